Context: an optimization exercise on an open-source flow, tuned for small area and a short achievable clock period. The choices shown serve that exercise and are no tape-out recipe. In this exercise RTL edits were held to simulation tests only and were not proved equivalent to the original. Runs are listed by start time; runs that overlapped did not see each other's results, and the first one shown may already differ from the original design. The series may have gaps, and a smaller design here may also do less where the tests do not look. Power is estimated from default activity; no workload was simulated.

===== design.v =====
module name_field_slot #(
    parameter int DATA_W = 160
) (
    input  logic              clk,
    input  logic              rst,
    input  logic              wr,
    input  logic [DATA_W-1:0] wdata,
    input  logic              grant,
    output logic [DATA_W-1:0] hold_data,
    output logic              pend,
    output logic              ovf
);
    logic [DATA_W-1:0] data_q, data_d;
    logic              pend_q, pend_d;
    logic              ovf_q, ovf_d;
    always_comb begin
        data_d = wr ? wdata : data_q;
        pend_d = wr | (pend_q & ~grant);
        ovf_d  = ovf_q | (wr & pend_q & ~grant);
    end
    always_ff @(posedge clk or posedge rst) begin
        if (rst) begin
            data_q <= '0;
            pend_q <= 1'b0;
            ovf_q  <= 1'b0;
        end else begin
            data_q <= data_d;
            pend_q <= pend_d;
            ovf_q  <= ovf_d;
        end
    end
    assign hold_data = data_q;
    assign pend      = pend_q;
    assign ovf       = ovf_q;
endmodule
module name_field_arbiter #(
    parameter int NUM_FIELDS = 10,
    parameter int DATA_W     = 160,
    parameter int IDX_W      = 4
) (
    input  logic                         clk,
    input  logic                         rst,
    input  logic [NUM_FIELDS*DATA_W-1:0] field_data,
    input  logic [NUM_FIELDS-1:0]        field_w,
    output logic [DATA_W-1:0]            out_data,
    output logic [IDX_W-1:0]             out_field,
    output logic                         out_last,
    output logic                         out_valid,
    input  logic                         out_ready,
    output logic [NUM_FIELDS-1:0]        overflow
);
    logic [NUM_FIELDS-1:0][DATA_W-1:0] hold_data;
    logic [NUM_FIELDS-1:0]             pend;
    logic [NUM_FIELDS-1:0]             grant_vec;
    logic [DATA_W-1:0]     out_data_q, out_data_d;
    logic [IDX_W-1:0]      out_field_q, out_field_d;
    logic                  out_last_q, out_last_d;
    logic                  out_valid_q, out_valid_d;
    logic [IDX_W-1:0]      rr_q, rr_d;
    logic [NUM_FIELDS-1:0] seen_q, seen_d;
    logic                  slot_free;
    logic                  grant_vld;
    logic [IDX_W-1:0]      grant_idx;
    logic [NUM_FIELDS-1:0] seen_set;
    for (genvar i = 0; i < NUM_FIELDS; i++) begin : g_slot
        name_field_slot #(.DATA_W(DATA_W)) u_slot (
            .clk       (clk),
            .rst       (rst),
            .wr        (field_w[i]),
            .wdata     (field_data[i*DATA_W +: DATA_W]),
            .grant     (grant_vec[i]),
            .hold_data (hold_data[i]),
            .pend      (pend[i]),
            .ovf       (overflow[i])
        );
    end
    assign slot_free = ~out_valid_q | out_ready;
    always_comb begin
        grant_vld = 1'b0;
        grant_idx = '0;
        for (int k = 0; k < NUM_FIELDS; k++) begin
            if (slot_free && !grant_vld && pend[(int'(rr_q) + k) % NUM_FIELDS]) begin
                grant_vld = 1'b1;
                grant_idx = IDX_W'((int'(rr_q) + k) % NUM_FIELDS);
            end
        end
        grant_vec = grant_vld ? (NUM_FIELDS'(1) << grant_idx) : '0;
    end
    always_comb begin
        out_data_d  = out_data_q;
        out_field_d = out_field_q;
        out_last_d  = out_last_q;
        out_valid_d = out_valid_q;
        rr_d        = rr_q;
        seen_d      = seen_q;
        seen_set    = seen_q | grant_vec;
        if (grant_vld) begin
            out_data_d  = hold_data[grant_idx];
            out_field_d = grant_idx;
            out_valid_d = 1'b1;
            rr_d        = (grant_idx == IDX_W'(NUM_FIELDS - 1)) ? '0 : grant_idx + 1'b1;
            if (&seen_set) begin
                out_last_d = 1'b1;
                seen_d     = '0;
            end else begin
                out_last_d = 1'b0;
                seen_d     = seen_set;
            end
        end else if (slot_free) begin
            out_valid_d = 1'b0;
            out_last_d  = 1'b0;
        end
    end
    always_ff @(posedge clk or posedge rst) begin
        if (rst) begin
            out_data_q  <= '0;
            out_field_q <= '0;
            out_last_q  <= 1'b0;
            out_valid_q <= 1'b0;
            rr_q        <= '0;
            seen_q      <= '0;
        end else begin
            out_data_q  <= out_data_d;
            out_field_q <= out_field_d;
            out_last_q  <= out_last_d;
            out_valid_q <= out_valid_d;
            rr_q        <= rr_d;
            seen_q      <= seen_d;
        end
    end
    assign out_data  = out_data_q;
    assign out_field = out_field_q;
    assign out_last  = out_last_q;
    assign out_valid = out_valid_q;
endmodule

===== run.sh =====
#!/bin/bash
# synth_recipe.tcl (not shown) runs the flow's synth.tcl, then flattens the netlist and writes it again
# the make line also repeats each setting of config.mk as NAME=value (left out here)
make -C /OpenROAD-flow-scripts/flow DESIGN_CONFIG=/design/flow/config.mk WORK_HOME=/design/flow/orfs CLKGATE_MAP_FILE= SYNTH_SCRIPT=/design/flow/synth_recipe.tcl finish

===== config.mk =====
export PLATFORM = sky130hd
export DESIGN_NAME = name_field_arbiter
export DESIGN_NICKNAME = name_field_arbiter
export VERILOG_FILES = /design/flow/design.v
export SDC_FILE = /design/flow/constraint.sdc
export NUM_CORES = 4
export LEC_CHECK = 0
export CAP_MARGIN = 20
export CORE_AREA = 5 5 635 635
export DIE_AREA = 0 0 640 640
export SLEW_MARGIN = 20

===== constraint.sdc =====
create_clock -name core_clock -period 6.5 [get_ports {clk}]
set_input_delay 1.3000 -clock core_clock [delete_from_list [all_inputs] [get_ports {clk}]]
set_output_delay 1.3000 -clock core_clock [all_outputs]
set_load 0.01 [all_outputs]

==> reports/metrics.cfg, run 1 <==
[timing]
timing.fmax_ghz = 0.160
fin_skew_ns = 0.0951
fin_crit_ns = 6.25
min_period_over_period_pct = 96.1
slew_headroom_pct = 32.4
fin_setup_tns_ns = 0
setup_viol = 0
tightest_slew_ns = 0.986
final-max-slew-violation-count = 0
hold_viol = 0
rsz0062_at_grt = false

[floorplanning]
dieArea_um2 = 410000
fp.dieW_um = 640
coreArea_um2 = 396000
initial_core_util_pct = 20.9
die_y_um = 640
rows = 231
pin_count = 1789

[setup_path]
timing.rr.end = out_data_q[89]$_DFFE_PP0P_
critPathLaunchType = register
regToRegSetupSlack_ns = 0.25
worstPathArrival_ns = 6.98
critPathCaptureType = register
crit_fanout = 24
r2r_start = rr_q[1]$_DFFE_PP0P_
cp_data_required_time_ns = 7.23
ff2ff_path_depth = 23
criticalPathCategory = register to register

[detailed_routing]
wl_per_cell_um = 34.9
via_per_inst = 4.78
first_iter_violations = 5735
dr.pass1.iters = 7
final_antenna_net_count = 0
via_count = 64800
route.detailed.drc = 0
totalWireLength_um = 474000

[logic_synthesis]
syn_avg_cell_area_um2 = 13.8
synth_fa_ha_area_share_pct = 0.562
synthXorXnorAreaFrac_pct = 0.337
ys_types = 102
synthTopCellsByArea = dfrtp_1 (54%), mux2_2 (22%), mux2i_1 (6.1%)
synth_area_leader_cell = dfrtp_1
synth_top_area_share_pct = 54.4
synth_comb_area_leader = multiplexers
synthSimpleGateAreaFrac_pct = 3.26
ys_ff_latch = 1800
syn_area_um2 = 82700
synth-edff-count = 0
muxShareOfSynthArea_pct = 32.6
synthArstFlopShare_pct = 100
synth_nets = 7636
ys.flop_type = dfrtp_1
synth_compound_area_share_pct = 6.30
seq_area_frac_synth_pct = 54.4
synthCells = 5989
yosysWarnings = 2

[clock_network]
hold_buffers = 0
htreeDepth = 4
cts_inserted_buffers = 214
tritoncts = built
clk_pin_slew_ns = 0.06
worstSkewPairLatency_ns = 0.91
cts-root-buf = clkbuf_16
clockBufferDepth = 4
cts_sinks = 1800

[global_route]
grt_pass1_vias = 66800
grt_first_pass_wirelength_um = 620000
grt_max_degree = 128
antenna_found_initial = 261
track_usage_pct = 22.1
overflow = 0

[finish]
final_cell_mix = dfrtp_1 (1800), clkdlybuf4s50_1 (1778), mux2_2 (1610), mux2i_1 (504), nor2_1 (364)
final_layout_size_suffix_gt1_share_pct = 32.3
syn_to_final_growth_pct = 42.1
layout_commonest_cell = dfrtp_1
finalNetCount = 9639

[worst_hold_path]
hold_start = out_field_q[0]$_DFFE_PP0P_
hold_depth = 2
hold_path_class = register to register
min_to = out_field_q[0]$_DFFE_PP0P_

[flow_run]
max-cap-violations = 0

[placement]
portBuffers = 1788
gp_congestion = 0.964
dp_hpwl_um = 374000

[outcome]
status = finished clean

[cell usage after synthesis, drive strengths merged (7+ instances only)]
cell type,instances
a211o,7
a211oi,175
a21boi,11
a21o,21
a21oi,62
a31o,10
a31oi,14
and2,13
and3,12
buf,140
clkbuf,297
dfrtp,1800
ha,34
inv,19
mux2,1611
mux2i,505
mux4,167
nand2,67
nand2b,19
nand3,21
nand4,11
nor2,364
nor2b,18
nor3,27
nor3b,7
o211ai,9
o21a,8
o21ai,206
o22ai,166
xnor2,21
xor2,7
[cell families (layout without fill, tap and decap cells)]
logic type	count (synthesis)	in the layout
compound gates	780	780
mux	2283	2283
other cells	0	158
xor+xnor	28	28
simple gates	600	600
fa+ha+maj	38	38
buf+inv	460	2638
flops	1800	1800
[cell type report]
type / count / area, um2
repair buffers: 2224 / 22400
clock buffers: 299 / 6100
multi-input cells: 3729 / 35800
clock inverters: 92 / 1250
well taps: 5242 / 6560
diodes: 158 / 395
inverters: 23 / 90.1
fillers: 39900 / 278000
flip-flops and latches: 1800 / 45000
[critical path: stages, from the launching register on]
cell	delay, ns
dfrtp_1	0.38
buf_4	0.18
ha_1	0.24
buf_4	0.21
xnor2_2	0.40
nand2b_1	0.11
ha_1	0.32
a311oi_2	0.42
or4b_1	0.48
o211a_1	0.16
mux2_4	0.32
nor3_1	0.35
nand3_1	0.21
a211oi_1	0.26
buf_4	0.19
o41ai_4	0.07
buf_4	0.20
buf_4	0.22
nand2_4	0.10
buf_12	0.20
buf_4	0.39
o22ai_1	0.13
a211oi_1	0.28
nor2_1	0.11
[stage by stage]
stage	instances	area, um2	utilization (%)	worst slack [ns]	hold WS, ns
after detailed placement	13000	110000	27.7	0.118	0.472
after floorplan	5989	82800	-	-19.77	0.443
after global routing	13500	117000	29.7	0.00941	0.505
final	13600	118000	29.7	0.250	0.486
after global placement	13000	110000	27.7	0.260	0.462
after CTS	13400	117000	29.6	0.113	0.484
[worst max-delay path by stage]
| stage | slack, ns | from | end |
|---|---|---|---|
| 3_5_place_dp | 0.12 | rr_q[1]$_DFFE_PP0P_ | out_data_q[73]$_DFFE_PP0P_ |
| 6_report | 0.25 | rr_q[1]$_DFFE_PP0P_ | out_data_q[89]$_DFFE_PP0P_ |
| 2_1_floorplan | -19.77 | rst | g_slot[0].u_slot.data_q[0]$_DFFE_PP0P_ |
| 4_1_cts | 0.11 | rr_q[1]$_DFFE_PP0P_ | out_data_q[75]$_DFFE_PP0P_ |
| 5_1_grt | 0.009 | rr_q[1]$_DFFE_PP0P_ | out_last_q$_DFFE_PP0P_ |
| 3_3_place_gp | 0.26 | rr_q[1]$_DFFE_PP0P_ | out_data_q[73]$_DFFE_PP0P_ |
[metal layers]
metal / share of wire [%] / track usage, % / vias to the layer above
li1: - / - / 26400
met1: 40 / 28.1 / 34300
met2: 45 / 34.3 / 3041
met3: 8.1 / 5.84 / 889
met4: 6.0 / 12.0 / 100
met5: 0.13 / 0 / -
[state kept, by name (all words and copies together) (netlist names)]
signal	flops
out_valid_q	1
g_slot.u_slot.ovf_q	10
seen_q	10
g_slot.u_slot.pend_q	10
out_data_q	160
out_field_q	4
g_slot.u_slot.data_q	1600
rr_q	4
out_last_q	1
[timing repair]
action	CTS	global route
setup buffers	0	2
endpoints found under the setup margin	1	83
resized for setup	1	16
pin swaps	0	2
cloned	0	1
Power of run 1 is not shown: default switching activity piles up to over one toggle a cycle in this logic, so the estimate is an artifact.
==> run 2: changes to the inputs <==
==> design.v (replaced) <==
module name_field_arbiter #(
    parameter int NUM_FIELDS = 10,
    parameter int DATA_W     = 160,
    parameter int IDX_W      = 4
) (
    input  logic                         clk,
    input  logic                         rst,
    input  logic [NUM_FIELDS*DATA_W-1:0] field_data,
    input  logic [NUM_FIELDS-1:0]        field_w,
    output logic [DATA_W-1:0]            out_data,
    output logic [IDX_W-1:0]             out_field,
    output logic                         out_last,
    output logic                         out_valid,
    input  logic                         out_ready,
    output logic [NUM_FIELDS-1:0]        overflow
);
    localparam int NF = NUM_FIELDS;
    logic [NF-1:0][DATA_W-1:0] hold_q;
    logic [NF-1:0]             pend_q;
    logic [NF-1:0]             ovf_q;
    logic [NF-1:0]             mask_q;
    logic [NF-1:0]             seen_q;
    logic                      valid_q;
    logic [DATA_W-1:0]         data_q;
    logic [IDX_W-1:0]          field_q;
    logic                      last_q;
    logic                      slot_free;
    logic [NF-1:0]             req_hi;
    logic [NF-1:0]             sel;       
    logic                      any_pend;
    logic [NF-1:0]             grant;
    logic [NF-1:0]             mask_nx;
    logic [NF-1:0]             seen_set;
    logic [DATA_W-1:0]         sel_data;
    logic [IDX_W-1:0]          sel_idx;
    assign slot_free = ~valid_q | out_ready;
    assign any_pend  = |pend_q;
    logic [NF-1:0] hi_before, lo_before;
    logic          any_hi;
    assign req_hi = pend_q & mask_q;
    assign any_hi = |req_hi;
    assign hi_before[0] = 1'b0;
    assign lo_before[0] = 1'b0;
    for (genvar i = 1; i < NF; i++) begin : g_before
        assign hi_before[i] = |req_hi[i-1:0];
        assign lo_before[i] = |pend_q[i-1:0];
    end
    assign sel = any_hi ? (req_hi & ~hi_before) : (pend_q & ~lo_before);
    assign grant = slot_free ? sel : '0;
    assign mask_nx[0] = sel[NF-1];
    for (genvar k = 1; k < NF; k++) begin : g_mask
        assign mask_nx[k] = sel[NF-1] | (|sel[k-1:0]);
    end
    always_comb begin
        sel_data = '0;
        sel_idx  = '0;
        for (int i = 0; i < NF; i++) begin
            sel_data = sel_data | (hold_q[i] & {DATA_W{sel[i]}});
            sel_idx  = sel_idx  | (sel[i] ? IDX_W'(i) : '0);
        end
    end
    assign seen_set = seen_q | sel;
    always_ff @(posedge clk) begin
        for (int i = 0; i < NF; i++)
            if (field_w[i]) hold_q[i] <= field_data[i*DATA_W +: DATA_W];
    end
    always_ff @(posedge clk or posedge rst) begin
        if (rst) begin
            pend_q  <= '0;
            ovf_q   <= '0;
            mask_q  <= '1;
            seen_q  <= '0;
            valid_q <= 1'b0;
        end else begin
            pend_q <= field_w | (pend_q & ~grant);
            ovf_q  <= ovf_q | (field_w & pend_q & ~grant);
            if (slot_free) begin
                valid_q <= any_pend;
                if (any_pend) begin
                    mask_q <= mask_nx;
                    seen_q <= (&seen_set) ? '0 : seen_set;
                end
            end
        end
    end
    always_ff @(posedge clk) begin
        if (slot_free) begin
            data_q  <= sel_data;
            field_q <= sel_idx;
            last_q  <= &seen_set;
        end
    end
    assign out_data  = data_q;
    assign out_field = field_q;
    assign out_last  = last_q;
    assign out_valid = valid_q;
    assign overflow  = ovf_q;
endmodule
--- a/config.mk
+++ b/config.mk
@@ -6,6 +6,6 @@
 export NUM_CORES = 4
 export LEC_CHECK = 0
 export CAP_MARGIN = 20
-export CORE_AREA = 5 5 635 635
-export DIE_AREA = 0 0 640 640
+export CORE_MARGIN = 2
+export CORE_UTILIZATION = 55
 export SLEW_MARGIN = 20
==> reports/metrics.cfg, run 2 <==
[outcome]
status = stopped before the end  ; was finished clean
failed_stage = I/O pin placement
firstError = [ERROR PPL-0024] Number of IO pins (1789) exceeds maximum number of available positions (1232). Increase the die perimeter from 1364.50um to 2433.04um.

[logic_synthesis]
ys_ff_latch = 1806  ; was 1800
synthCells = 2947  ; was 5989
synthArstFlopShare_pct = 2.27  ; was 100%
synth_area_leader_cell = edfxtp_1  ; was dfrtp_1
seq_area_frac_synth_pct = 86.4  ; was 54.4%
synth-edff-count = 1765  ; was 0
ys.flop_type = edfxtp_1  ; was dfrtp_1
yosysMostFrequentCell = edfxtp_1  ; was dfrtp_1
synthTopCellsByArea = edfxtp_1 (85%), a222oi_1 (5.2%), a221oi_1 (2.2%)  ; was dfrtp_1 (54%), mux2_2 (22%), mux2i_1 (6.1%)
syn_avg_cell_area_um2 = 21.2  ; was 13.8 um2
synthTopCellsByCount = edfxtp_1 (1765), a222oi_1 (323), nand3_1 (165)  ; was dfrtp_1 (1800), mux2_2 (1610), mux2i_1 (505)
syn_area_um2 = 62500  ; was 82700 um2
synth_nets = 4560  ; was 7636
synth_top_area_share_pct = 84.8  ; was 54.4%
yosysWarnings = 1  ; was 2
ys_types = 44  ; was 102

[floorplanning]
initial_core_util_pct = 55.5  ; was 20.9%
fp.dieW_um = 341  ; was 640 um
die_y_um = 341  ; was 640 um
rows = 123  ; was 231

-- run 2: cell types whose count changed after synthesis, sizes merged, moves of 197 or more --
cell,change
edfxtp,+1765
mux2i,-505
o21ai,-197
dfrtp,-1769
mux2,-1611
nor2,-350
a222oi,+322
-- run 2: cells by family after synthesis --
group / count (synthesis) / share of synthesized area (%)
AOI/OAI and AO/OA: 706 / 10.4
and+or+nand+nor: 241 / 1.95
buffers and inverters: 194 / 1.25
DFF: 1806 / 86.4
==> run 3: changes to the inputs <==
--- a/config.mk
+++ b/config.mk
@@ -6,6 +6,7 @@
 export NUM_CORES = 4
 export LEC_CHECK = 0
 export CAP_MARGIN = 20
-export CORE_MARGIN = 2
-export CORE_UTILIZATION = 55
+export CORE_AREA = 5 5 615 615
+export DIE_AREA = 0 0 620 620
+export SETUP_SLACK_MARGIN = 4.0
 export SLEW_MARGIN = 20
==> reports/metrics.cfg, run 3 <==
[outcome]
status = finished clean  ; was stopped before the end

[logic_synthesis]
synthTopCellsByArea = edfxtp_1 (85%), a222oi_1 (5.2%), a221oi_1 (2.2%)  ; unchanged
ys_ff_latch = 1806  ; unchanged
ys.flop_type = edfxtp_1  ; unchanged
synth_area_leader_cell = edfxtp_1  ; unchanged
synthTopCellsByCount = edfxtp_1 (1765), a222oi_1 (323), nand3_1 (165)  ; unchanged
synthArstFlopShare_pct = 2.27  ; unchanged
syn_area_um2 = 62500  ; unchanged
synth_comb_area_leader = compound AO/OA/AOI/OAI gates  ; unchanged
syn_avg_cell_area_um2 = 21.2  ; unchanged
synth_compound_area_share_pct = 10.4  ; unchanged
yosysMostFrequentCell = edfxtp_1  ; unchanged
synth_top_area_share_pct = 84.8  ; unchanged
synthCells = 2947  ; unchanged
muxShareOfSynthArea_pct = 0  ; unchanged
seq_area_frac_synth_pct = 86.4  ; unchanged
yosysWarnings = 1  ; unchanged
synth_fa_ha_area_share_pct = 0  ; unchanged
synthXorXnorAreaFrac_pct = 0  ; unchanged
synth-edff-count = 1765  ; unchanged
ys_types = 44  ; unchanged
synthSimpleGateAreaFrac_pct = 1.95  ; unchanged
synth_nets = 4560  ; unchanged

[detailed_routing]
via_per_inst = 4.61
totalWireLength_um = 476000
dr.pass1.iters = 11
first_iter_violations = 9410
wl_per_cell_um = 45.5
route.detailed.drc = 0
final_antenna_net_count = 0
via_count = 48200

[worst_hold_path]
hold_start = mask_q[3]$_DFFE_PP1P_
hold_depth = 2
min_to = mask_q[3]$_DFFE_PP1P_
hold_path_class = register to register

[floorplanning]
initial_core_util_pct = 16.8  ; was 55.5%
dieArea_um2 = 384000
pin_count = 1789
coreArea_um2 = 371000
fp.dieW_um = 620  ; was 341 um
die_y_um = 620  ; was 341 um
rows = 224  ; was 123

[timing]
slew_headroom_pct = 27.0
timing.fmax_ghz = 0.328
rsz0062_at_grt = true
hold_viol = 0
min_period_over_period_pct = 46.9
fin_skew_ns = 0.0324
fin_crit_ns = 3.05
tightest_slew_ns = 1.10
final-max-slew-violation-count = 0
setup_viol = 0
fin_setup_tns_ns = 0
setup_ws_ns = 3.45

[clock_network]
cts_sinks = 1806
tritoncts = built
worstSkewPairLatency_ns = 0.89
cts_inserted_buffers = 217
cts-root-buf = clkbuf_16
clk_pin_slew_ns = 0.06
hold_buffers = 0
htreeDepth = 4
clockBufferDepth = 4

[finish]
largest_register_ffs = 1600
finalNonFillerCells = 10500
syn_to_final_growth_pct = 63.1
final_layout_size_suffix_gt1_share_pct = 20.8
layout_commonest_cell = edfxtp_1
final_cell_mix = edfxtp_1 (1765), clkdlybuf4s50_1 (1602), a222oi_1 (323), clkbuf_16 (229), buf_6 (204)
top_regs = hold_q x1600, data_q x160
regMostFlops = hold_q
n_fill_cell = 37000
finalNetCount = 6818

[setup_path]
cp_data_required_time_ns = 7.08
ff2ff_path_depth = 12
worstPathArrival_ns = 3.63
critPathLaunchType = register
criticalPathCategory = register to register
r2r_start = mask_q[6]$_DFFE_PP1P_
regToRegSetupSlack_ns = 3.45
critPathCaptureType = register
crit_path_start = mask_q[6]$_DFFE_PP1P_
crit_fanout = 6
timing.rr.end = data_q[137]$_DFFE_PN_

[global_route]
grt_max_degree = 81
track_usage_pct = 23.3
antenna_found_initial = 281
grt_pass1_vias = 46300
grt_first_pass_wirelength_um = 569000
overflow = 0

[placement]
dp_hpwl_um = 328000
pre_cts_slack_ns = 2.24
gp_congestion = 0.960
placed_cells = 9598
portBuffers = 1788

[power_and_ir_drop]
powerDensity_nw_per_um2 = 430
p_leak_nw = 34.7
ir_drop_mv = 0.362

[flow_run]
max-cap-violations = 0

## run 3: what timing repair did
item,in CTS,in global routing
cloned,79,11
setup buffers,204,66
endpoints found under the setup margin,402,395
pin swaps,192,197
resized for setup,1419,136
## run 3: stage by stage
step | hold WS (ns) | util (%) | cell area [um2] | power [mW]
final | 0.516 | 27.4 | 102000 | 43.9
after global routing | 0.527 | 27.4 | 102000 | 44.9
after CTS | 0.515 | 26.9 | 100000 | 43.1
after detailed placement | 0.468 | 23.4 | 87000 | 25.9
after global placement | 0.460 | 23.4 | 87000 | 25.9
after floorplan | 0.449 | - | 62500 | 19.1
## run 3: final cells by class
cell class                 instances  area [um2]  area share, %
tap                             4972        6220           6.10
antenna                          107         268          0.263
sequential                      1806       54100           53.0
clock buffer                     246        5570           5.47
timing repair buffer            2223       25400           24.9
clock inverter                   147        1660           1.63
multi-input combinational        950        8770           8.60
inverter                           7        26.3         0.0258
## run 3: how the worst max path moves through the flow
stage | endpoint | slack, ns
CTS | out_last | 3.41
finish | data_q[137]$_DFFE_PN_ | 3.45
global placement | data_q[57]$_DFFE_PN_ | 2.35
floorplan | data_q[100]$_DFFE_PN_ | 3.89
global route | out_data[120] | 3.44
detailed placement | data_q[57]$_DFFE_PN_ | 2.24
## run 3: where the power goes
group | switching [mW] | total [mW] | internal [mW] | leakage, nW
Sequential | 1.35 | 16.2 | 14.8 | 17.7
Combinational | 8.33 | 15.0 | 6.64 | 13.5
Clock | 5.50 | 12.7 | 7.22 | 3.49
Total | 15.2 | 43.9 | 28.7 | 34.7
## run 3: per-layer routing
| layer | GRT usage (%) | vias up | share of wire (%) |
|---|---|---|---|
| met3 | 10.4 | 992 | 13 |
| li1 | - | 17800 | - |
| met2 | 36.6 | 4363 | 45 |
| met1 | 28.1 | 24900 | 37 |
| met4 | 8.30 | 172 | 4.2 |
| met5 | 0 | - | 0.24 |
## run 3: worst max-delay path: stages, from the launching register on
cell      delay (ns)
dfstp_2         0.56
a222oi_1        0.07
buf_4           0.17
nand3_4         0.13
buf_6           0.12
nor3_4          0.04
buf_12          0.15
buf_16          0.15
buf_12          0.14
buf_8           0.12
buf_8           0.12
a222oi_1        0.74
nand3_1         0.22
## run 3: cells by family after synthesis
logic type / Yosys count
and+or+nand+nor: 241
DFF: 1806
buffers and inverters: 194
AOI/OAI and AO/OA: 706
==> run 4: changes to the inputs <==
--- a/config.mk
+++ b/config.mk
@@ -8,5 +8,4 @@
 export CAP_MARGIN = 20
 export CORE_AREA = 5 5 615 615
 export DIE_AREA = 0 0 620 620
-export SETUP_SLACK_MARGIN = 4.0
 export SLEW_MARGIN = 20
==> reports/metrics.cfg, run 4 <==
[global_route]
use_met1_pct = 24.5  ; was 28.1%
antenna_found_initial = 291  ; was 281
grt_pass1_vias = 43500  ; was 46300
use_met3_pct = 9.82  ; was 10.4%
track_usage_pct = 20.6  ; was 23.3%
grt.busiest_layer = met2  ; unchanged
grt_max_degree = 109  ; was 81
overflow = 0  ; unchanged
grt_first_pass_wirelength_um = 510000  ; was 569000 um
use_met2_pct = 32.3  ; was 36.6%

[outcome]
status = finished clean  ; unchanged

[clock_network]
clk_pin_slew_ns = 0.06  ; about the same
ctsResizeCount = 0  ; was 1419
clockBufferDepth = 4  ; unchanged
cts-root-buf = clkbuf_16  ; unchanged
cts_inserted_buffers = 214  ; was 217
post-cts-setup-buffer-count = 0  ; was 204
tritoncts = built  ; unchanged
worstSkewPairLatency_ns = 0.91  ; was 0.89 ns
htreeDepth = 4  ; unchanged
hold_buffers = 0  ; unchanged
cts_sinks = 1806  ; unchanged

[logic_synthesis]
syn_area_um2 = 62500  ; unchanged
synth_top_area_share_pct = 84.8  ; unchanged
ys_ff_latch = 1806  ; unchanged
synthArstFlopShare_pct = 2.27  ; unchanged
seq_area_frac_synth_pct = 86.4  ; unchanged
syn_avg_cell_area_um2 = 21.2  ; unchanged
synth_area_leader_cell = edfxtp_1  ; unchanged
synthCells = 2947  ; unchanged
yosysMostFrequentCell = edfxtp_1  ; unchanged
yosysWarnings = 1  ; unchanged
synth-edff-count = 1765  ; unchanged
synth_nets = 4560  ; unchanged
ys_types = 44  ; unchanged
ys.flop_type = edfxtp_1  ; unchanged
synthTopCellsByArea = edfxtp_1 (85%), a222oi_1 (5.2%), a221oi_1 (2.2%)  ; unchanged
synthTopCellsByCount = edfxtp_1 (1765), a222oi_1 (323), nand3_1 (165)  ; unchanged

[power_and_ir_drop]
switching_share_pct = 33.1  ; was 34.6%
powerDensity_nw_per_um2 = 403  ; was 430 nW/um2
p_seq_share_pct = 41.9  ; was 36.9%
clkPwrFrac_pct = 32.3  ; was 29.0%
p_leak_nw = 30.9  ; was 34.7 nW
ir_drop_mv = 0.336  ; was 0.362 mV
switchingPower_mw = 12.6  ; was 15.2 mW
power_report.internal_total_mw = 25.4  ; was 28.7 mW
power_frac_comb_pct = 25.8  ; was 34.1%

[timing]
setup_ws_ns = 2.37  ; was 3.45 ns
slew_headroom_pct = 6.24  ; was 27.0%
fin_skew_ns = 0.0872  ; was 0.0324 ns
timing.fmax_ghz = 0.242  ; was 0.328 GHz
hold_viol = 0  ; unchanged
fin_crit_ns = 4.13  ; was 3.05 ns
min_period_over_period_pct = 63.5  ; was 46.9%
final-max-slew-violation-count = 0  ; unchanged
fin_setup_tns_ns = 0  ; unchanged
tightest_slew_ns = 1.41  ; was 1.10 ns
setup_viol = 0  ; unchanged
rsz0062_at_grt = false  ; was true

[detailed_routing]
totalWireLength_um = 418000  ; was 476000 um
first_iter_violations = 7690  ; was 9410
route.detailed.drc = 0  ; unchanged
final_antenna_net_count = 0  ; unchanged
wl_per_cell_um = 41.4  ; was 45.5 um
via_count = 44400  ; was 48200
dr.pass1.iters = 13  ; was 11
via_per_inst = 4.40  ; was 4.61

[setup_path]
critPathCaptureType = register  ; unchanged
critPathLaunchType = register  ; unchanged
worstPathArrival_ns = 4.81  ; was 3.63 ns
critical_path.top_delay_family = simple AND/OR/NAND/NOR gates  ; was buffers and inverters
crit_fanout = 44  ; was 6
cp_data_required_time_ns = 7.18  ; was 7.08 ns
criticalPathCategory = register to register  ; unchanged
path_cells = nor4_1 > nand4_1 > a21oi_4 > buf_4 > buf_4 > a22o_1 > a221oi_1 > nand3_1  ; was a222oi_1 > buf_4 > nand3_4 > buf_6 > nor3_4 > buf_12 > buf_16 > buf_12 > buf_8 > buf_8 > a222oi_1 > nand3_1
worst_path_largest_cell_delay_ns = 0.93  ; was 0.74 ns
cp_num_buf_inv = 2  ; was 7
slowest_stage = nor4_1  ; was a222oi_1
critPathMostFrequentCell = buf_4

[floorplanning]
dieArea_um2 = 384000  ; unchanged
fp.dieW_um = 620  ; unchanged
rows = 224  ; unchanged
pin_count = 1789  ; unchanged
die_y_um = 620  ; unchanged
coreArea_um2 = 371000  ; unchanged
initial_core_util_pct = 16.8  ; unchanged

[placement]
gp_congestion = 0.938  ; was 0.960
pre_cts_slack_ns = 2.43  ; was 2.24 ns
dp_hpwl_um = 324000  ; was 328000 um
portBuffers = 1788  ; unchanged

[flow_run]
max-cap-violations = 0  ; unchanged

[worst_hold_path]
hold_path_class = register to register  ; unchanged

[finish]
multiInputGateArea_um2 = 7770  ; was 8770 um2
layout_commonest_cell = clkdlybuf4s50_1  ; was edfxtp_1
largest_register_ffs = 1600  ; unchanged
finalNetCount = 6458  ; was 6818
final_cell_mix = clkdlybuf4s50_1 (1778), edfxtp_1 (1765), a222oi_1 (323), clkbuf_16 (215), nand3_1 (165)  ; was edfxtp_1 (1765), clkdlybuf4s50_1 (1602), a222oi_1 (323), clkbuf_16 (229), buf_6 (204)
syn_to_final_growth_pct = 50.7  ; was 63.1%
seq_area_um2 = 54000  ; was 54100 um2
top_regs = hold_q x1600, data_q x160  ; unchanged
final_layout_size_suffix_gt1_share_pct = 8.96  ; was 20.8%
regMostFlops = hold_q  ; unchanged
n_fill_cell = 37800  ; was 37000

[run 4: power groups by stage]
| stage | clock (mW) | sequential (mW) | combinational [mW] |
|---|---|---|---|
| 2_1_floorplan | 0 | 15.6 | 3.52 |
| 3_3_place_gp | 0 | 16.2 | 9.71 |
| 3_5_place_dp | 0 | 16.1 | 9.81 |
| 4_1_cts | 12.6 | 15.9 | 9.84 |
| 5_1_grt | 13.0 | 16.0 | 10.2 |
| 6_report | 12.3 | 15.9 | 9.81 |
[run 4: worst paths after layout]
kind | start | end | slack [ns] | depth (start not counted)
worst max-delay path | pend_q[0]$_DFF_PP0_ | data_q[15]$_DFFE_PN_ | 2.37 | 8
worst min-delay path | ovf_q[2]$_DFF_PP0_ | ovf_q[2]$_DFF_PP0_ | 0.48 | 1
worst max register to register | pend_q[0]$_DFF_PP0_ | data_q[15]$_DFFE_PN_ | 2.37 | 8
worst min register to register | ovf_q[2]$_DFF_PP0_ | ovf_q[2]$_DFF_PP0_ | 0.48 | 1
max in group asynchronous | rst | seen_q[1]$_DFFE_PP0P_ | 5.17 | 3
min in group asynchronous | rst | ovf_q[7]$_DFF_PP0_ | 0.92 | 3
[run 4: layout make-up]
type | instances | area share [%]
Multi-Input combinational cell | 947 | 8.25
Inverter | 7 | 0.0279
Tap cell | 4972 | 6.60
Timing Repair Buffer | 1869 | 20.1
Sequential cell | 1806 | 57.3
Antenna cell | 92 | 0.244
Clock inverter | 154 | 1.61
Clock buffer | 241 | 5.81
[run 4: per-layer routing]
metal | wire, um | share of wire, %
met1 | 154000 | 37
met2 | 189000 | 45
met3 | 56600 | 14
met4 | 17200 | 4.1
met5 | 1210 | 0.29
[run 4: cell families after synthesis]
family / Yosys count / share of synthesized area [%]
flops: 1806 / 86.4
compound gates: 706 / 10.4
buf+inv: 194 / 1.25
simple gates: 241 / 1.95
[run 4: per-stage QoR]
| stage | hold WS (ns) | area [um2] | utilization [%] | cells | power [mW] |
|---|---|---|---|---|---|
| after floorplan | 0.449 | 62500 | - | 2947 | 19.1 |
| after global placement | 0.464 | 86900 | 23.4 | 9591 | 25.9 |
| after detailed placement | 0.468 | 87000 | 23.4 | 9601 | 26.0 |
| after CTS | 0.476 | 94000 | 25.3 | 9996 | 38.4 |
| after global routing | 0.499 | 94100 | 25.3 | 10000 | 39.2 |
| final | 0.476 | 94200 | 25.4 | 10100 | 38.0 |
==> run 5: changes to the inputs <==
==> design.v (replaced) <==
module name_field_arbiter #(
    parameter int NUM_FIELDS = 10,
    parameter int DATA_W     = 160,
    parameter int IDX_W      = 4
) (
    input  logic                         clk,
    input  logic                         rst,
    input  logic [NUM_FIELDS*DATA_W-1:0] field_data,
    input  logic [NUM_FIELDS-1:0]        field_w,
    output logic [DATA_W-1:0]            out_data,
    output logic [IDX_W-1:0]             out_field,
    output logic                         out_last,
    output logic                         out_valid,
    input  logic                         out_ready,
    output logic [NUM_FIELDS-1:0]        overflow
);
    localparam int NF = NUM_FIELDS;
    function automatic logic [NF-1:0] arb(input logic [NF-1:0] p,
                                          input logic [NF-1:0] m);
        logic [NF-1:0] pm;
        logic          any_pm;
        logic          hi_before, lo_before;
        pm        = p & m;
        any_pm    = |pm;
        hi_before = 1'b0;
        lo_before = 1'b0;
        for (int i = 0; i < NF; i++) begin
            arb[i]    = p[i] & ~(m[i] ? hi_before : (any_pm | lo_before));
            hi_before = hi_before | pm[i];
            lo_before = lo_before | p[i];
        end
    endfunction
    function automatic logic [NF-1:0] mask_after(input logic [NF-1:0] g);
        logic acc;
        acc = g[NF-1];
        for (int k = 0; k < NF; k++) begin
            mask_after[k] = acc;
            acc = acc | g[k];
        end
    endfunction
    logic [NF-1:0][DATA_W-1:0] hold_q;
    logic [NF-1:0]             pend_q;
    logic [NF-1:0]             ovf_q;
    logic [NF-1:0]             mask_q;
    logic [NF-1:0]             sel_q;     
    logic [NF-1:0]             dsel_q;    
    logic [NF-1:0]             seen_q;
    logic                      valid_q;
    logic [DATA_W-1:0]         data_q;
    logic [IDX_W-1:0]          field_q;
    logic                      last_q;
    logic                      slot_free;
    logic                      any_pend;
    logic [NF-1:0]             grant;
    logic [NF-1:0]             load;
    logic [NF-1:0]             seen_set;
    logic [DATA_W-1:0]         sel_data;
    logic [IDX_W-1:0]          sel_idx;
    logic [NF-1:0]             pend_keep, pend_drain;   
    logic [NF-1:0]             mask_drain;
    logic [NF-1:0]             sel_keep, sel_drain;
    assign slot_free = ~valid_q | out_ready;
    assign any_pend  = |sel_q;
    assign grant     = slot_free ? sel_q : '0;
    assign pend_keep  = pend_q | field_w;
    assign pend_drain = (pend_q & ~sel_q) | field_w;
    assign mask_drain = any_pend ? mask_after(sel_q) : mask_q;
    assign sel_keep   = arb(pend_keep, mask_q);
    assign sel_drain  = arb(pend_drain, mask_drain);
    assign load = slot_free ? dsel_q : '0;
    always_comb begin
        sel_data = data_q & {DATA_W{~slot_free}};
        sel_idx  = '0;
        for (int i = 0; i < NF; i++) begin
            sel_data = sel_data | (hold_q[i] & {DATA_W{load[i]}});
            sel_idx  = sel_idx  | (dsel_q[i] ? IDX_W'(i) : '0);
        end
    end
    assign seen_set = seen_q | dsel_q;
    always_ff @(posedge clk) begin
        dsel_q <= slot_free ? sel_drain : sel_keep;
    end
    always_ff @(posedge clk) begin
        for (int i = 0; i < NF; i++)
            if (field_w[i]) hold_q[i] <= field_data[i*DATA_W +: DATA_W];
    end
    always_ff @(posedge clk or posedge rst) begin
        if (rst) begin
            pend_q  <= '0;
            ovf_q   <= '0;
            mask_q  <= '1;
            sel_q   <= '0;
            seen_q  <= '0;
            valid_q <= 1'b0;
        end else begin
            pend_q <= field_w | (pend_q & ~grant);
            ovf_q  <= ovf_q | (field_w & pend_q & ~grant);
            sel_q  <= slot_free ? sel_drain : sel_keep;
            if (slot_free) begin
                valid_q <= any_pend;
                mask_q  <= mask_drain;
                if (any_pend) seen_q <= (&seen_set) ? '0 : seen_set;
            end
        end
    end
    always_ff @(posedge clk) begin
        data_q <= sel_data;
        if (slot_free) begin
            field_q <= sel_idx;
            last_q  <= &seen_set;
        end
    end
    assign out_data  = data_q;
    assign out_field = field_q;
    assign out_last  = last_q;
    assign out_valid = valid_q;
    assign overflow  = ovf_q;
endmodule
==> flow/run.sh (new file) <==
#!/bin/bash
# Layout flow: the standard ORFS flow (standard.sh), unchanged except for two
# ORFS knobs it already reads from the environment:
#   - port buffers are sky130_fd_sc_hd__buf_1 instead of the resizer's default pick
#     (a 10 um2 delay buffer); every input and output port still gets its buffer;
#   - pins may sit on every routing track (min distance 1 track) instead of every
#     second one, so the 1789 ports fit on a smaller die.
# Each tool's full output goes to flow_std.log in this folder.
set -euo pipefail
export BUFFER_PORTS_ARGS="-buffer_cell sky130_fd_sc_hd__buf_1"
export PLACE_PINS_ARGS="-min_distance 1 -min_distance_in_tracks"
bash standard.sh finish > flow_std.log 2>&1
==> standard.sh (new file) <==
#!/bin/bash
# synth_recipe.tcl (not shown) runs the flow's synth.tcl, then flattens the netlist and writes it again
# the make line also repeats each setting of config.mk as NAME=value (left out here)
make -C /OpenROAD-flow-scripts/flow DESIGN_CONFIG=/design/flow/config.mk WORK_HOME=/design/flow/orfs CLKGATE_MAP_FILE= SYNTH_SCRIPT=/design/flow/synth_recipe.tcl "${@:-finish}"
--- a/config.mk
+++ b/config.mk
@@ -6,6 +6,7 @@
 export NUM_CORES = 4
 export LEC_CHECK = 0
 export CAP_MARGIN = 20
-export CORE_AREA = 5 5 615 615
-export DIE_AREA = 0 0 620 620
+export CORE_AREA = 5 5 375 375
+export DIE_AREA = 0 0 380 380
+export SETUP_SLACK_MARGIN = 3.9
 export SLEW_MARGIN = 20
removed: run.sh
==> reports/metrics.cfg, run 5 <==
[clock_network]
htreeDepth = 4  ; unchanged
tritoncts = built  ; unchanged
cts-root-buf = clkbuf_16  ; unchanged
clockBufferDepth = 3  ; was 4
clk_pin_slew_ns = 0.06  ; about the same
cts_sinks = 1826  ; was 1806
worstSkewPairLatency_ns = 0.81  ; was 0.91 ns
hold_buffers = 0  ; unchanged
cts_inserted_buffers = 184  ; was 214

[finish]
final_cell_mix = edfxtp_1 (1605), buf_1 (1602), a22oi_1 (463), a221oi_1 (301), nor2_1 (205)  ; was clkdlybuf4s50_1 (1778), edfxtp_1 (1765), a222oi_1 (323), clkbuf_16 (215), nand3_1 (165)
regMostFlops = hold_q  ; unchanged
final_layout_size_suffix_gt1_share_pct = 15.2  ; was 8.96%
finalNetCount = 7108  ; was 6458
top_regs = hold_q x1600, data_q x160  ; unchanged
n_fill_cell = 10700  ; was 37800
multiInputGateArea_um2 = 10700  ; was 7770 um2
layout_commonest_cell = edfxtp_1  ; was clkdlybuf4s50_1
largest_register_ffs = 1600  ; unchanged
syn_to_final_growth_pct = 28.7  ; was 50.7%
seq_area_um2 = 53200  ; was 54000 um2

[placement]
gp_congestion = 1.06  ; was 0.938
portBuffers = 1788  ; unchanged
dp_hpwl_um = 209000  ; was 324000 um

[setup_path]
timing.rr.end = data_q[8]$_DFF_P_  ; was data_q[15]$_DFFE_PN_
crit_path_start = out_ready  ; was pend_q[0]$_DFF_PP0_
worst_path_largest_cell_delay_ns = 0.53  ; was 0.93 ns
crit_end = data_q[8]$_DFF_P_  ; was data_q[15]$_DFFE_PN_
critPathMostFrequentCell = a221oi_1  ; was buf_4
r2r_start = valid_q$_DFFE_PP0N_  ; was pend_q[0]$_DFF_PP0_
regToRegSetupSlack_ns = 3.79  ; was 2.37 ns
critPathCaptureType = register  ; unchanged
cp_data_required_time_ns = 7.14  ; was 7.18 ns
slowest_stage = bufbuf_16  ; was nor4_1
path_depth = 8  ; unchanged
ff2ff_path_depth = 8  ; unchanged
criticalPathCategory = primary input to register  ; was register to register
crit_fanout = 81  ; was 44
cp_num_buf_inv = 3  ; was 2
worstPathArrival_ns = 3.40  ; was 4.81 ns
critPathLaunchType = primary input  ; was register
critical_path.top_delay_family = buffers and inverters  ; was simple AND/OR/NAND/NOR gates
path_cells = buf_1 > nor2b_4 > buf_12 > bufbuf_16 > a221oi_1 > o21ai_0 > a221oi_1 > nand3_1  ; was nor4_1 > nand4_1 > a21oi_4 > buf_4 > buf_4 > a22o_1 > a221oi_1 > nand3_1

[timing]
slew_headroom_pct = 24.1  ; was 6.24%
fin_skew_ns = 0.0428  ; was 0.0872 ns
final-max-slew-violation-count = 0  ; unchanged
setup_viol = 0  ; unchanged
tightest_slew_ns = 1.14  ; was 1.41 ns
fin_crit_ns = 2.76  ; was 4.13 ns
min_period_over_period_pct = 42.4  ; was 63.5%
hold_viol = 0  ; unchanged
rsz0062_at_grt = true  ; was false
fin_setup_tns_ns = 0  ; unchanged
timing.fmax_ghz = 0.363  ; was 0.242 GHz

[logic_synthesis]
synthCells = 3609  ; was 2947
seq_area_frac_synth_pct = 82.6  ; was 86.4%
synth_area_leader_cell = edfxtp_1  ; unchanged
synthTopCellsByCount = edfxtp_1 (1605), a22oi_1 (481), a221oi_1 (320)  ; was edfxtp_1 (1765), a222oi_1 (323), nand3_1 (165)
synthArstFlopShare_pct = 2.79  ; was 2.27%
ys_types = 69  ; was 44
ys.flop_type = edfxtp_1  ; unchanged
yosysMostFrequentCell = edfxtp_1  ; unchanged
yosysWarnings = 1  ; unchanged
synth_top_area_share_pct = 75.3  ; was 84.8%
syn_avg_cell_area_um2 = 17.7  ; was 21.2 um2
synthTopCellsByArea = edfxtp_1 (75%), a22oi_1 (5.6%), dfxtp_1 (5.3%)  ; was edfxtp_1 (85%), a222oi_1 (5.2%), a221oi_1 (2.2%)
ys_ff_latch = 1826  ; was 1806
synth_nets = 5222  ; was 4560
synth-edff-count = 1605  ; was 1765
syn_area_um2 = 64000  ; was 62500 um2

[global_route]
track_usage_pct = 43.0  ; was 20.6%
antenna_found_initial = 385  ; was 291
grt_pass1_vias = 47600  ; was 43500
grt_first_pass_wirelength_um = 419000  ; was 510000 um
grt_max_degree = 101  ; was 109
overflow = 0  ; unchanged

[detailed_routing]
route.detailed.drc = 0  ; unchanged
final_antenna_net_count = 0  ; unchanged
first_iter_violations = 8194  ; was 7690
wl_per_cell_um = 41.7  ; was 41.4 um
via_per_inst = 6.50  ; was 4.40
dr.pass1.iters = 6  ; was 13
via_count = 50500  ; was 44400
totalWireLength_um = 324000  ; was 418000 um

[power_and_ir_drop]
powerDensity_nw_per_um2 = 413  ; was 403 nW/um2
p_leak_nw = 27.1  ; was 30.9 nW
ir_drop_mv = 0.268  ; was 0.336 mV
finalPower_mw = 34.0  ; was 38.0 mW

[worst_hold_path]
hold_path_class = register to register  ; unchanged

[outcome]
status = finished clean  ; unchanged

[flow_run]
max-cap-violations = 0  ; unchanged

[floorplanning]
initial_core_util_pct = 47.1  ; was 16.8%
dieArea_um2 = 144000  ; was 384000 um2
pin_count = 1789  ; unchanged
fp.dieW_um = 380  ; was 620 um
die_y_um = 380  ; was 620 um
coreArea_um2 = 136000  ; was 371000 um2
rows = 135  ; was 224

[run 5: changes by cell type in the layout (fill, tap and decap cells not counted), moves of 182 or more]
cell / change
clkdlybuf4s50_1: -1778
buf_1: +1602
a22oi_1: +461
a222oi_1: -323
diode_2: +242
nor2_1: +192
buf_6: +182
[run 5: final cells by class]
type                    count  share of cell area [%]
inverters                   8                  0.0562
repair inverters            1                  0.0106
diodes                    334                    1.01
clock buffers             272                    6.42
repair buffers           1912                    11.6
flip-flops and latches   1826                    64.6
clock inverters            66                   0.587
multi-input cells        1562                    13.0
well taps                1781                    2.70
[run 5: layer usage]
layer | routed length, um | GRT usage, %
met5 | 979 | 3.11
met2 | 135000 | 58.9
met4 | 29900 | 33.9
met1 | 107000 | 51.4
met3 | 50600 | 20.9
[run 5: kinds of logic after synthesis]
kind of cell	after synthesis	synth area share (%)
buffers and inverters	236	1.45
AND/OR/NAND/NOR	486	3.56
AO/OA/AOI/OAI	1061	12.4
flip-flops	1826	82.6
[run 5: through the flow]
step           cells  utilization, %  hold WS, ns  instance area [um2]  worst slack [ns]
6_report        7762            60.7        0.460                82400              3.74
5_1_grt         7667            60.5        0.478                82200              3.76
4_1_cts         7409            59.7        0.460                81100              3.75
3_5_place_dp    7023            53.9        0.456                73100              2.28
3_3_place_gp    7023            53.9        0.449                73100              2.30
2_1_floorplan   3609               -        0.442                64800              3.70
[run 5: worst register-to-register path: stages (launching register included)]
cell and delay (ns):
dfrtp_1 0.41, buf_4 0.14, nor2b_4 0.13, buf_12 0.18
bufbuf_16 0.80, a221oi_1 0.36, o21ai_0 0.13, a221oi_1 0.26
nand3_1 0.15
[run 5: worst min-delay path by stage]
| stage | start | endpoint | slack, ns | depth (start not counted) |
|---|---|---|---|---|
| after global routing | hold_q[1140]$_DFFE_PP_ | data_q[20]$_DFF_P_ | 0.48 | 2 |
| after floorplan | hold_q[1120]$_DFFE_PP_ | data_q[0]$_DFF_P_ | 0.44 | 2 |
| final | hold_q[1140]$_DFFE_PP_ | data_q[20]$_DFF_P_ | 0.46 | 2 |
| after global placement | hold_q[1140]$_DFFE_PP_ | data_q[20]$_DFF_P_ | 0.45 | 2 |
| after detailed placement | ovf_q[1]$_DFF_PP0_ | ovf_q[1]$_DFF_PP0_ | 0.46 | 1 |
| after CTS | hold_q[937]$_DFFE_PP_ | data_q[137]$_DFF_P_ | 0.46 | 2 |
[run 5: what timing repair did]
action                     in CTS  in global routing
pin swaps                       8                 11
setup endpoints to repair     616                254
setup buffers                  29                 15
resized for setup             688                 58
cloned                         19                  4
[run 5: power by group]
part | switching [mW] | internal, mW | leakage, nW | total, mW
Clock | 4.54 | 5.78 | 2.84 | 10.3
Sequential | 1.23 | 14.6 | 17.7 | 15.8
Combinational | 4.88 | 3.00 | 6.58 | 7.88
Total | 10.7 | 23.4 | 27.1 | 34.0
==> run 6: changes to the inputs <==
--- a/design.v
+++ b/design.v
@@ -52,7 +52,6 @@
     logic                      slot_free;
     logic                      any_pend;
     logic [NF-1:0]             grant;
-    logic [NF-1:0]             load;
     logic [NF-1:0]             seen_set;
     logic [DATA_W-1:0]         sel_data;
     logic [IDX_W-1:0]          sel_idx;
@@ -67,12 +66,11 @@
     assign mask_drain = any_pend ? mask_after(sel_q) : mask_q;
     assign sel_keep   = arb(pend_keep, mask_q);
     assign sel_drain  = arb(pend_drain, mask_drain);
-    assign load = slot_free ? dsel_q : '0;
     always_comb begin
-        sel_data = data_q & {DATA_W{~slot_free}};
+        sel_data = '0;
         sel_idx  = '0;
         for (int i = 0; i < NF; i++) begin
-            sel_data = sel_data | (hold_q[i] & {DATA_W{load[i]}});
+            sel_data = sel_data | (hold_q[i] & {DATA_W{dsel_q[i]}});
             sel_idx  = sel_idx  | (dsel_q[i] ? IDX_W'(i) : '0);
         end
     end
@@ -104,8 +102,8 @@
         end
     end
     always_ff @(posedge clk) begin
-        data_q <= sel_data;
         if (slot_free) begin
+            data_q  <= sel_data;
             field_q <= sel_idx;
             last_q  <= &seen_set;
         end
==> flow/run.sh (replaced) <==
#!/bin/bash
# Layout flow: the standard ORFS flow (standard.sh), unchanged except for two
# ORFS knobs it already reads from the environment:
#   - port buffers are sky130_fd_sc_hd__buf_1 instead of the resizer's default pick
#     (a 10 um2 delay buffer); every input and output port still gets its buffer;
#   - pins sit on the top and bottom edges only (met2), on every track (min
#     distance 1 track) instead of every second one, so the 1789 ports fit on a
#     smaller die; met3 pins on adjacent tracks gave the router a spacing error.
# Each tool's full output goes to flow_std.log in this folder.
set -euo pipefail
export BUFFER_PORTS_ARGS="-buffer_cell sky130_fd_sc_hd__buf_1"
export PLACE_PINS_ARGS="-min_distance 1 -min_distance_in_tracks -exclude left:* -exclude right:*"
bash standard.sh finish > flow_std.log 2>&1
--- a/config.mk
+++ b/config.mk
@@ -6,7 +6,9 @@
 export NUM_CORES = 4
 export LEC_CHECK = 0
 export CAP_MARGIN = 20
-export CORE_AREA = 5 5 375 375
-export DIE_AREA = 0 0 380 380
+export CORE_AREA = 5 5 515 275
+export CTS_CLUSTER_DIAMETER = 80
+export CTS_CLUSTER_SIZE = 24
+export DIE_AREA = 0 0 520 280
 export SETUP_SLACK_MARGIN = 3.9
 export SLEW_MARGIN = 20
==> reports/metrics.cfg, run 6 <==
[outcome]
status = finished clean  ; unchanged

[power_and_ir_drop]
p_seq_share_pct = 56.7  ; was 46.5%
ir_drop_mv = 0.239  ; was 0.268 mV
p_leak_nw = 24.7  ; was 27.1 nW
power_report.internal_total_mw = 19.3  ; was 23.4 mW
switchingPower_mw = 7.96  ; was 10.7 mW
switching_share_pct = 29.2  ; was 31.3%
power_frac_comb_pct = 20.3  ; was 23.2%
clkPwrFrac_pct = 23.0  ; was 30.4%
powerDensity_nw_per_um2 = 351  ; was 413 nW/um2

[setup_path]
r2r_start = dsel_q[4]$_DFF_P_  ; was valid_q$_DFFE_PP0N_
cp_num_buf_inv = 1  ; was 3
path_cells = buf_6  ; was buf_1 > nor2b_4 > buf_12 > bufbuf_16 > a221oi_1 > o21ai_0 > a221oi_1 > nand3_1
cp_data_required_time_ns = 5.20  ; was 7.14 ns
critPathCaptureType = primary output  ; was register
ff2ff_path_depth = 4  ; was 8
regToRegSetupSlack_ns = 3.93  ; was 3.79 ns
critical_path.top_delay_family = flip-flops  ; was buffers and inverters
worstPathArrival_ns = 1.36  ; was 3.40 ns
crit_fanout = 1  ; was 81
timing.rr.end = data_q[97]$_DFFE_PN_  ; was data_q[8]$_DFF_P_
slowest_stage = edfxtp_1  ; was bufbuf_16
worst_path_largest_cell_delay_ns = 0.47  ; was 0.53 ns
criticalPathCategory = register to primary output  ; was primary input to register
critPathLaunchType = register  ; was primary input

[global_route]
overflow = 0  ; unchanged
antenna_found_initial = 377  ; was 385
grt_max_degree = 115  ; was 101
grt_pass1_vias = 43400  ; was 47600
track_usage_pct = 35.8  ; was 43.0%
grt_first_pass_wirelength_um = 353000  ; was 419000 um

[timing]
timing.fmax_ghz = 0.375  ; was 0.363 GHz
slew_headroom_pct = 23.6  ; was 24.1%
fin_setup_tns_ns = 0  ; unchanged
fin_skew_ns = 0.0272  ; was 0.0428 ns
setup_ws_ns = 3.84  ; was 3.74 ns
hold_viol = 0  ; unchanged
tightest_slew_ns = 1.15  ; was 1.14 ns
final-max-slew-violation-count = 0  ; unchanged
fin_crit_ns = 2.66  ; was 2.76 ns
rsz0062_at_grt = true  ; unchanged
min_period_over_period_pct = 41.0  ; was 42.4%
setup_viol = 0  ; unchanged

[floorplanning]
rows = 99  ; was 135
pin_count = 1789  ; unchanged
dieArea_um2 = 146000  ; was 144000 um2
fp.dieW_um = 520  ; was 380 um
coreArea_um2 = 137000  ; was 136000 um2
die_y_um = 280  ; was 380 um
initial_core_util_pct = 46.8  ; was 47.1%

[logic_synthesis]
synth-edff-count = 1765  ; was 1605
synthTopCellsByCount = edfxtp_1 (1765), a22oi_1 (480), clkbuf_1 (167)  ; was edfxtp_1 (1605), a22oi_1 (481), a221oi_1 (320)
seq_area_frac_synth_pct = 84.9  ; was 82.6%
synth_top_area_share_pct = 82.6  ; was 75.3%
ys.flop_type = edfxtp_1  ; unchanged
synthArstFlopShare_pct = 2.79  ; unchanged
synth_area_leader_cell = edfxtp_1  ; unchanged
yosysWarnings = 1  ; unchanged
ys_ff_latch = 1826  ; unchanged
syn_area_um2 = 64200  ; was 64000 um2
yosysMostFrequentCell = edfxtp_1  ; unchanged
syn_avg_cell_area_um2 = 19.7  ; was 17.7 um2
synth_nets = 4866  ; was 5222
synthTopCellsByArea = edfxtp_1 (83%), a22oi_1 (5.6%), a221oi_1 (2.2%)  ; was edfxtp_1 (75%), a22oi_1 (5.6%), dfxtp_1 (5.3%)
ys_types = 56  ; was 69
synthCells = 3253  ; was 3609

[finish]
regMostFlops = hold_q  ; unchanged
finalNonFillerCells = 7276  ; was 7762
largest_register_ffs = 1600  ; unchanged
n_fill_cell = 11300  ; was 10700
syn_to_final_growth_pct = 21.1  ; was 28.7%
finalNetCount = 6628  ; was 7108
multiInputGateArea_um2 = 9160  ; was 10700 um2
top_regs = hold_q x1600, data_q x160  ; unchanged
seq_area_um2 = 54500  ; was 53200 um2
final_cell_mix = edfxtp_1 (1765), buf_1 (1630), a22oi_1 (480), nand4_1 (163)  ; was edfxtp_1 (1605), buf_1 (1602), a22oi_1 (463), a221oi_1 (301), nor2_1 (205)
final_layout_size_suffix_gt1_share_pct = 8.13  ; was 15.2%
layout_commonest_cell = edfxtp_1  ; unchanged
fin_util_pct = 56.6  ; was 60.7%

[worst_hold_path]
min_to = mask_q[8]$_DFFE_PP1N_  ; was data_q[20]$_DFF_P_
hold_depth = 2  ; unchanged
hold_path_class = register to register  ; unchanged
hold_start = mask_q[8]$_DFFE_PP1N_  ; was hold_q[1140]$_DFFE_PP_

[detailed_routing]
first_iter_violations = 5159  ; was 8194
totalWireLength_um = 274000  ; was 324000 um
wl_per_cell_um = 37.6  ; was 41.7 um
dr.pass1.iters = 6  ; unchanged
via_per_inst = 6.11  ; was 6.50
route.detailed.drc = 0  ; unchanged
via_count = 44500  ; was 50500
final_antenna_net_count = 0  ; unchanged

[clock_network]
clockBufferDepth = 3  ; unchanged
tritoncts = built  ; unchanged
cts_sinks = 1826  ; unchanged
cts-root-buf = clkbuf_16  ; unchanged
cts_inserted_buffers = 86  ; was 184
worstSkewPairLatency_ns = 0.73  ; was 0.81 ns
htreeDepth = 3  ; was 4
clk_pin_slew_ns = 0.11  ; was 0.06 ns

[flow_run]
max-cap-violations = 0  ; unchanged

[placement]
portBuffers = 1788  ; unchanged
pre_cts_slack_ns = 2.74  ; was 2.28 ns
gp_congestion = 0.970  ; was 1.06
dp_hpwl_um = 192000  ; was 209000 um
placed_cells = 6729  ; was 7023

-- run 6: worst max path at each step --
stage | startpoint | end | slack [ns] | depth (start not counted)
floorplan | field_w[0] | sel_q[9]$_DFF_PP0_ | 3.69 | 6
global route | last_q$_DFFE_PN_ | out_last | 3.80 | 1
global placement | field_w[4] | dsel_q[9]$_DFF_P_ | 2.73 | 6
detailed placement | field_w[5] | dsel_q[9]$_DFF_P_ | 2.74 | 6
finish | last_q$_DFFE_PN_ | out_last | 3.84 | 1
CTS | last_q$_DFFE_PN_ | out_last | 3.78 | 1
-- run 6: timing repair --
item	4_1_cts	5_1_grt
setup buffers	6	8
setup endpoints to repair	572	245
pin swaps	3	11
hold buffers	0	0
resized for setup	273	76
gates cloned	1	1
-- run 6: power by group through the flow --
stage,sequential (mW),clock (mW),combinational (mW)
6_report,15.5,6.27,5.52
5_1_grt,15.6,6.73,5.73
4_1_cts,15.4,6.28,5.30
3_5_place_dp,15.7,0,4.93
3_3_place_gp,15.6,0,4.90
2_1_floorplan,15.6,0,2.25
-- run 6: cell families after synthesis --
family	after synthesis	share of synthesized area [%]
simple gates	309	2.75
flops	1826	84.9
buf+inv	205	1.20
compound gates	913	11.2
-- run 6: through the flow --
step	instance area (um2)	power, mW	hold slack [ns]
after floorplan	64300	17.9	0.452
after global placement	73200	20.5	0.455
after detailed placement	73200	20.6	0.453
after CTS	76400	27.0	0.496
after global routing	77700	28.0	0.514
final	77700	27.2	0.493
-- run 6: layer usage --
| metal | wire length (um) | GRT usage (%) | up-vias |
|---|---|---|---|
| li1 | - | - | 17700 |
| met1 | 82700 | 36.9 | 22200 |
| met2 | 133000 | 55.6 | 3202 |
| met3 | 18000 | 6.81 | 1341 |
| met4 | 40400 | 46.6 | 8 |
| met5 | 51 | 0 | - |
-- run 6: area by class of cell --
| cell class | instances | share of cell area, % |
|---|---|---|
| timing repair buffer | 1865 | 10.6 |
| sequential | 1826 | 70.2 |
| tap | 1818 | 2.93 |
| clock buffer | 121 | 3.05 |
| clock inverter | 7 | 0.0821 |
| antenna | 403 | 1.30 |
| multi-input combinational | 1222 | 11.8 |
| inverter | 14 | 0.0837 |
==> run 7: changes to the inputs <==
==> flow/run.sh (replaced) <==
#!/bin/bash
# Layout flow: the standard ORFS flow (standard.sh), unchanged except for three
# ORFS knobs it already reads from the environment:
#   - clock nets may use met2 (the platform's default lowest clock layer is met3),
#     so the clock port's wire can leave its met2 pin without a via stack that
#     crowds the pins on the neighbouring tracks;
#   - port buffers are sky130_fd_sc_hd__buf_1 instead of the resizer's default pick
#     (a 10 um2 delay buffer); every input and output port still gets its buffer;
#   - pins sit on the top and bottom edges only (met2), on every track (min
#     distance 1 track) instead of every second one, so the 1789 ports fit on a
#     smaller die; met3 pins on adjacent tracks gave the router a spacing error.
# Each tool's full output goes to flow_std.log in this folder.
set -euo pipefail
export BUFFER_PORTS_ARGS="-buffer_cell sky130_fd_sc_hd__buf_1"
export MIN_CLK_ROUTING_LAYER=met2
export PLACE_PINS_ARGS="-min_distance 1 -min_distance_in_tracks -exclude left:* -exclude right:*"
bash standard.sh finish > flow_std.log 2>&1
--- a/config.mk
+++ b/config.mk
@@ -11,4 +11,4 @@
 export CTS_CLUSTER_SIZE = 24
 export DIE_AREA = 0 0 520 280
 export SETUP_SLACK_MARGIN = 3.9
-export SLEW_MARGIN = 20
+export SLEW_MARGIN = 60
==> reports/metrics.cfg, run 7 <==
[logic_synthesis]
yosysWarnings = 1  ; unchanged
synthTopCellsByArea = edfxtp_1 (83%), a22oi_1 (5.6%), a221oi_1 (2.2%)  ; unchanged
yosysMostFrequentCell = edfxtp_1  ; unchanged
synthArstFlopShare_pct = 2.79  ; unchanged
ys_ff_latch = 1826  ; unchanged
seq_area_frac_synth_pct = 84.9  ; unchanged
syn_avg_cell_area_um2 = 19.7  ; unchanged
synth_area_leader_cell = edfxtp_1  ; unchanged
syn_area_um2 = 64200  ; unchanged
synth_comb_area_leader = compound AO/OA/AOI/OAI gates  ; unchanged
synth_top_area_share_pct = 82.6  ; unchanged
synthSimpleGateAreaFrac_pct = 2.75  ; unchanged
synthCells = 3253  ; unchanged
synth_compound_area_share_pct = 11.2  ; unchanged
ys_types = 56  ; unchanged
synthXorXnorAreaFrac_pct = 0  ; unchanged
muxShareOfSynthArea_pct = 0  ; unchanged
synth-edff-count = 1765  ; unchanged
synth_fa_ha_area_share_pct = 0  ; unchanged
synthTopCellsByCount = edfxtp_1 (1765), a22oi_1 (480), clkbuf_1 (167)  ; unchanged
ys.flop_type = edfxtp_1  ; unchanged
synth_nets = 4866  ; unchanged

[finish]
multiInputGateArea_um2 = 9150  ; was 9160 um2
final_layout_size_suffix_gt1_share_pct = 8.65  ; was 8.13%
largest_register_ffs = 1600  ; unchanged
final_cell_mix = edfxtp_1 (1765), buf_1 (1628), a22oi_1 (480), nand4_1 (163), a22o_1 (160)  ; was edfxtp_1 (1765), buf_1 (1630), a22oi_1 (480), nand4_1 (163)
regMostFlops = hold_q  ; unchanged
layout_commonest_cell = edfxtp_1  ; unchanged
syn_to_final_growth_pct = 22.4  ; was 21.1%
top_regs = hold_q x1600, data_q x160  ; unchanged
n_fill_cell = 11200  ; was 11300
finalNetCount = 6660  ; was 6628
seq_area_um2 = 54500  ; about the same

[detailed_routing]
via_per_inst = 6.11  ; about the same
topRoutingLayerUsed = met5  ; unchanged
final_antenna_net_count = 0  ; unchanged
met2_length_um = 135000  ; was 133000 um
first_iter_violations = 5452  ; was 5159
totalWireLength_um = 274000  ; about the same
route.detailed.drc = 0  ; unchanged
wl_met1_um = 82500  ; was 82700 um
via_count = 44700  ; was 44500
dr.pass1.iters = 5  ; was 6
wl_met3_um = 17900  ; was 18000 um
wl_per_cell_um = 37.5  ; was 37.6 um

[floorplanning]
dieArea_um2 = 146000  ; unchanged
initial_core_util_pct = 46.8  ; unchanged
rows = 99  ; unchanged
pin_count = 1789  ; unchanged
coreArea_um2 = 137000  ; unchanged
die_y_um = 280  ; unchanged
fp.dieW_um = 520  ; unchanged

[power_and_ir_drop]
clkPwrFrac_pct = 22.6  ; was 23.0%
finalPower_mw = 27.3  ; was 27.2 mW
power_report.internal_total_mw = 19.4  ; was 19.3 mW
p_leak_nw = 25.1  ; was 24.7 nW
switchingPower_mw = 7.94  ; was 7.96 mW
powerDensity_nw_per_um2 = 348  ; was 351 nW/um2
switching_share_pct = 29.1  ; was 29.2%
ir_drop_mv = 0.224  ; was 0.239 mV
p_seq_share_pct = 56.3  ; was 56.7%
power_frac_comb_pct = 21.1  ; was 20.3%

[setup_path]
regToRegSetupSlack_ns = 3.93  ; about the same
worst_path_largest_cell_delay_ns = 0.47  ; about the same
crit_fanout = 1  ; unchanged
slowest_stage = edfxtp_1  ; unchanged
path_cells = buf_6  ; unchanged
cp_num_buf_inv = 1  ; unchanged
worstPathArrival_ns = 1.36  ; about the same
critPathCaptureType = primary output  ; unchanged
criticalPathCategory = register to primary output  ; unchanged
cp_data_required_time_ns = 5.20  ; about the same
critical_path.top_delay_family = flip-flops  ; unchanged
critPathLaunchType = register  ; unchanged

[clock_network]
clk_pin_slew_ns = 0.10  ; was 0.11 ns
cts_inserted_buffers = 86  ; unchanged
htreeDepth = 3  ; unchanged
clockBufferDepth = 3  ; unchanged
cts-root-buf = clkbuf_16  ; unchanged
hold_buffers = 0  ; unchanged
tritoncts = built  ; unchanged
worstSkewPairLatency_ns = 0.73  ; about the same
cts_sinks = 1826  ; unchanged

[flow_run]
max-cap-violations = 0  ; unchanged

[global_route]
grt_pass1_vias = 43500  ; was 43400
antenna_found_initial = 380  ; was 377
track_usage_pct = 35.9  ; was 35.8%
grt_first_pass_wirelength_um = 354000  ; was 353000 um
grt_max_degree = 89  ; was 115
overflow = 0  ; unchanged

[timing]
setup_viol = 0  ; unchanged
hold_viol = 0  ; unchanged
slew_headroom_pct = 56.1  ; was 23.6%
setup_ws_ns = 3.84  ; about the same
timing.fmax_ghz = 0.376  ; was 0.375 GHz
fin_skew_ns = 0.0388  ; was 0.0272 ns
final-max-slew-violation-count = 0  ; unchanged
whs_ns = 0.479  ; was 0.493 ns
min_period_over_period_pct = 40.9  ; was 41.0%
fin_setup_tns_ns = 0  ; unchanged
fin_crit_ns = 2.66  ; about the same
rsz0062_at_grt = true  ; unchanged
tightest_slew_ns = 0.658  ; was 1.15 ns

[placement]
dp_hpwl_um = 197000  ; was 192000 um
pre_cts_slack_ns = 2.69  ; was 2.74 ns
gp_congestion = 0.970  ; unchanged
portBuffers = 1788  ; unchanged

[outcome]
status = finished clean  ; unchanged

[worst_hold_path]
hold_path_class = register to register  ; unchanged

-- run 7: cells by family (layout without fill, tap and decap cells) --
logic type	Yosys count	count (layout)
DFF	1826	1826
AOI/OAI and AO/OA	913	913
and+or+nand+nor	309	309
buffers and inverters	205	2037
other	0	411
-- run 7: layer usage --
| layer | up-vias | track usage, % |
|---|---|---|
| met5 | - | 0.225 |
| met4 | 6 | 44.7 |
| met3 | 1288 | 6.09 |
| met2 | 3243 | 57.0 |
| met1 | 22300 | 37.3 |
| li1 | 17800 | - |
-- run 7: timing repair --
action | 4_1_cts | 5_1_grt
setup buffers | 5 | 5
hold endpoints to repair | 0 | 0
pin swaps | 4 | 1
setup endpoints to repair | 218 | 145
resized for setup | 225 | 102
gates cloned | 0 | 0
-- run 7: final timing paths --
kind                                    startpoint                  to  cells past startpoint
worst min-delay path            ovf_q[1]$_DFF_PP0_  ovf_q[1]$_DFF_PP0_                      1
min in group asynchronous                      rst  ovf_q[7]$_DFF_PP0_                      3
worst max-delay path              last_q$_DFFE_PN_            out_last                      1
worst min register to register  ovf_q[1]$_DFF_PP0_  ovf_q[1]$_DFF_PP0_                      1
max in group asynchronous                      rst  ovf_q[3]$_DFF_PP0_                      3
worst max register to register  sel_q[4]$_DFF_PP0_   dsel_q[4]$_DFF_P_                      7
-- run 7: power groups by stage --
stage          sequential [mW]  clock (mW)  combinational, mW
2_1_floorplan             15.6           0               2.25
3_3_place_gp              15.6           0               4.90
3_5_place_dp              15.6           0               5.21
4_1_cts                   15.3        6.19               5.48
5_1_grt                   15.5        6.65               5.97
6_report                  15.4        6.17               5.76
-- run 7: cell type report --
type                       instances  area share, %
sequential                      1826           69.4
multi-input combinational       1222           11.6
timing repair buffer            1897           11.6
clock buffer                     119           2.95
tap                             1818           2.90
antenna                          411           1.31
clock inverter                     7         0.0860
inverter                          14         0.0828
-- run 7: through the flow --
stage | utilization (%) | area [um2] | instances
3_3_place_gp | 53.4 | 73200 | 6729
6_report | 57.2 | 78600 | 7314
5_1_grt | 57.2 | 78500 | 7274
2_1_floorplan | - | 64300 | 3253
3_5_place_dp | 54.0 | 74100 | 6758
4_1_cts | 56.1 | 77000 | 6889
==> run 8: changes to the inputs <==
--- a/config.mk
+++ b/config.mk
@@ -5,10 +5,10 @@
 export SDC_FILE = /design/flow/constraint.sdc
 export NUM_CORES = 4
 export LEC_CHECK = 0
-export CAP_MARGIN = 20
+export CAP_MARGIN = 40
 export CORE_AREA = 5 5 515 275
 export CTS_CLUSTER_DIAMETER = 80
 export CTS_CLUSTER_SIZE = 24
 export DIE_AREA = 0 0 520 280
 export SETUP_SLACK_MARGIN = 3.9
-export SLEW_MARGIN = 60
+export SLEW_MARGIN = 40
==> reports/metrics.cfg, run 8 <==
[global_route]
overflow = 0  ; unchanged
grt_pass1_vias = 43200  ; was 43500
grt_first_pass_wirelength_um = 354000  ; about the same
track_usage_pct = 35.9  ; about the same
antenna_found_initial = 391  ; was 380
grt_max_degree = 115  ; was 89

[logic_synthesis]
yosysWarnings = 1  ; unchanged
synthArstFlopShare_pct = 2.79  ; unchanged
synth_top_area_share_pct = 82.6  ; unchanged
ys.flop_type = edfxtp_1  ; unchanged
ys_types = 56  ; unchanged
seq_area_frac_synth_pct = 84.9  ; unchanged
yosysMostFrequentCell = edfxtp_1  ; unchanged
synthTopCellsByCount = edfxtp_1 (1765), a22oi_1 (480), clkbuf_1 (167)  ; unchanged
synth_area_leader_cell = edfxtp_1  ; unchanged
synthTopCellsByArea = edfxtp_1 (83%), a22oi_1 (5.6%), a221oi_1 (2.2%)  ; unchanged
synthCells = 3253  ; unchanged
ys_ff_latch = 1826  ; unchanged
synth_nets = 4866  ; unchanged
syn_area_um2 = 64200  ; unchanged
synth-edff-count = 1765  ; unchanged
syn_avg_cell_area_um2 = 19.7  ; unchanged

[clock_network]
cts_inserted_buffers = 86  ; unchanged
tritoncts = built  ; unchanged
clockBufferDepth = 3  ; unchanged
cts-root-buf = clkbuf_16  ; unchanged
clk_pin_slew_ns = 0.10  ; about the same
worstSkewPairLatency_ns = 0.73  ; about the same
htreeDepth = 3  ; unchanged
hold_buffers = 0  ; unchanged
cts_sinks = 1826  ; unchanged

[setup_path]
critPathCaptureType = primary output  ; unchanged
timing.rr.end = dsel_q[6]$_DFF_P_  ; was dsel_q[4]$_DFF_P_
critPathLaunchType = register  ; unchanged
worstPathArrival_ns = 1.37  ; was 1.36 ns
worst_path_largest_cell_delay_ns = 0.48  ; was 0.47 ns
slowest_stage = edfxtp_1  ; unchanged
cp_num_buf_inv = 1  ; unchanged
ff2ff_path_depth = 6  ; was 7
r2r_start = sel_q[2]$_DFF_PP0_  ; was sel_q[4]$_DFF_PP0_
criticalPathCategory = register to primary output  ; unchanged
critical_path.top_delay_family = flip-flops  ; unchanged
cp_data_required_time_ns = 5.20  ; about the same
crit_fanout = 1  ; unchanged
regToRegSetupSlack_ns = 3.92  ; was 3.93 ns
path_cells = buf_6  ; unchanged

[finish]
top_regs = hold_q x1600, data_q x160  ; unchanged
regMostFlops = hold_q  ; unchanged
final_layout_size_suffix_gt1_share_pct = 8.53  ; was 8.65%
largest_register_ffs = 1600  ; unchanged
syn_to_final_growth_pct = 21.5  ; was 22.4%
finalNonFillerCells = 7296  ; was 7314
layout_commonest_cell = edfxtp_1  ; unchanged
final_cell_mix = edfxtp_1 (1765), buf_1 (1616), a22oi_1 (480), nand4_1 (163)  ; was edfxtp_1 (1765), buf_1 (1628), a22oi_1 (480), nand4_1 (163), a22o_1 (160)
finalNetCount = 6637  ; was 6660

[detailed_routing]
wl_per_cell_um = 37.7  ; was 37.5 um
via_count = 44400  ; was 44700
totalWireLength_um = 275000  ; was 274000 um
route.detailed.drc = 0  ; unchanged
final_antenna_net_count = 0  ; unchanged
via_per_inst = 6.09  ; was 6.11
first_iter_violations = 5243  ; was 5452
dr.pass1.iters = 6  ; was 5

[timing]
setup_viol = 0  ; unchanged
rsz0062_at_grt = true  ; unchanged
fin_skew_ns = 0.0369  ; was 0.0388 ns
fin_setup_tns_ns = 0  ; unchanged
tightest_slew_ns = 1.08  ; was 0.658 ns
min_period_over_period_pct = 41.1  ; was 40.9%
hold_viol = 0  ; unchanged
final-max-slew-violation-count = 0  ; unchanged
slew_headroom_pct = 27.9  ; was 56.1%
fin_crit_ns = 2.67  ; was 2.66 ns
timing.fmax_ghz = 0.374  ; was 0.376 GHz

[worst_hold_path]
hold_depth = 2  ; was 1
min_to = mask_q[8]$_DFFE_PP1N_  ; was ovf_q[1]$_DFF_PP0_
hold_start = mask_q[8]$_DFFE_PP1N_  ; was ovf_q[1]$_DFF_PP0_
hold_path_class = register to register  ; unchanged

[floorplanning]
pin_count = 1789  ; unchanged
fp.dieW_um = 520  ; unchanged
rows = 99  ; unchanged
dieArea_um2 = 146000  ; unchanged
die_y_um = 280  ; unchanged
initial_core_util_pct = 46.8  ; unchanged
coreArea_um2 = 137000  ; unchanged

[placement]
gp_congestion = 0.970  ; unchanged
portBuffers = 1788  ; unchanged
placed_cells = 6733  ; was 6758
dp_hpwl_um = 193000  ; was 197000 um

[power_and_ir_drop]
powerDensity_nw_per_um2 = 350  ; was 348 nW/um2
p_leak_nw = 24.9  ; was 25.1 nW
finalPower_mw = 27.3  ; about the same
ir_drop_mv = 0.215  ; was 0.224 mV

[flow_run]
max-cap-violations = 0  ; unchanged

[outcome]
status = finished clean  ; unchanged

## run 8: cell families (layout without fill, tap and decap cells)
family / Yosys count / after routing / share of synthesized area (%)
other cells: 0 / 416 / 0
compound gates: 913 / 913 / 11.2
simple gates: 309 / 309 / 2.75
buf+inv: 205 / 2014 / 1.20
flops: 1826 / 1826 / 84.9
## run 8: worst max path at each step
stage / from / endpoint / slack [ns] / depth (start not counted)
detailed placement: out_ready / dsel_q[4]$_DFF_P_ / 2.63 / 9
CTS: last_q$_DFFE_PN_ / out_last / 3.77 / 1
floorplan: field_w[0] / sel_q[9]$_DFF_PP0_ / 3.69 / 6
global placement: field_w[4] / dsel_q[9]$_DFF_P_ / 2.73 / 6
global route: last_q$_DFFE_PN_ / out_last / 3.77 / 1
finish: last_q$_DFFE_PN_ / out_last / 3.83 / 1
## run 8: per-layer routing
metal	part of all wire, %	track usage [%]
met4	14	45.5
met5	0.029	0
met1	30	37.5
met3	6.7	6.13
met2	49	56.5
## run 8: timing repair
item	CTS	global route
setup buffers	6	9
pin swaps	3	5
gates cloned	3	1
gates resized for setup	268	109
setup endpoints to repair	460	255
## run 8: final cells by class
type | count | area [um2]
Antenna cell | 416 | 1040
Timing Repair inverter | 1 | 8.76
Multi-Input combinational cell | 1222 | 9150
Clock buffer | 118 | 2310
Tap cell | 1818 | 2270
Inverter | 14 | 68.8
Fill cell | 11300 | 59200
Timing Repair Buffer | 1873 | 8520
Clock inverter | 8 | 93.8
Sequential cell | 1826 | 54500
## run 8: through the flow
step	hold WS, ns	setup slack [ns]	instance area (um2)	utilization (%)
final	0.493	3.83	78000	56.8
after global routing	0.510	3.77	77900	56.8
after CTS	0.496	3.77	76500	55.7
after detailed placement	0.457	2.63	73300	53.4
after global placement	0.455	2.73	73200	53.4
after floorplan	0.452	3.69	64300	-
## run 8: power by group
| part | total [mW] | internal (mW) | switching, mW |
|---|---|---|---|
| Clock | 6.24 | 2.56 | 3.68 |
| Sequential | 15.4 | 14.7 | 0.701 |
| Combinational | 5.68 | 2.09 | 3.59 |
| Total | 27.3 | 19.4 | 7.97 |
==> run 9: changes to the inputs <==
==> flow/run.sh (replaced) <==
#!/bin/bash
# Layout flow: the standard ORFS flow (standard.sh), unchanged except for two
# ORFS knobs it already reads from the environment:
#   - port buffers are sky130_fd_sc_hd__buf_1 instead of the resizer's default pick
#     (a 10 um2 delay buffer); every input and output port still gets its buffer;
#   - pins sit on the top and bottom edges only (met2), on every track (min
#     distance 1 track) instead of every second one, so the 1789 ports fit on a
#     smaller die; met3 pins on adjacent tracks gave the router a spacing error.
# Each tool's full output goes to flow_std.log in this folder.
set -euo pipefail
export BUFFER_PORTS_ARGS="-buffer_cell sky130_fd_sc_hd__buf_1"
export PLACE_PINS_ARGS="-min_distance 1 -min_distance_in_tracks -exclude left:* -exclude right:*"
bash standard.sh finish > flow_std.log 2>&1
--- a/config.mk
+++ b/config.mk
@@ -5,10 +5,10 @@
 export SDC_FILE = /design/flow/constraint.sdc
 export NUM_CORES = 4
 export LEC_CHECK = 0
-export CAP_MARGIN = 40
+export CAP_MARGIN = 20
 export CORE_AREA = 5 5 515 275
 export CTS_CLUSTER_DIAMETER = 80
 export CTS_CLUSTER_SIZE = 24
 export DIE_AREA = 0 0 520 280
-export SETUP_SLACK_MARGIN = 3.9
-export SLEW_MARGIN = 40
+export SETUP_SLACK_MARGIN = 4.2
+export SLEW_MARGIN = 50
==> reports/metrics.cfg, run 9 <==
[finish]
layout_commonest_cell = edfxtp_1  ; unchanged
regMostFlops = hold_q  ; unchanged
final_area_um2 = 78600  ; was 78000 um2
syn_to_final_growth_pct = 22.5  ; was 21.5%
finalNonFillerCells = 7298  ; was 7296
fin_util_pct = 57.3  ; was 56.8%
finalNetCount = 6667  ; was 6637
final_layout_size_suffix_gt1_share_pct = 9.58  ; was 8.53%
final_cell_mix = edfxtp_1 (1765), buf_1 (1606), a22oi_1 (480), nand4_1 (163)  ; was edfxtp_1 (1765), buf_1 (1616), a22oi_1 (480), nand4_1 (163)
n_fill_cell = 11200  ; was 11300
largest_register_ffs = 1600  ; unchanged
top_regs = hold_q x1600, data_q x160  ; unchanged

[timing]
fin_setup_tns_ns = 0  ; unchanged
tightest_slew_ns = 0.788  ; was 1.08 ns
min_period_over_period_pct = 42.8  ; was 41.1%
setup_ws_ns = 3.72  ; was 3.83 ns
rsz0062_at_grt = true  ; unchanged
timing.fmax_ghz = 0.359  ; was 0.374 GHz
hold_viol = 0  ; unchanged
final-max-slew-violation-count = 0  ; unchanged
fin_crit_ns = 2.78  ; was 2.67 ns
setup_viol = 0  ; unchanged
whs_ns = 0.506  ; was 0.493 ns
slew_headroom_pct = 47.5  ; was 27.9%
fin_skew_ns = 0.0339  ; was 0.0369 ns

[setup_path]
cp_num_buf_inv = 1  ; unchanged
r2r_start = sel_q[5]$_DFF_PP0_  ; was sel_q[2]$_DFF_PP0_
crit_fanout = 1  ; unchanged
criticalPathCategory = register to primary output  ; unchanged
worstPathArrival_ns = 1.48  ; was 1.37 ns
critPathCaptureType = primary output  ; unchanged
crit_path_start = data_q[2]$_DFFE_PN_  ; was last_q$_DFFE_PN_
cp_data_required_time_ns = 5.20  ; about the same
critical_path.top_delay_family = flip-flops  ; unchanged
critPathLaunchType = register  ; unchanged
path_cells = buf_1  ; was buf_6
slowest_stage = edfxtp_1  ; unchanged
worst_path_largest_cell_delay_ns = 0.56  ; was 0.48 ns

[power_and_ir_drop]
finalPower_mw = 27.3  ; about the same
powerDensity_nw_per_um2 = 348  ; was 350 nW/um2
ir_drop_mv = 0.213  ; was 0.215 mV
switchingPower_mw = 7.95  ; was 7.97 mW
switching_share_pct = 29.1  ; about the same
power_report.internal_total_mw = 19.4  ; about the same
power_frac_comb_pct = 21.0  ; was 20.8%
p_leak_nw = 25.2  ; was 24.9 nW
p_seq_share_pct = 56.3  ; was 56.4%
clkPwrFrac_pct = 22.7  ; was 22.8%

[placement]
placed_cells = 6744  ; was 6733
portBuffers = 1788  ; unchanged
dp_hpwl_um = 194000  ; was 193000 um
pre_cts_slack_ns = 2.67  ; was 2.63 ns
placed_area_um2 = 73700  ; was 73300 um2
gp_congestion = 0.995  ; was 0.970

[logic_synthesis]
ys_types = 56  ; unchanged
synthArstFlopShare_pct = 2.79  ; unchanged
synth_area_leader_cell = edfxtp_1  ; unchanged
yosysMostFrequentCell = edfxtp_1  ; unchanged
syn_avg_cell_area_um2 = 19.7  ; unchanged
ys_ff_latch = 1826  ; unchanged
seq_area_frac_synth_pct = 84.9  ; unchanged
ys.flop_type = edfxtp_1  ; unchanged
synthCells = 3253  ; unchanged
syn_area_um2 = 64200  ; unchanged
synthTopCellsByArea = edfxtp_1 (83%), a22oi_1 (5.6%), a221oi_1 (2.2%)  ; unchanged
yosysWarnings = 1  ; unchanged
synth-edff-count = 1765  ; unchanged
synth_top_area_share_pct = 82.6  ; unchanged
synthTopCellsByCount = edfxtp_1 (1765), a22oi_1 (480), clkbuf_1 (167)  ; unchanged
synth_nets = 4866  ; unchanged

[worst_hold_path]
hold_path_class = register to register  ; unchanged
hold_start = seen_q[0]$_DFFE_PP0P_  ; was mask_q[8]$_DFFE_PP1N_

[clock_network]
clockBufferDepth = 3  ; unchanged
cts_sinks = 1826  ; unchanged
cts-root-buf = clkbuf_16  ; unchanged
cts_inserted_buffers = 87  ; was 86
htreeDepth = 3  ; unchanged
tritoncts = built  ; unchanged
worstSkewPairLatency_ns = 0.73  ; about the same
clk_pin_slew_ns = 0.09  ; was 0.10 ns
hold_buffers = 0  ; unchanged

[global_route]
grt.busiest_layer = met2  ; unchanged
use_met2_pct = 56.0  ; was 56.5%
overflow = 0  ; unchanged
grt_first_pass_wirelength_um = 355000  ; was 354000 um
grt_pass1_vias = 43000  ; was 43200
antenna_found_initial = 372  ; was 391
grt_max_degree = 91  ; was 115
use_met1_pct = 37.8  ; was 37.5%
use_met3_pct = 6.07  ; was 6.13%
track_usage_pct = 36.0  ; was 35.9%

[floorplanning]
coreArea_um2 = 137000  ; unchanged
initial_core_util_pct = 46.8  ; unchanged
die_y_um = 280  ; unchanged
fp.dieW_um = 520  ; unchanged
pin_count = 1789  ; unchanged
rows = 99  ; unchanged
dieArea_um2 = 146000  ; unchanged

[detailed_routing]
totalWireLength_um = 276000  ; was 275000 um
final_antenna_net_count = 0  ; unchanged
route.detailed.drc = 0  ; unchanged
first_iter_violations = 5510  ; was 5243
dr.pass1.iters = 23  ; was 6
via_count = 44600  ; was 44400
via_per_inst = 6.12  ; was 6.09
wl_per_cell_um = 37.8  ; was 37.7 um

[outcome]
status = finished clean  ; unchanged

[flow_run]
max-cap-violations = 0  ; unchanged

==> run 9: cell families after synthesis <==
logic type	Yosys count	share of synthesized area, %
AOI/OAI and AO/OA	913	11.2
DFF	1826	84.9
and+or+nand+nor	309	2.75
buffers and inverters	205	1.20
==> run 9: what timing repair did <==
action	in CTS	in global routing
setup endpoints to repair	678	314
setup buffers	22	11
gates resized for setup	322	91
pin swaps	14	12
cloned	4	0
==> run 9: per-layer routing <==
| metal | part of all wire [%] | wire length [um] |
|---|---|---|
| met1 | 30 | 83100 |
| met2 | 49 | 134000 |
| met3 | 6.7 | 18500 |
| met4 | 15 | 40400 |
| met5 | 0.0098 | 27 |
==> run 9: path summary, 6_finish.rpt <==
kind,end,slack [ns],cells after the start
worst max-delay path,out_data[2],3.72,1
worst min-delay path,seen_q[0]$_DFFE_PP0P_,0.51,2
worst max register to register,dsel_q[6]$_DFF_P_,4.08,7
worst min register to register,seen_q[0]$_DFFE_PP0P_,0.51,2
max in group asynchronous,sel_q[3]$_DFF_PP0_,5.36,3
min in group asynchronous,ovf_q[7]$_DFF_PP0_,0.70,3
==> run 9: tightest hold or removal path, delay by kind of cell (launching register included) <==
kind	cells	cell delay, ns
compound gates	1	0.04
flops	1	0.36
simple gates	1	0.07
==> run 9: power groups by stage <==
stage	sequential [mW]	clock, mW	combinational (mW)
after floorplan	15.6	0	2.26
after global placement	15.7	0	4.80
after detailed placement	15.6	0	5.10
after CTS	15.4	6.22	5.53
after global routing	15.5	6.69	5.96
final	15.4	6.20	5.74
==> run 9: area by class of cell <==
cell class	count	area [um2]	area share (%)
inverters	14	68.8	0.0875
diodes	398	996	1.27
multi-input cells	1222	9350	11.9
well taps	1818	2270	2.89
clock buffers	113	2320	2.95
flip-flops and latches	1826	54500	69.4
repair buffers	1903	9040	11.5
clock inverters	4	55.1	0.0700

-- what the ideal ports hide --
How much do the figures lean on ideal ports? The routed layouts below were timed once more, with nothing changed but the port constraints.
Step 1: set_driving_cell puts a clkbuf_16 on clk and a buf_2 on each other input, an assumption about the parent block.
Step 2, shift: input delay + t, output delay - t, t = (earliest + latest rising clock arrival at the registers) / 2. This alone moves slack from input paths to output paths.
a / b / c = no drivers / after step 1 / after step 2; a / b = the first two.
run | t, ns | setup WS [ns] | slew at the worst register clock pin (ns) | pins driven straight from the clock port
run 1 | 0.952 | 0.250 / 0.250 / 0.250 | 0.07 / 0.07 | 1
run 3 | 0.972 | 3.450 / 3.384 / 2.950 | 0.08 / 0.08 | 1
run 4 | 0.952 | 2.372 / 2.372 / 2.372 | 0.07 / 0.07 | 1
run 5 | 0.875 | 3.745 / 3.715 / 2.883 | 0.07 / 0.07 | 1
run 6 | 0.791 | 3.836 / 3.760 / 3.007 | 0.11 / 0.11 | 1
run 7 | 0.776 | 3.840 / 3.772 / 3.121 | 0.10 / 0.10 | 1
run 8 | 0.783 | 3.828 / 3.758 / 3.059 | 0.11 / 0.11 | 1
run 9 | 0.786 | 3.718 / 3.648 / 3.307 | 0.11 / 0.11 | 1
After both steps setup and hold are still met in every run listed. The setup slack of run 5, which loses most, moves by -0.030 ns with the drivers and by -0.862 ns with both steps.
